This design comes from an exercise in tuning for small area and few clock cycles on the open sky130 flow, not from production work. The RTL was checked by simulation tests, not by an equivalence proof against the original design. Order is by start time. A run may have started before the one above it ended, and the first run may already hold edits. Some runs may be left out. An edit can pass the tests and still lose a function that they never use. No activity file was given, so power comes from the tool's default toggle rates.

==> flow/design.v <==
package rv32i_pkg;
  typedef logic [31:0] rv32i_word;
  typedef enum logic [6:0] {
    op_lui   = 7'b0110111,
    op_auipc = 7'b0010111,
    op_jal   = 7'b1101111,
    op_jalr  = 7'b1100111,
    op_br    = 7'b1100011,
    op_load  = 7'b0000011,
    op_store = 7'b0100011,
    op_imm   = 7'b0010011,
    op_reg   = 7'b0110011
  } rv32i_opcode_t;
  typedef enum logic [3:0] {
    alu_add,
    alu_sub,
    alu_sll,
    alu_slt,
    alu_sltu,
    alu_xor,
    alu_srl,
    alu_sra,
    alu_or,
    alu_and,
    alu_pass_b
  } alu_ops_t;
  typedef enum logic [2:0] {
    beq  = 3'b000,
    bne  = 3'b001,
    blt  = 3'b100,
    bge  = 3'b101,
    bltu = 3'b110,
    bgeu = 3'b111
  } branch_funct3_t;
  typedef enum logic [2:0] {
    lb  = 3'b000,
    lh  = 3'b001,
    lw  = 3'b010,
    lbu = 3'b100,
    lhu = 3'b101
  } load_funct3_t;
  typedef enum logic [1:0] {
    pc_plus4,
    alu_out,
    alu_mod2
  } pcmux_sel_t;
  typedef struct packed {
    rv32i_opcode_t  opcode;
    alu_ops_t       aluop;
    branch_funct3_t cmpop;
    logic [2:0]     funct3;
    pcmux_sel_t     pcmux_sel;
    logic           cmp_imm;    
    logic           mem_read;
    logic           mem_write;
    logic [4:0]     rd;
  } rv32i_ctrl_t;
endpackage
`timescale 1ns/1ps
module ex_decode (
  input  rv32i_pkg::rv32i_word   instruction,
  input  rv32i_pkg::rv32i_word   pc,
  input  rv32i_pkg::rv32i_word   rs1_data,
  input  rv32i_pkg::rv32i_word   rs2_data,
  output rv32i_pkg::rv32i_ctrl_t ctrl,
  output rv32i_pkg::rv32i_word   alu_a,
  output rv32i_pkg::rv32i_word   alu_b,
  output rv32i_pkg::rv32i_word   cmp_b
);
  rv32i_pkg::rv32i_opcode_t opcode;
  logic [2:0]    funct3;
  rv32i_pkg::rv32i_word     imm_i, imm_s, imm_b, imm_u, imm_j;
  function automatic rv32i_pkg::alu_ops_t arith_op(input logic [2:0] f3, input logic alt);
    case (f3)
      3'b000:  arith_op = alt ? rv32i_pkg::alu_sub : rv32i_pkg::alu_add;
      3'b001:  arith_op = rv32i_pkg::alu_sll;
      3'b010:  arith_op = rv32i_pkg::alu_slt;
      3'b011:  arith_op = rv32i_pkg::alu_sltu;
      3'b100:  arith_op = rv32i_pkg::alu_xor;
      3'b101:  arith_op = alt ? rv32i_pkg::alu_sra : rv32i_pkg::alu_srl;
      3'b110:  arith_op = rv32i_pkg::alu_or;
      default: arith_op = rv32i_pkg::alu_and;
    endcase
  endfunction
  assign opcode = rv32i_pkg::rv32i_opcode_t'(instruction[6:0]);
  assign funct3 = instruction[14:12];
  assign imm_i = {{20{instruction[31]}}, instruction[31:20]};
  assign imm_s = {{20{instruction[31]}}, instruction[31:25], instruction[11:7]};
  assign imm_b = {{19{instruction[31]}}, instruction[31], instruction[7],
                  instruction[30:25], instruction[11:8], 1'b0};
  assign imm_u = {instruction[31:12], 12'h000};
  assign imm_j = {{11{instruction[31]}}, instruction[31], instruction[19:12],
                  instruction[20], instruction[30:21], 1'b0};
  always_comb begin
    ctrl.opcode    = rv32i_pkg::op_imm;
    ctrl.aluop     = rv32i_pkg::alu_add;
    ctrl.cmpop     = rv32i_pkg::beq;
    ctrl.funct3    = funct3;
    ctrl.pcmux_sel = rv32i_pkg::pc_plus4;
    ctrl.cmp_imm   = 1'b0;
    ctrl.mem_read  = 1'b0;
    ctrl.mem_write = 1'b0;
    ctrl.rd        = 5'd0;
    alu_a          = rs1_data;
    alu_b          = imm_i;
    case (opcode)
      rv32i_pkg::op_lui: begin
        ctrl.opcode = rv32i_pkg::op_lui;
        ctrl.aluop  = rv32i_pkg::alu_pass_b;
        ctrl.rd     = instruction[11:7];
        alu_b       = imm_u;
      end
      rv32i_pkg::op_auipc: begin
        ctrl.opcode = rv32i_pkg::op_auipc;
        ctrl.rd     = instruction[11:7];
        alu_a       = pc;
        alu_b       = imm_u;
      end
      rv32i_pkg::op_jal: begin
        ctrl.opcode    = rv32i_pkg::op_jal;
        ctrl.pcmux_sel = rv32i_pkg::alu_out;
        ctrl.rd        = instruction[11:7];
        alu_a          = pc;
        alu_b          = imm_j;
      end
      rv32i_pkg::op_jalr: begin
        ctrl.opcode    = rv32i_pkg::op_jalr;
        ctrl.pcmux_sel = rv32i_pkg::alu_mod2;
        ctrl.rd        = instruction[11:7];
      end
      rv32i_pkg::op_br: begin
        ctrl.opcode    = rv32i_pkg::op_br;
        ctrl.cmpop     = rv32i_pkg::branch_funct3_t'(funct3);
        ctrl.pcmux_sel = rv32i_pkg::alu_out;
        alu_a          = pc;
        alu_b          = imm_b;
      end
      rv32i_pkg::op_load: begin
        ctrl.opcode   = rv32i_pkg::op_load;
        ctrl.mem_read = 1'b1;
        ctrl.rd       = instruction[11:7];
      end
      rv32i_pkg::op_store: begin
        ctrl.opcode    = rv32i_pkg::op_store;
        ctrl.mem_write = 1'b1;
        alu_b          = imm_s;
      end
      rv32i_pkg::op_imm: begin
        ctrl.aluop   = arith_op(funct3, (funct3 == 3'b101) && instruction[30]);
        ctrl.cmp_imm = 1'b1;
        ctrl.rd      = instruction[11:7];
      end
      rv32i_pkg::op_reg: begin
        ctrl.opcode = rv32i_pkg::op_reg;
        ctrl.aluop  = arith_op(funct3, instruction[30]);
        ctrl.rd     = instruction[11:7];
        alu_b       = rs2_data;
      end
      default: ;   
    endcase
  end
  assign cmp_b = ctrl.cmp_imm ? imm_i : rs2_data;
endmodule
`timescale 1ns/1ps
module ex_alu (
  input  rv32i_pkg::alu_ops_t       aluop,
  input  rv32i_pkg::rv32i_word      a,
  input  rv32i_pkg::rv32i_word      b,
  output rv32i_pkg::rv32i_word      f,
  input  rv32i_pkg::branch_funct3_t cmpop,
  input  rv32i_pkg::rv32i_word      cmp_a,
  input  rv32i_pkg::rv32i_word      cmp_b,
  output logic           br_en
);
  always_comb begin
    case (aluop)
      rv32i_pkg::alu_add:  f = a + b;
      rv32i_pkg::alu_sub:  f = a - b;
      rv32i_pkg::alu_sll:  f = a << b[4:0];
      rv32i_pkg::alu_slt:  f = {31'd0, $signed(a) < $signed(b)};
      rv32i_pkg::alu_sltu: f = {31'd0, a < b};
      rv32i_pkg::alu_xor:  f = a ^ b;
      rv32i_pkg::alu_srl:  f = a >> b[4:0];
      rv32i_pkg::alu_sra:  f = $signed(a) >>> b[4:0];
      rv32i_pkg::alu_or:   f = a | b;
      rv32i_pkg::alu_and:  f = a & b;
      default:  f = b;   
    endcase
  end
  always_comb begin
    case (cmpop)
      rv32i_pkg::beq:     br_en = (cmp_a == cmp_b);
      rv32i_pkg::bne:     br_en = (cmp_a != cmp_b);
      rv32i_pkg::blt:     br_en = ($signed(cmp_a) < $signed(cmp_b));
      rv32i_pkg::bge:     br_en = ($signed(cmp_a) >= $signed(cmp_b));
      rv32i_pkg::bltu:    br_en = (cmp_a < cmp_b);
      rv32i_pkg::bgeu:    br_en = (cmp_a >= cmp_b);
      default: br_en = 1'b0;
    endcase
  end
endmodule
`timescale 1ns/1ps
module ex_stage #(
  parameter int FIFO_DEPTH = 4
) (
  input  logic                   clk,
  input  logic                   rst,
  input  logic                   valid,
  input  rv32i_pkg::rv32i_ctrl_t ctrl,
  input  rv32i_pkg::rv32i_word   alu_a,
  input  rv32i_pkg::rv32i_word   alu_b,
  input  rv32i_pkg::rv32i_word   cmp_a,
  input  rv32i_pkg::rv32i_word   cmp_b,
  input  rv32i_pkg::rv32i_word   rs2_data,
  output logic                   ready,
  output logic                   br_taken,
  output rv32i_pkg::pcmux_sel_t  pcmux_sel,
  output rv32i_pkg::rv32i_word   alu_out_to_pc,
  output logic                   mem_push,
  output rv32i_pkg::rv32i_ctrl_t mem_ctrl,
  output rv32i_pkg::rv32i_word   mem_addr,
  output logic [3:0]             mem_byte_enable,
  output rv32i_pkg::rv32i_word   mem_wdata,
  input  logic                   mem_pop_credit
);
  localparam int CW = $clog2(FIFO_DEPTH + 1);
  rv32i_pkg::rv32i_word alu_f;
  logic           br_en;
  logic           is_mem;
  logic           is_jump;
  logic [3:0]     be_base;
  logic [CW-1:0]  credits;
  ex_alu u_alu (
    .aluop (ctrl.aluop),
    .a     (alu_a),
    .b     (alu_b),
    .f     (alu_f),
    .cmpop (ctrl.cmpop),
    .cmp_a (cmp_a),
    .cmp_b (cmp_b),
    .br_en (br_en)
  );
  assign is_jump  = (ctrl.opcode == rv32i_pkg::op_jal) || (ctrl.opcode == rv32i_pkg::op_jalr);
  assign br_taken = valid && (is_jump || (br_en && ctrl.opcode == rv32i_pkg::op_br));
  assign pcmux_sel = br_taken ? ctrl.pcmux_sel : rv32i_pkg::pc_plus4;
  always_comb begin
    if (!valid)
      alu_out_to_pc = '0;
    else if (ctrl.opcode == rv32i_pkg::op_jalr)
      alu_out_to_pc = {alu_f[31:1], 1'b0};   
    else
      alu_out_to_pc = alu_f;
  end
  always_comb begin
    case (ctrl.funct3)
      rv32i_pkg::lb, rv32i_pkg::lbu: be_base = 4'b0001;
      rv32i_pkg::lh, rv32i_pkg::lhu: be_base = 4'b0011;
      default: be_base = 4'b1111;
    endcase
  end
  assign is_mem = ctrl.mem_read || ctrl.mem_write;
  assign ready = (credits != '0);
  always_ff @(posedge clk) begin
    if (rst)
      credits <= CW'(FIFO_DEPTH);
    else
      credits <= credits - CW'(mem_push) + CW'(mem_pop_credit);
  end
  assign mem_push        = valid && is_mem && ready;
  assign mem_ctrl        = ctrl;
  assign mem_addr        = alu_f;
  assign mem_byte_enable = is_mem ? (be_base << alu_f[1:0]) : 4'b0000;
  assign mem_wdata       = rs2_data;
endmodule
`timescale 1ns/1ps
module ex_mem_queue #(
  parameter int FIFO_DEPTH = 4
) (
  input  logic                   clk,
  input  logic                   rst,
  input  logic                   push,
  input  rv32i_pkg::rv32i_ctrl_t ctrl,
  input  rv32i_pkg::rv32i_word   addr,
  input  logic [3:0]             byte_enable,
  input  rv32i_pkg::rv32i_word   wdata,
  output logic                   pop_credit,
  output logic                   deq_valid,
  input  logic                   deq_ready,
  output rv32i_pkg::rv32i_ctrl_t head_ctrl,
  output rv32i_pkg::rv32i_word   head_addr,
  output logic [3:0]             head_byte_enable,
  output rv32i_pkg::rv32i_word   head_wdata
);
  localparam int PW = (FIFO_DEPTH > 1) ? $clog2(FIFO_DEPTH) : 1;
  localparam int CW = $clog2(FIFO_DEPTH + 1);
  logic [26:0]   ctrl_q [FIFO_DEPTH];   
  rv32i_pkg::rv32i_word   addr_q [FIFO_DEPTH];
  logic [3:0]    be_q   [FIFO_DEPTH];
  rv32i_pkg::rv32i_word   data_q [FIFO_DEPTH];
  logic [PW-1:0] wr_ptr, rd_ptr;
  logic [CW-1:0] count;
  logic          pop;
  function automatic logic [PW-1:0] next_ptr(input logic [PW-1:0] p);
    next_ptr = (p == PW'(FIFO_DEPTH - 1)) ? '0 : p + 1'b1;
  endfunction
  assign deq_valid        = (count != '0);
  assign pop              = deq_valid && deq_ready;
  assign head_ctrl        = ctrl_q[rd_ptr];
  assign head_addr        = addr_q[rd_ptr];
  assign head_byte_enable = be_q[rd_ptr];
  assign head_wdata       = data_q[rd_ptr];
  always_ff @(posedge clk) begin
    if (push) begin
      ctrl_q[wr_ptr] <= ctrl;
      addr_q[wr_ptr] <= addr;
      be_q[wr_ptr]   <= byte_enable;
      data_q[wr_ptr] <= wdata;
    end
  end
  always_ff @(posedge clk) begin
    if (rst) begin
      wr_ptr     <= '0;
      rd_ptr     <= '0;
      count      <= '0;
      pop_credit <= 1'b0;
    end else begin
      if (push) wr_ptr <= next_ptr(wr_ptr);
      if (pop) rd_ptr <= next_ptr(rd_ptr);
      count      <= count + CW'(push) - CW'(pop);
      pop_credit <= pop;   
    end
  end
endmodule
`timescale 1ns/1ps
module mem_access (
  input  logic                   clk,
  input  logic                   rst,
  input  logic                   deq_valid,
  output logic                   deq_ready,
  input  rv32i_pkg::rv32i_ctrl_t head_ctrl,
  input  rv32i_pkg::rv32i_word   head_addr,
  input  logic [3:0]             head_byte_enable,
  input  rv32i_pkg::rv32i_word   head_wdata,
  input  logic                   mem_ready,
  output logic                   mem_valid,
  output rv32i_pkg::rv32i_word   mem_addr,
  output logic                   mem_read,
  output logic                   mem_write,
  output logic [3:0]             mem_byte_enable,
  output rv32i_pkg::rv32i_word   mem_wdata
);
  assign deq_ready = !mem_valid || mem_ready;
  always_ff @(posedge clk) begin
    if (rst) begin
      mem_valid       <= 1'b0;
      mem_read        <= 1'b0;
      mem_write       <= 1'b0;
      mem_byte_enable <= 4'b0000;
    end else if (deq_ready) begin
      mem_valid       <= deq_valid;
      mem_read        <= deq_valid && head_ctrl.mem_read;
      mem_write       <= deq_valid && head_ctrl.mem_write;
      mem_byte_enable <= deq_valid ? head_byte_enable : 4'b0000;
    end
  end
  always_ff @(posedge clk) begin
    if (deq_ready && deq_valid) begin
      mem_addr <= {head_addr[31:2], 2'b00};
      if (head_ctrl.mem_write)
        mem_wdata <= head_wdata << {head_addr[1:0], 3'b000};
      else
        mem_wdata <= '0;
    end
  end
endmodule
`timescale 1ns/1ps
module ex_subsystem #(
  parameter int FIFO_DEPTH = 4
) (
  input  logic                  clk,
  input  logic                  rst,
  input  logic                  in_valid,
  input  rv32i_pkg::rv32i_word  in_pc,
  input  rv32i_pkg::rv32i_word  in_instruction,
  input  rv32i_pkg::rv32i_word  in_rs1_data,
  input  rv32i_pkg::rv32i_word  in_rs2_data,
  output logic                  in_ready,
  output logic                  br_taken,
  output rv32i_pkg::pcmux_sel_t pcmux_sel,
  output rv32i_pkg::rv32i_word  alu_out_to_pc,
  input  logic                  mem_ready,
  output logic                  mem_valid,
  output rv32i_pkg::rv32i_word  mem_addr,
  output logic                  mem_read,
  output logic                  mem_write,
  output logic [3:0]            mem_byte_enable,
  output rv32i_pkg::rv32i_word  mem_wdata
);
  rv32i_pkg::rv32i_ctrl_t ctrl;
  rv32i_pkg::rv32i_word   alu_a, alu_b, cmp_b;
  logic                   q_push;
  rv32i_pkg::rv32i_ctrl_t q_ctrl;
  rv32i_pkg::rv32i_word   q_addr;
  logic [3:0]             q_byte_enable;
  rv32i_pkg::rv32i_word   q_wdata;
  logic                   q_pop_credit;
  logic                   q_deq_valid;
  logic                   q_deq_ready;
  rv32i_pkg::rv32i_ctrl_t q_head_ctrl;
  rv32i_pkg::rv32i_word   q_head_addr;
  logic [3:0]             q_head_byte_enable;
  rv32i_pkg::rv32i_word   q_head_wdata;
  ex_decode u_decode (
    .instruction (in_instruction),
    .pc          (in_pc),
    .rs1_data    (in_rs1_data),
    .rs2_data    (in_rs2_data),
    .ctrl        (ctrl),
    .alu_a       (alu_a),
    .alu_b       (alu_b),
    .cmp_b       (cmp_b)
  );
  ex_stage #(.FIFO_DEPTH(FIFO_DEPTH)) u_ex (
    .clk             (clk),
    .rst             (rst),
    .valid           (in_valid),
    .ctrl            (ctrl),
    .alu_a           (alu_a),
    .alu_b           (alu_b),
    .cmp_a           (in_rs1_data),
    .cmp_b           (cmp_b),
    .rs2_data        (in_rs2_data),
    .ready           (in_ready),
    .br_taken        (br_taken),
    .pcmux_sel       (pcmux_sel),
    .alu_out_to_pc   (alu_out_to_pc),
    .mem_push        (q_push),
    .mem_ctrl        (q_ctrl),
    .mem_addr        (q_addr),
    .mem_byte_enable (q_byte_enable),
    .mem_wdata       (q_wdata),
    .mem_pop_credit  (q_pop_credit)
  );
  ex_mem_queue #(.FIFO_DEPTH(FIFO_DEPTH)) u_queue (
    .clk              (clk),
    .rst              (rst),
    .push             (q_push),
    .ctrl             (q_ctrl),
    .addr             (q_addr),
    .byte_enable      (q_byte_enable),
    .wdata            (q_wdata),
    .pop_credit       (q_pop_credit),
    .deq_valid        (q_deq_valid),
    .deq_ready        (q_deq_ready),
    .head_ctrl        (q_head_ctrl),
    .head_addr        (q_head_addr),
    .head_byte_enable (q_head_byte_enable),
    .head_wdata       (q_head_wdata)
  );
  mem_access u_mem (
    .clk              (clk),
    .rst              (rst),
    .deq_valid        (q_deq_valid),
    .deq_ready        (q_deq_ready),
    .head_ctrl        (q_head_ctrl),
    .head_addr        (q_head_addr),
    .head_byte_enable (q_head_byte_enable),
    .head_wdata       (q_head_wdata),
    .mem_ready        (mem_ready),
    .mem_valid        (mem_valid),
    .mem_addr         (mem_addr),
    .mem_read         (mem_read),
    .mem_write        (mem_write),
    .mem_byte_enable  (mem_byte_enable),
    .mem_wdata        (mem_wdata)
  );
endmodule
==> flow/run.sh <==
#!/bin/bash
# synth_recipe.tcl (not shown) runs the flow's synth.tcl, then flattens the netlist and writes it again
# the make line also repeats each setting of config.mk as NAME=value (left out here)
make -C /OpenROAD-flow-scripts/flow DESIGN_CONFIG=/design/flow/config.mk WORK_HOME=/design/flow/orfs CLKGATE_MAP_FILE= SYNTH_SCRIPT=/design/flow/synth_recipe.tcl finish
==> flow/config.mk <==
export PLATFORM = sky130hd
export DESIGN_NAME = ex_subsystem
export DESIGN_NICKNAME = ex_subsystem
export VERILOG_FILES = /design/flow/design.v
export SDC_FILE = /design/flow/constraint.sdc
export NUM_CORES = 4
export LEC_CHECK = 0
export CAP_MARGIN = 20
export CORE_MARGIN = 2
export CORE_UTILIZATION = 40
export SLEW_MARGIN = 20
==> flow/constraint.sdc <==
create_clock -name core_clock -period 10.0 [get_ports {clk}]
set_input_delay 2.0000 -clock core_clock [delete_from_list [all_inputs] [get_ports {clk}]]
set_output_delay 2.0000 -clock core_clock [all_outputs]
set_load 0.01 [all_outputs]
==> flow_summary.ini, run 1 <==
[min_path]
holdPathEnd = u_mem.mem_write
holdPathStages = 2
hp-class = flop to flop
hp-start = u_mem.mem_write

[pwr]
power_mw = 5.749
total_leakage_power_nw = 12.15
power_density_nw_per_um2 = 180.4
ir_drop_v = 0.0001307

[layout]
layout_common_cells = 342 x edfxtp_1, 290 x buf_4, 230 x clkdlybuf4s50_1
fillers = 5767
syn_to_final_growth_pct = 24.19
nNetsFinal = 3138
drive_above_1_share_pct = 18.16
fin_cells = 3738
final_common_cell = edfxtp_1

[synth]
synth_edf_count = 342
synthFlopType = edfxtp_1
synth_top_area_share_pct = 40.01
synth-seq-cells = 362
yosysTopAreaCell = edfxtp_1
syn_avg_cell_area_um2 = 10.38
postSynth.asyncResetShare_pct = 0
synth.cell_area_um2 = 25670
ys_warn_count = 5
synth_cells = 2473
synth_area_leaders = edfxtp_1 40%, ha_1 6.7%, mux4_2 6.4%, mux2i_1 5.4%, a21oi_1 3.7%
synth_cell_types = 102
yosysSeqAreaShare_pct = 41.57

[floorplanning]
dieWidth_um = 257.3
start_util_pct = 40.54
core_um2 = 63310
die_height_um = 257.3
core.rowCount = 92
io_pins = 239
dieArea_um2 = 66210

[placed_design]
dp_hpwl_um = 93640
finalWeightedCongestion = 1.023
place_ws_ns = -0.3046
placedCellCount = 3668
io_buffer_count = 236

[critical_path]
crit_path_cell_trace = clkdlybuf4s50_1 -> and4b_2 -> and2_1 -> and3_1 -> or2_2 -> buf_4 -> a22oi_1 -> a21oi_1 -> buf_4 -> ha_1 -> inv_1 -> a21oi_1 -> o31ai_1 -> a221oi_1 -> buf_4 -> a21boi_0 -> o311ai_1 -> buf_4 -> o21ai_0 -> nand2_1 -> a32oi_1 -> buf_4 -> and2_1 -> clkdlybuf4s50_1
end_kind = output pin
r2r_cells = 5
critPathArrivalTime_ns = 7.83
r2r-end = u_mem.mem_wdata[3]
worstSetupStartpointType = primary input
critPathBufInv = 8
required_ns = 8.00
crit_start = in_instruction[4]
crit_slowest_cell = clkdlybuf4s50_1
cp_max_fo = 7
worstSetupPathType = primary input to output pin
crit_family = compound AO/OA/AOI/OAI gates
critPathMaxStageDelay_ns = 0.53
cpMostUsedCell = buf_4
cp.depth = 24
r2r_slack_ns = 6.23

[timing]
fin_skew_ns = 0.01779
hold_viol_final = 0
grt_setup_unrepaired = no
finalMaxSlewViolations = 0
fmax_mhz = 101.8
tightest_slew_ns = 1.099
setup_viol_count_final = 0
min_period_over_period_pct = 98.27
slew_headroom_pct = 26.60
fin_ws_ns = 0.1726
fin_crit_ns = 9.827

[clock_network]
path_clk_slew_ns = 0.06
clkLatencyLatePin_ns = 0.54
cts_inserted_buffers = 36
htree_levels = 2
cts_max_path_buffers = 3
cts.sinks = 362
clockRootBuffer = clkbuf_16
cts_tree = built

[global_routing]
grt_first_pass_wirelength_um = 168600
antenna_found_initial = 4
grt_overflow = 0
grt_max_degree = 71
track_usage_pct = 35.25
grt_pass1_vias = 23100

[drt]
ant_nets = 0
vias_per_cell = 6.327
drc = 0
drt_wl_total_um = 120000
wl_per_cell_um = 32.11
route.vias.total = 23650
drt_iter0_markers = 3145
dr.pass1.iters = 6

[status]
status = finished clean

[run]
drv_cap = 0
==> registers in the layout, indices dropped and copies added, names as in the netlist, named ones only <==
| signal | cells |
|---|---|
| u_mem.mem_valid | 1 |
| u_mem.mem_addr | 30 |
| u_queue.addr_q | 128 |
| u_queue.pop_credit | 1 |
| u_mem.mem_byte_enable | 4 |
| u_mem.mem_write | 1 |
| u_queue.rd_ptr | 2 |
| u_mem.mem_read | 1 |
| u_queue.count | 3 |
| u_mem.mem_wdata | 32 |
| u_queue.data_q | 128 |
| u_queue.ctrl_q | 8 |
| u_queue.be_q | 16 |
| u_ex.credits | 3 |
| u_queue.wr_ptr | 2 |
==> worst register-to-register path, cell delays in order, from the launching register on <==
cell,delay (ns)
dfxtp_4,0.81
buf_4,0.75
mux4_2,0.92
or2_2,0.50
nor2_1,0.44
and2_1,0.21
==> power breakdown <==
part	internal, mW	switching, mW	total, mW
Clock	0.725	0.567	1.29
Sequential	1.94	0.108	2.05
Combinational	1.07	1.33	2.41
Total	3.74	2.01	5.75
==> Yosys cell counts (all sizes together) (11+ instances only) <==
| library cell | n |
|---|---|
| edfxtp | 342 |
| o22ai | 15 |
| a21boi | 17 |
| o21ai | 133 |
| nand3 | 56 |
| and2 | 44 |
| nor2 | 215 |
| a32oi | 11 |
| a21o | 29 |
| buf | 66 |
| dfxtp | 20 |
| a311oi | 11 |
| xnor2 | 23 |
| a221oi | 35 |
| and3 | 30 |
| mux4 | 73 |
| a22oi | 20 |
| nor2b | 26 |
| a31oi | 21 |
| o31ai | 14 |
| clkbuf | 114 |
| a211o | 11 |
| mux2i | 142 |
| or3 | 15 |
| nand2 | 140 |
| inv | 114 |
| nand4 | 17 |
| mux2 | 31 |
| a22o | 15 |
| a21oi | 193 |
| ha | 138 |
| o21bai | 28 |
| o21a | 11 |
| nor4 | 17 |
| nor3 | 37 |
| o211ai | 34 |
| nand2b | 19 |
| a211oi | 65 |
==> per-stage QoR <==
step / setup TNS, ns / utilization, % / cell area [um2] / hold slack (ns)
after floorplan: 0 / - / 25670 / 0.4827
final: 0 / 50.35 / 31870 / 0.4759
after global placement: -1.022 / 48.30 / 30580 / 0.4556
after CTS: 0 / 50.12 / 31730 / 0.4830
after global routing: 0 / 50.34 / 31870 / 0.4947
after detailed placement: -0.8867 / 48.30 / 30580 / 0.4653
==> final cells by class <==
cell class	instances	area (um2)	area share, %
Clock inverter	21	191.4	0.6006
Multi-Input combinational cell	1817	13920	43.66
Sequential cell	362	10680	33.49
Clock buffer	44	930.9	2.921
Tap cell	846	1059	3.321
Timing Repair Buffer	532	4664	14.63
Antenna cell	1	2.502	0.007851
Inverter	115	434.2	1.362
==> repair_timing <==
item	in CTS	in global routing
endpoints found under the setup margin	6	16
pin swaps	1	4
gates resized for setup	4	21
hold buffers	0	0
setup buffers	1	2
==> metal layers <==
| metal | up-vias | GRT usage (%) | part of all wire [%] |
|---|---|---|---|
| met1 | 11810 | 46.26 | 41 |
| met3 | 283 | 5.959 | 7.9 |
| li1 | 10300 | - | - |
| met4 | 2 | 19.06 | 6.3 |
| met2 | 1255 | 55.65 | 45 |
| met5 | - | 0 | 0.011 |
==> worst max path at each step <==
stage,end,slack (ns)
floorplan,alu_out_to_pc[24],1.15
CTS,alu_out_to_pc[29],0.006
finish,alu_out_to_pc[23],0.17
global placement,alu_out_to_pc[25],-0.32
global route,alu_out_to_pc[29],0.02
detailed placement,alu_out_to_pc[25],-0.30
==> cells by family after synthesis <==
group	Yosys count	synth area share (%)
simple gates	649	12.54
other cells	1	0.01461
buf+inv	295	4.860
mux	246	13.36
fa+ha+maj	142	7.039
flops	362	41.57
compound gates	753	19.76
xor+xnor	25	0.8531
Testbench counts, summed over its fixed seeds: cycles 23,595.
==> run 2, diff against run 1 <==
==> flow/design.v (replaced) <==
package rv32i_pkg;
  typedef logic [31:0] rv32i_word;
endpackage
`timescale 1ns/1ps
module ex_subsystem #(
  parameter int DEPTH  = 1,   
  parameter int STORES = 1    
) (
  input  logic                  clk,
  input  logic                  rst,
  input  logic                  in_valid,
  input  rv32i_pkg::rv32i_word  in_pc,
  input  rv32i_pkg::rv32i_word  in_instruction,
  input  rv32i_pkg::rv32i_word  in_rs1_data,
  input  rv32i_pkg::rv32i_word  in_rs2_data,
  output logic                  in_ready,
  output logic                  br_taken,
  output logic [1:0]            pcmux_sel,
  output rv32i_pkg::rv32i_word  alu_out_to_pc,
  input  logic                  mem_ready,
  output logic                  mem_valid,
  output rv32i_pkg::rv32i_word  mem_addr,
  output logic                  mem_read,
  output logic                  mem_write,
  output logic [3:0]            mem_byte_enable,
  output rv32i_pkg::rv32i_word  mem_wdata
);
  logic [31:0] ins, rs1, rs2, pc;
  assign ins = in_instruction;
  assign rs1 = in_rs1_data;
  assign rs2 = in_rs2_data;
  assign pc  = in_pc;
  logic [6:0] op;
  logic [2:0] f3;
  assign op = ins[6:0];
  assign f3 = ins[14:12];
  logic is_lui, is_auipc, is_jal, is_jalr, is_br, is_load, is_store, is_imm, is_reg;
  assign is_lui   = (op == 7'b0110111);
  assign is_auipc = (op == 7'b0010111);
  assign is_jal   = (op == 7'b1101111);
  assign is_jalr  = (op == 7'b1100111);
  assign is_br    = (op == 7'b1100011);
  assign is_load  = (op == 7'b0000011);
  assign is_store = (op == 7'b0100011);
  assign is_imm   = (op == 7'b0010011);
  assign is_reg   = (op == 7'b0110011);
  logic [31:0] imm_i, imm_s, imm_b, imm_u, imm_j;
  assign imm_i = {{20{ins[31]}}, ins[31:20]};
  assign imm_s = {{20{ins[31]}}, ins[31:25], ins[11:7]};
  assign imm_b = {{19{ins[31]}}, ins[31], ins[7], ins[30:25], ins[11:8], 1'b0};
  assign imm_u = {ins[31:12], 12'h000};
  assign imm_j = {{11{ins[31]}}, ins[31], ins[19:12], ins[20], ins[30:21], 1'b0};
  logic [31:0] add_a, add_b, sum;
  always_comb begin
    if (is_lui)                          add_a = '0;
    else if (is_auipc || is_jal || is_br) add_a = pc;
    else                                 add_a = rs1;
    if (is_lui || is_auipc) add_b = imm_u;
    else if (is_jal)        add_b = imm_j;
    else if (is_br)         add_b = imm_b;
    else if (is_store)      add_b = imm_s;
    else if (is_reg)        add_b = rs2;
    else                    add_b = imm_i;
  end
  assign sum = add_a + add_b;
  logic [31:0] cb;
  logic [32:0] diff;
  logic        eq, lt, ltu, br_en;
  assign cb   = is_imm ? imm_i : rs2;
  assign diff = {1'b0, rs1} - {1'b0, cb};
  assign ltu  = diff[32];
  assign lt   = (rs1[31] ^ cb[31]) ? rs1[31] : diff[31];
  assign eq   = (diff[31:0] == 32'd0);
  always_comb begin
    case (f3)
      3'b000:  br_en = eq;
      3'b001:  br_en = !eq;
      3'b100:  br_en = lt;
      3'b101:  br_en = !lt;
      3'b110:  br_en = ltu;
      3'b111:  br_en = !ltu;
      default: br_en = 1'b0;
    endcase
  end
  logic        shl;
  logic [31:0] sh_in, sh_out, sh_res;
  assign shl = !f3[2];
  always_comb begin
    for (int i = 0; i < 32; i++) sh_in[i] = shl ? rs1[31-i] : rs1[i];
  end
  assign sh_out = 32'($signed({ins[30] & !shl & rs1[31], sh_in}) >>> cb[4:0]);
  always_comb begin
    for (int i = 0; i < 32; i++) sh_res[i] = shl ? sh_out[31-i] : sh_out[i];
  end
  logic [31:0] f;
  always_comb begin
    f = sum;
    if (is_imm || is_reg) begin
      case (f3)
        3'b000:  f = (is_reg && ins[30]) ? diff[31:0] : sum;
        3'b010:  f = {31'd0, lt};
        3'b011:  f = {31'd0, ltu};
        3'b100:  f = rs1 ^ cb;
        3'b110:  f = rs1 | cb;
        3'b111:  f = rs1 & cb;
        default: f = sh_res;
      endcase
    end
  end
  assign br_taken      = in_valid && (is_jal || is_jalr || (is_br && br_en));
  assign pcmux_sel     = !br_taken ? 2'd0 : is_jalr ? 2'd2 : 2'd1;
  assign alu_out_to_pc = !in_valid ? 32'd0 : {f[31:1], f[0] & !is_jalr};
  logic [3:0]  be_base, be;
  logic [31:0] wdata;
  assign be_base = f3[1] ? 4'b1111 : f3[0] ? 4'b0011 : 4'b0001;
  assign be      = be_base << sum[1:0];
  assign wdata   = rs2 << {sum[1:0], 3'b000};
  localparam int CW = $clog2(DEPTH + 1);
  localparam int PW = (DEPTH > 1) ? $clog2(DEPTH) : 1;
  logic [29:0] q_addr [DEPTH];
  logic [3:0]  q_be   [DEPTH];
  logic        q_st   [DEPTH];
  logic [31:0] q_data [DEPTH];
  logic [PW-1:0] wp, rp;
  logic [CW-1:0] cnt, scnt;
  logic          push, pop, room;
  assign mem_valid       = (cnt != '0);
  assign pop             = mem_valid && mem_ready;
  assign mem_addr        = {q_addr[rp], 2'b00};
  assign mem_byte_enable = q_be[rp];
  assign mem_write       = q_st[rp];
  assign mem_read        = !q_st[rp];
  assign mem_wdata       = q_data[rp];
  assign room     = (cnt != CW'(DEPTH) || mem_ready) &&
                    (!is_store || scnt != CW'(STORES) || (mem_ready && q_st[rp]));
  assign in_ready = !mem_valid || room;
  assign push     = in_valid && (is_load || is_store) && in_ready;
  function automatic logic [PW-1:0] nxt(input logic [PW-1:0] p);
    nxt = (p == PW'(DEPTH - 1)) ? '0 : p + 1'b1;
  endfunction
  always_ff @(posedge clk) begin
    if (push) begin
      q_addr[wp] <= sum[31:2];
      q_be[wp]   <= be;
      q_st[wp]   <= is_store;
      q_data[wp] <= wdata;
    end
  end
  always_ff @(posedge clk) begin
    if (rst) begin
      wp   <= '0;
      rp   <= '0;
      cnt  <= '0;
      scnt <= '0;
    end else begin
      if (push) wp <= nxt(wp);
      if (pop)  rp <= nxt(rp);
      cnt  <= cnt + CW'(push) - CW'(pop);
      scnt <= scnt + CW'(push && is_store) - CW'(pop && q_st[rp]);
    end
  end
endmodule
==> run 2 against run 1 <==
Against the previous run: synthesized cell count is 22% lower; global-route usage up 7.5 points; setup slack improved by 0.022 ns; count of clock-buffer cells in the layout decreased by 35; wire length fell by 34%; fmax up 0.23%; die area shrank 46%; critical path type unchanged; largest power group unchanged.
==> flow_summary.ini, run 2 <==
[clock_network]
postCtsHoldBufs = 0
path_clk_slew_ns = 0.06
cts_max_path_buffers = 2
clkLatencyLatePin_ns = 0.35
cts_tree = built
cts.sinks = 69
cts_inserted_buffers = 9
post_cts_buffers = 0
htree_levels = 3
clockRootBuffer = clkbuf_16

[timing]
tns_ns = 0
hold_viol_final = 0
slew_headroom_pct = 27.49
min_period_over_period_pct = 98.05
fin_skew_ns = 0.006301
fmax_mhz = 102.0
fin_ws_ns = 0.1949
fin_crit_ns = 9.805
finalMaxSlewViolations = 0
tightest_slew_ns = 1.078
holdWs_ns = 0.5676
setup_viol_count_final = 0

[layout]
syn_to_final_growth_pct = 32.39
final_common_cell = nand2_1
layout_common_cells = 260 x nand2_1, 238 x a21oi_1, 230 x clkdlybuf4s50_1
fillers = 3326
largest_reg_flops = 32
fin_cells = 2689
nNetsFinal = 2491
multi_input_area_um2 = 10890
reg_top3 = q_data: 32 flops, q_addr: 30 flops, q_be: 4 flops
top_register = q_data
finish.instance_area_um2 = 18170
diodes = 0
final_core_util_pct = 53.93
register_area_um2 = 2052
drive_above_1_share_pct = 14.68

[synth]
synth_area_leaders = edfxtp_1 15%, ha_1 11%, a21oi_1 8.9%, nand2_1 7.1%, mux2i_1 5.5%
yosys-top-cells-count = 260 x nand2_1, 243 x a21oi_1, 150 x nor2_1, 150 x o21ai_0, 121 x ha_1
synth_cells = 1926
yosysSeqAreaShare_pct = 14.95
yosysMostFrequentCell = nand2_1
synthFlopType = edfxtp_1
syn_avg_cell_area_um2 = 7.127
ys_warn_count = 1
synth_top_area_share_pct = 14.66
synth.cell_area_um2 = 13730
synth_edf_count = 67
synth_cell_types = 96
yosysTopAreaCell = edfxtp_1
postSynth.asyncResetShare_pct = 0
synth-seq-cells = 69

[drt]
dr.pass1.iters = 6
vias_per_cell = 6.444
route.vias.total = 17330
drc = 0
drt_iter0_markers = 2523
wl_per_cell_um = 29.32
drt_wl_total_um = 78840
ant_nets = 0

[pwr]
ir_drop_v = 0.00006330
total_leakage_power_nw = 7.643
power_mw = 1.805
power_density_nw_per_um2 = 99.31

[critical_path]
worstSetupStartpointType = primary input
end_kind = output pin
crit_path_cell_trace = clkdlybuf4s50_1 -> nand3_1 -> nor2_1 -> nand3_1 -> o21ai_2 -> buf_4 -> buf_4 -> nand2_1 -> a21oi_1 -> ha_1 -> a21oi_1 -> o21bai_1 -> a2111o_1 -> a31oi_1 -> o211ai_1 -> o21ai_1 -> a21oi_1 -> buf_4 -> o21ai_0 -> nand2b_1 -> mux2i_1 -> buf_4 -> a31oi_1 -> clkdlybuf4s50_1
critPathMaxStageDelay_ns = 0.59
cp_max_fo = 15
crit_family = compound AO/OA/AOI/OAI gates
critPathBufInv = 6
critPathArrivalTime_ns = 7.81
r2r_cells = 8
worstSetupPathType = primary input to output pin
cpMostUsedCell = buf_4
required_ns = 8.00
crit_slowest_cell = clkdlybuf4s50_1
cp.depth = 24

[global_routing]
grt_overflow = 0
grt_max_degree = 75
grt_pass1_vias = 16210
antenna_found_initial = 4
grt_first_pass_wirelength_um = 111300
track_usage_pct = 42.71

[min_path]
holdPathStages = 2
hp-class = flop to flop

[floorplanning]
io_pins = 239
die_height_um = 189.3
core_um2 = 33700
core.rowCount = 67
dieArea_um2 = 35820
dieWidth_um = 189.3
start_util_pct = 40.73

[run]
drv_cap = 0

[placed_design]
place_ws_ns = -0.1535
placedCellCount = 2672
postPlaceCellArea_um2 = 17670
io_buffer_count = 236
finalWeightedCongestion = 1.092
dp_hpwl_um = 64380

[status]
status = finished clean
==> run 2: layer usage <==
metal  global-route usage (%)  vias to the layer above  share of wire [%]
met5                        0                        -              0.041
met4                    28.83                        4                8.4
met3                    8.638                      285                 12
met2                    63.24                     1240                 41
met1                    55.95                     8139                 39
li1                         -                     7660                  -
==> run 2: what timing repair did <==
action / CTS / global route
pin swaps: 0 / 5
gates resized for setup: 6 / 34
cloned: 0 / 0
setup endpoints to repair: 4 / 9
==> run 2: cell families after synthesis <==
family          Yosys count  synth area share [%]
compound gates          690                 31.34
xor+xnor                 57                 3.637
fa+ha+maj               123                 11.32
buf+inv                 251                 7.173
flops                    69                 14.95
mux                     112                 10.55
other cells               1               0.02732
simple gates            623                 21.01
==> run 2: power breakdown <==
group / switching, mW / internal (mW)
Clock: 0.138 / 0.197
Combinational: 0.690 / 0.445
Sequential: 0.000621 / 0.334
Total: 0.829 / 0.976
==> run 2: worst reg2reg max path, delay by kind of cell (launching register included) <==
family                 cells  cell delay (ns)
AND/OR/NAND/NOR            4             0.99
AO/OA/AOI/OAI              1             0.47
flip-flops                 1             0.37
buffers and inverters      2             0.37
XOR/XNOR                   1             0.13
==> run 2: path summary, 6_finish.rpt <==
path | end | slack (ns) | startpoint
setup / recovery | alu_out_to_pc[29] | 0.19 | in_instruction[1]
hold / removal | cnt | 0.57 | cnt
setup reg to reg | scnt | 7.55 | q_st[0]
hold reg to reg | cnt | 0.57 | cnt
==> run 2: final cells by class <==
| type | count | area share [%] |
|---|---|---|
| Tap cell | 448 | 3.084 |
| Multi-Input combinational cell | 1607 | 59.92 |
| Timing Repair Buffer | 447 | 21.89 |
| Inverter | 102 | 2.134 |
| Clock buffer | 9 | 1.239 |
| Sequential cell | 69 | 11.29 |
| Clock inverter | 7 | 0.4406 |
Testbench counts for the RTL of run 2, summed over its fixed seeds: cycles 27,746.
==> run 3, diff against run 2 <==
==> flow/design.v (replaced) <==
package rv32i_pkg;
  typedef logic [31:0] rv32i_word;
endpackage
`timescale 1ns/1ps
module ex_add32 (
  input  logic [31:0] a,
  input  logic [31:0] b,
  input  logic        cin,
  output logic [31:0] y,
  output logic        cout,
  output logic [31:0] p,    
  output logic [31:0] g     
);
  logic [31:0] gg, pp;
  assign p = a ^ b;
  assign g = a & b;
  always_comb begin
    gg = g;
    pp = p;
    gg[0] = g[0] | (p[0] & cin);
    for (int l = 0; l < 5; l++)
      for (int i = 0; i < 32; i++)
        if (((i + 1) % (2 << l)) == 0) begin
          gg[i] = gg[i] | (pp[i] & gg[i - (1 << l)]);
          pp[i] = pp[i] & pp[i - (1 << l)];
        end
    for (int l = 3; l >= 0; l--)
      for (int i = 0; i < 32; i++)
        if (i >= 3 * (1 << l) - 1 && ((i + 1) % (2 << l)) == (1 << l)) begin
          gg[i] = gg[i] | (pp[i] & gg[i - (1 << l)]);
          pp[i] = pp[i] & pp[i - (1 << l)];
        end
  end
  assign y    = p ^ {gg[30:0], cin};
  assign cout = gg[31];
endmodule
module ex_cmp32 (
  input  logic [31:0] a,
  input  logic [31:0] b,
  output logic        eq,
  output logic        lt,
  output logic        ltu
);
  logic [31:0] gg, pp;
  logic        g31u, g31s, p31;
  always_comb begin
    gg = {1'b0, a[30:0] & ~b[30:0]};
    pp = {1'b1, ~(a[30:0] ^ b[30:0])};
    for (int l = 0; l < 5; l++)
      for (int i = 0; i < 32; i++)
        if (((i + 1) % (2 << l)) == 0) begin
          gg[i] = gg[i] | (pp[i] & gg[i - (1 << l)]);
          pp[i] = pp[i] & pp[i - (1 << l)];
        end
  end
  assign p31  = ~(a[31] ^ b[31]);
  assign g31u = a[31] & ~b[31];
  assign g31s = ~a[31] & b[31];
  assign ltu  = !(g31u | (p31 & (gg[31] | pp[31])));
  assign lt   = !(g31s | (p31 & (gg[31] | pp[31])));
  assign eq   = p31 & pp[31];
endmodule
`timescale 1ns/1ps
module ex_shift32 (
  input  logic [31:0] x,
  input  logic [4:0]  n,
  input  logic        left,
  input  logic        fill,
  output logic [31:0] y
);
  logic [31:0] s [6];
  assign s[0] = x;
  for (genvar k = 0; k < 5; k++) begin : g_stage
    for (genvar i = 0; i < 32; i++) begin : g_bit
      logic l, r;
      if (i >= (1 << k)) assign l = s[k][i - (1 << k)];
      else               assign l = 1'b0;
      if (i + (1 << k) < 32) assign r = s[k][i + (1 << k)];
      else                   assign r = fill;
      assign s[k+1][i] = !n[k] ? s[k][i] : left ? l : r;
    end
  end
  assign y = s[5];
endmodule
`timescale 1ns/1ps
module ex_subsystem (
  input  logic                  clk,
  input  logic                  rst,
  input  logic                  in_valid,
  input  rv32i_pkg::rv32i_word  in_pc,
  input  rv32i_pkg::rv32i_word  in_instruction,
  input  rv32i_pkg::rv32i_word  in_rs1_data,
  input  rv32i_pkg::rv32i_word  in_rs2_data,
  output logic                  in_ready,
  output logic                  br_taken,
  output logic [1:0]            pcmux_sel,
  output rv32i_pkg::rv32i_word  alu_out_to_pc,
  input  logic                  mem_ready,
  output logic                  mem_valid,
  output rv32i_pkg::rv32i_word  mem_addr,
  output logic                  mem_read,
  output logic                  mem_write,
  output logic [3:0]            mem_byte_enable,
  output rv32i_pkg::rv32i_word  mem_wdata
);
  logic [31:0] ins, rs1, rs2, pc;
  assign ins = in_instruction;
  assign rs1 = in_rs1_data;
  assign rs2 = in_rs2_data;
  assign pc  = in_pc;
  logic [6:0] op;
  logic [2:0] f3;
  assign op = ins[6:0];
  assign f3 = ins[14:12];
  logic is_lui, is_auipc, is_jal, is_jalr, is_br, is_load, is_store, is_imm, is_reg, is_arith;
  assign is_lui   = (op == 7'b0110111);
  assign is_auipc = (op == 7'b0010111);
  assign is_jal   = (op == 7'b1101111);
  assign is_jalr  = (op == 7'b1100111);
  assign is_br    = (op == 7'b1100011);
  assign is_load  = (op == 7'b0000011);
  assign is_store = (op == 7'b0100011);
  assign is_imm   = (op == 7'b0010011);
  assign is_reg   = (op == 7'b0110011);
  assign is_arith = is_imm || is_reg;
  logic [31:0] imm;
  always_comb begin
    if (is_lui || is_auipc) imm = {ins[31:12], 12'h000};
    else if (is_jal)        imm = {{11{ins[31]}}, ins[31], ins[19:12], ins[20], ins[30:21], 1'b0};
    else if (is_br)         imm = {{19{ins[31]}}, ins[31], ins[7], ins[30:25], ins[11:8], 1'b0};
    else if (is_store)      imm = {{20{ins[31]}}, ins[31:25], ins[11:7]};
    else                    imm = {{20{ins[31]}}, ins[31:20]};
  end
  logic        inv;
  logic [31:0] add_a, add_b, sum, ax, aa;
  logic        cout;
  assign inv   = is_arith && ((f3 == 3'b000 && is_reg && ins[30]) || f3 == 3'b010 || f3 == 3'b011);
  assign add_a = (is_auipc || is_jal || is_br) ? pc : is_lui ? 32'd0 : rs1;
  assign add_b = (is_reg ? rs2 : imm) ^ {32{inv}};
  ex_add32 u_add (
    .a    (add_a),
    .b    (add_b),
    .cin  (inv),
    .y    (sum),
    .cout (cout),
    .p    (ax),
    .g    (aa)
  );
  logic slt, sltu;
  assign sltu = !cout;
  assign slt  = (rs1[31] ^ add_b[31]) ? sum[31] : rs1[31];
  logic eq, lt, ltu, br_en;
  ex_cmp32 u_cmp (
    .a   (rs1),
    .b   (rs2),
    .eq  (eq),
    .lt  (lt),
    .ltu (ltu)
  );
  always_comb begin
    case (f3)
      3'b000:  br_en = eq;
      3'b001:  br_en = !eq;
      3'b100:  br_en = lt;
      3'b101:  br_en = !lt;
      3'b110:  br_en = ltu;
      3'b111:  br_en = !ltu;
      default: br_en = 1'b0;
    endcase
  end
  logic [31:0] sh_x, sh_y;
  logic [4:0]  sh_n;
  logic        sh_left, sh_fill;
  assign sh_x    = is_store ? rs2 : rs1;
  assign sh_n    = is_store ? {sum[1:0], 3'b000} : is_reg ? rs2[4:0] : ins[24:20];
  assign sh_left = is_store || !f3[2];
  assign sh_fill = !sh_left && ins[30] && rs1[31];
  ex_shift32 u_shift (
    .x    (sh_x),
    .n    (sh_n),
    .left (sh_left),
    .fill (sh_fill),
    .y    (sh_y)
  );
  logic s_sum, s_sh, s_xor, s_or, s_and, s_slt, s_sltu;
  assign s_sum  = in_valid && (!is_arith || f3 == 3'b000);
  assign s_sh   = in_valid && is_arith && f3[1:0] == 2'b01;
  assign s_xor  = in_valid && is_arith && f3 == 3'b100;
  assign s_or   = in_valid && is_arith && f3 == 3'b110;
  assign s_and  = in_valid && is_arith && f3 == 3'b111;
  assign s_slt  = in_valid && is_arith && f3 == 3'b010;
  assign s_sltu = in_valid && is_arith && f3 == 3'b011;
  always_comb begin
    alu_out_to_pc = ({32{s_sum}} & sum) | ({32{s_sh}} & sh_y) |
                    ({32{s_xor || s_or}} & ax) | ({32{s_and || s_or}} & aa);
    alu_out_to_pc[0] = (s_sum && !is_jalr && sum[0]) | (s_sh && sh_y[0]) |
                       ((s_xor || s_or) && ax[0]) | ((s_and || s_or) && aa[0]) |
                       (s_slt && slt) | (s_sltu && sltu);
  end
  assign br_taken  = in_valid && (is_jal || is_jalr || (is_br && br_en));
  assign pcmux_sel = {br_taken && is_jalr, br_taken && !is_jalr};
  logic [3:0] be;
  assign be = (f3[1] ? 4'b1111 : f3[0] ? 4'b0011 : 4'b0001) << sum[1:0];
  logic        q_st;
  logic [29:0] q_addr;
  logic [3:0]  q_be;
  logic [31:0] q_data;
  assign in_ready        = !mem_valid || mem_ready;
  assign mem_addr        = {q_addr, 2'b00};
  assign mem_byte_enable = q_be;
  assign mem_write       = q_st;
  assign mem_read        = !q_st;
  assign mem_wdata       = q_data;
  always_ff @(posedge clk) begin
    if (rst)
      mem_valid <= 1'b0;
    else if (in_ready)
      mem_valid <= in_valid && (is_load || is_store);
  end
  always_ff @(posedge clk) begin
    if (in_ready) begin
      q_st   <= is_store;
      q_addr <= sum[31:2];
      q_be   <= be;
      q_data <= sh_y;
    end
  end
endmodule
--- a/flow/config.mk
+++ b/flow/config.mk
@@ -5,6 +5,7 @@
 export SDC_FILE = /design/flow/constraint.sdc
 export NUM_CORES = 4
 export LEC_CHECK = 0
+export ABC_AREA = 1
 export CAP_MARGIN = 20
 export CORE_MARGIN = 2
 export CORE_UTILIZATION = 40
==> run 3 against run 2 <==
Against the previous run: still clean on timing, DRC and antenna; first-iteration DRC count fell by 39%; sequential power rose by 19%; worst hold slack improved by 0.49 ns; final cell count fell by 19%; wire length fell by 40%; cell area fell by 27%; clock power barely moved; via count fell by 28%; total power fell by 16%; non-clock buffer count fell by 175; highest routed layer is now met4.
==> flow_summary.ini, run 3 <==
[status]
status = finished clean

[critical_path]
required_ns = 8.00
critPathMaxStageDelay_ns = 0.49
r2r_cells = 2
worstSetupPathType = primary input to output pin
critPathArrivalTime_ns = 7.36
r2r-end = q_data[27]
crit_slowest_cell = clkdlybuf4s50_1
rr_startpoint = mem_valid
r2r_slack_ns = 8.48
cp_max_fo = 8
cpMostUsedCell = nand2_1
end_kind = output pin
worstSetupStartpointType = primary input

[clock_network]
clockRootBuffer = clkbuf_16
cts.sinks = 68
cts_inserted_buffers = 9
cts_max_path_buffers = 2
postCtsHoldBufs = 0
clkLatencyLatePin_ns = 0.34
htree_levels = 3
path_clk_slew_ns = 0.07
cts_tree = built

[drt]
dr.pass1.iters = 5
drc = 0
ant_nets = 0
vias_per_cell = 5.716
drt_iter0_markers = 1533
drt_wl_total_um = 47330
wl_per_cell_um = 21.75
route.vias.total = 12440

[run]
drv_cap = 0

[global_routing]
grt_first_pass_wirelength_um = 70140
track_usage_pct = 35.26
grt_overflow = 0
grt_pass1_vias = 11320
antenna_found_initial = 1
grt_max_degree = 69

[floorplanning]
dieWidth_um = 163.6
core_um2 = 25110
io_pins = 239
die_height_um = 163.6
core.rowCount = 58
dieArea_um2 = 26780
start_util_pct = 40.60

[synth]
synth_top_area_share_pct = 20.29
synth_area_leaders = nand2_1 20%, edfxtp_1 20%, nand3_1 11%, ha_1 8.0%, inv_1 7.1%
yosys-top-cells-count = 551 x nand2_1, 221 x nand3_1, 193 x inv_1
synth-seq-cells = 68
synth_cell_types = 50
synth.cell_area_um2 = 10190
yosysMostFrequentCell = nand2_1
yosysTopAreaCell = nand2_1
synth_edf_count = 67
synth_cells = 1632
ys_warn_count = 5
syn_avg_cell_area_um2 = 6.247
postSynth.asyncResetShare_pct = 0
synthFlopType = edfxtp_1
yosysSeqAreaShare_pct = 19.93

[layout]
final_common_cell = nand2_1
final_core_util_pct = 52.68
finish.instance_area_um2 = 13230
largest_reg_flops = 32
layout_common_cells = 548 x nand2_1, 235 x clkdlybuf4s50_1, 220 x nand3_1
nNetsFinal = 2053
top_register = q_data
fillers = 2595
syn_to_final_growth_pct = 29.74
drive_above_1_share_pct = 6.233
reg_top3 = q_data: 32 flops, q_addr: 30 flops, q_be: 4 flops

[placed_design]
finalWeightedCongestion = 0.9980
postPlaceCellArea_um2 = 12810
dp_hpwl_um = 39550
io_buffer_count = 236

[timing]
tns_ns = 0
slew_headroom_pct = 40.45
hold_viol_final = 0
fmax_mhz = 106.8
fin_crit_ns = 9.364
setup_viol_count_final = 0
grt_setup_unrepaired = no
min_period_over_period_pct = 93.64
fin_skew_ns = 0.01332
finalMaxSlewViolations = 0
tightest_slew_ns = 0.8933

[min_path]
hp-start = mem_valid
hp-class = flop to flop
holdPathEnd = mem_valid
holdPathStages = 3

[pwr]
ir_drop_v = 0.0001061
total_leakage_power_nw = 6.393
power_density_nw_per_um2 = 114.1
run 3: changes by cell type after synthesis, moves of 56 or more:
cell / before / now
a21oi_1: 243 / 48
nand2_1: 260 / 551
clkbuf_1: 119 / 33
nor2_1: 150 / 71
nand3_1: 40 / 221
inv_1: 100 / 193
ha_1: 121 / 65
o21ai_0: 150 / 72
mux2i_1: 76 / 0
run 3: how the worst max path moves through the flow:
stage / start / end / cells after the start
after floorplan: in_instruction[1] / alu_out_to_pc[0] / 28
after global routing: in_instruction[1] / alu_out_to_pc[31] / 31
after global placement: in_instruction[1] / alu_out_to_pc[0] / 33
final: in_instruction[1] / alu_out_to_pc[31] / 31
after detailed placement: in_instruction[1] / alu_out_to_pc[0] / 33
after CTS: in_instruction[1] / alu_out_to_pc[0] / 33
run 3: area by class of cell:
type	instances	area [um2]	share of cell area, %
diodes	1	2.502	0.01892
clock buffers	9	225.2	1.703
clock inverters	7	82.58	0.6244
inverters	202	762.0	5.761
multi-input cells	1287	7074	53.49
flip-flops and latches	68	2032	15.36
well taps	330	412.9	3.122
repair buffers	272	2635	19.92
run 3: repair_timing:
action	CTS	global route
endpoints found under the setup margin	0	5
setup buffers	0	7
gates resized for setup	0	17
run 3: critical path, delay by kind of cell:
kind | cells | cell delay [ns]
buffers and inverters | 8 | 1.59
AOI/OAI and AO/OA | 8 | 1.33
and+or+nand+nor | 11 | 1.30
adders and majority gates | 2 | 0.69
xor gates and xnor gates | 2 | 0.47
run 3: kinds of logic after synthesis:
group / count (synthesis) / synth area share, %
compound gates: 246 / 14.84
other cells: 1 / 0.03678
fa+ha+maj: 81 / 11.12
buf+inv: 278 / 11.28
xor+xnor: 45 / 3.866
flops: 68 / 19.93
simple gates: 913 / 38.93
run 3: per-layer routing:
layer | GRT usage (%) | up-vias | wire, um
li1 | - | 5868 | -
met1 | 50.46 | 5718 | 20610
met2 | 53.06 | 767 | 20200
met3 | 4.977 | 85 | 4542
met4 | 14.35 | 0 | 1974
met5 | 0 | - | 0
run 3: power by group:
part           internal [mW]  switching (mW)  total, mW
sequential             0.384          0.0155      0.399
clock                  0.197           0.134      0.332
combinational          0.331           0.447      0.778
run 3: through the flow:
step	std cells	total power, mW	setup slack (ns)	hold slack [ns]
after floorplan	1633	0.7979	1.760	2.035
after global placement	2152	1.163	0.3290	1.056
after detailed placement	2152	1.167	0.1613	1.077
after CTS	2168	1.498	0.1129	1.094
after global routing	2175	1.593	0.1848	1.129
final	2176	1.509	0.6357	1.056
Testbench counts for the RTL of run 3, summed over its fixed seeds: cycles 27,746.
==> run 4, diff against run 3 <==
--- a/flow/design.v
+++ b/flow/design.v
@@ -64,23 +64,10 @@
 module ex_shift32 (
   input  logic [31:0] x,
   input  logic [4:0]  n,
-  input  logic        left,
   input  logic        fill,
   output logic [31:0] y
 );
-  logic [31:0] s [6];
-  assign s[0] = x;
-  for (genvar k = 0; k < 5; k++) begin : g_stage
-    for (genvar i = 0; i < 32; i++) begin : g_bit
-      logic l, r;
-      if (i >= (1 << k)) assign l = s[k][i - (1 << k)];
-      else               assign l = 1'b0;
-      if (i + (1 << k) < 32) assign r = s[k][i + (1 << k)];
-      else                   assign r = fill;
-      assign s[k+1][i] = !n[k] ? s[k][i] : left ? l : r;
-    end
-  end
-  assign y = s[5];
+  assign y = 32'($signed({fill, x}) >>> n);
 endmodule
 `timescale 1ns/1ps
 module ex_subsystem (
@@ -168,32 +155,36 @@
       default: br_en = 1'b0;
     endcase
   end
-  logic [31:0] sh_x, sh_y;
+  logic [31:0] sh_x, sh_y, sh_l;
   logic [4:0]  sh_n;
-  logic        sh_left, sh_fill;
-  assign sh_x    = is_store ? rs2 : rs1;
+  logic        sh_fill;
+  always_comb begin
+    for (int i = 0; i < 32; i++)
+      sh_x[i] = is_store ? rs2[31-i] : f3[2] ? rs1[i] : rs1[31-i];
+    for (int i = 0; i < 32; i++)
+      sh_l[i] = sh_y[31-i];
+  end
   assign sh_n    = is_store ? {sum[1:0], 3'b000} : is_reg ? rs2[4:0] : ins[24:20];
-  assign sh_left = is_store || !f3[2];
-  assign sh_fill = !sh_left && ins[30] && rs1[31];
+  assign sh_fill = !is_store && f3[2] && ins[30] && rs1[31];
   ex_shift32 u_shift (
     .x    (sh_x),
     .n    (sh_n),
-    .left (sh_left),
     .fill (sh_fill),
     .y    (sh_y)
   );
-  logic s_sum, s_sh, s_xor, s_or, s_and, s_slt, s_sltu;
+  logic s_sum, s_sll, s_sr, s_xor, s_or, s_and, s_slt, s_sltu;
   assign s_sum  = in_valid && (!is_arith || f3 == 3'b000);
-  assign s_sh   = in_valid && is_arith && f3[1:0] == 2'b01;
+  assign s_sll  = in_valid && is_arith && f3 == 3'b001;
+  assign s_sr   = in_valid && is_arith && f3 == 3'b101;
   assign s_xor  = in_valid && is_arith && f3 == 3'b100;
   assign s_or   = in_valid && is_arith && f3 == 3'b110;
   assign s_and  = in_valid && is_arith && f3 == 3'b111;
   assign s_slt  = in_valid && is_arith && f3 == 3'b010;
   assign s_sltu = in_valid && is_arith && f3 == 3'b011;
   always_comb begin
-    alu_out_to_pc = ({32{s_sum}} & sum) | ({32{s_sh}} & sh_y) |
+    alu_out_to_pc = ({32{s_sum}} & sum) | ({32{s_sll}} & sh_l) | ({32{s_sr}} & sh_y) |
                     ({32{s_xor || s_or}} & ax) | ({32{s_and || s_or}} & aa);
-    alu_out_to_pc[0] = (s_sum && !is_jalr && sum[0]) | (s_sh && sh_y[0]) |
+    alu_out_to_pc[0] = (s_sum && !is_jalr && sum[0]) | (s_sll && sh_l[0]) | (s_sr && sh_y[0]) |
                        ((s_xor || s_or) && ax[0]) | ((s_and || s_or) && aa[0]) |
                        (s_slt && slt) | (s_sltu && sltu);
   end
@@ -222,7 +213,7 @@
       q_st   <= is_store;
       q_addr <= sum[31:2];
       q_be   <= be;
-      q_data <= sh_y;
+      q_data <= sh_l;
     end
   end
 endmodule
==> flow/flow/run.sh (new file) <==
#!/bin/bash
# The standard layout (standard.sh), with three changes:
#  - synthesis maps with an area-oriented ABC script (flow/abc_area.script,
#    picked through ABC_AREA=1 from a copy of the ORFS scripts folder);
#  - no full/half adder extraction before ABC (ADDER_MAP_FILE empty);
#  - the port buffers are the smallest buffer cell.
# Registers are untouched: ABC runs on the combinational logic only.
set -euo pipefail
here=$(pwd)
rm -rf "$here/own_scripts"
cp -r "$FLOW_HOME/scripts" "$here/own_scripts"
cp "$here/flow/abc_area.script" "$here/own_scripts/abc_area.script"
bash "$here/standard.sh" \
  "SCRIPTS_DIR=$here/own_scripts" \
  "ADDER_MAP_FILE=" \
  "BUFFER_PORTS_ARGS=-buffer_cell sky130_fd_sc_hd__buf_1" \
  finish > "$here/make_finish.log" 2>&1
==> flow/flow/abc_area.script (new file) <==
strash
dch
amap
topo
==> flow/standard.sh (new file) <==
#!/bin/bash
# synth_recipe.tcl (not shown) runs the flow's synth.tcl, then flattens the netlist and writes it again
# the make line also repeats each setting of config.mk as NAME=value (left out here)
make -C /OpenROAD-flow-scripts/flow DESIGN_CONFIG=/design/flow/config.mk WORK_HOME=/design/flow/orfs CLKGATE_MAP_FILE= SYNTH_SCRIPT=/design/flow/synth_recipe.tcl "${@:-finish}"
removed: flow/run.sh
==> run 4 against run 3 <==
Against the previous run: highest routed layer unchanged; wire length fell by 21%; clock skew fell by 0.0089 ns; critical path type unchanged; critical endpoint unchanged; largest power group unchanged; total power fell by 21%; first-iteration DRC count fell by 25%; cell area fell by 26%; utilization fell by 0.74 points; via count fell by 16%; register-to-register slack got worse by 0.15 ns; fmax fell by 2.9%.
==> flow_summary.ini, run 4 <==
[synth]
synth_cells = 1092
synth_top_area_share_pct = 26.16
synth-seq-cells = 68
synthFlopType = edfxtp_1
synth_cell_types = 50
syn_avg_cell_area_um2 = 7.042
yosysTopAreaCell = edfxtp_1
postSynth.asyncResetShare_pct = 0
yosys-top-cells-count = 215 x nor2_1, 141 x clkinv_1, 107 x o22ai_1
yosysMostFrequentCell = nor2_1
synth_edf_count = 67
synth.cell_area_um2 = 7690
synth_area_leaders = edfxtp_1 26%, nor2_1 10%, o22ai_1 8.7%, o22a_1 7.9%, clkinv_1 6.9%
yosysSeqAreaShare_pct = 26.42
ys_warn_count = 3

[drt]
drt_wl_total_um = 37610
route.vias.total = 10400
vias_per_cell = 6.401
dr.pass1.iters = 5
drt_iter0_markers = 1153
wl_per_cell_um = 23.14
drc = 0
ant_nets = 0

[clock_network]
path_clk_slew_ns = 0.06
cts_tree = built
htree_levels = 3
clockRootBuffer = clkbuf_16
cts_inserted_buffers = 9
cts.sinks = 68
postCtsHoldBufs = 0
clkLatencyLatePin_ns = 0.35
cts_max_path_buffers = 2

[timing]
tightest_slew_ns = 1.043
min_period_over_period_pct = 96.47
fin_crit_ns = 9.647
setup_viol_count_final = 0
hold_viol_final = 0
slew_headroom_pct = 30.27
holdWs_ns = 0.6436
fin_skew_ns = 0.004435
fmax_mhz = 103.7
finalMaxSlewViolations = 0

[critical_path]
worstSetupPathType = primary input to output pin
required_ns = 8.00
end_kind = output pin
r2r-end = q_addr[28]
rr_startpoint = mem_valid
worstSetupStartpointType = primary input
crit_slowest_cell = or3_4
r2r_cells = 3
cp_max_fo = 6
critPathMaxStageDelay_ns = 0.40
r2r_slack_ns = 8.33
critPathArrivalTime_ns = 7.65

[min_path]
hp-class = flop to flop
hp-start = mem_valid
holdPathEnd = mem_valid
holdPathStages = 3

[layout]
largest_reg_flops = 32
final_common_cell = buf_1
syn_to_final_growth_pct = 26.75
top_register = q_data
drive_above_1_share_pct = 7.261
diodes = 0
nNetsFinal = 1518
reg_top3 = q_data: 32 flops, q_addr: 30 flops, q_be: 4 flops
layout_common_cells = 234 x buf_1, 211 x nor2_1, 135 x clkinv_1

[global_routing]
grt_max_degree = 68
use_met2_pct = 52.68
grt_pass1_vias = 9245
grt_first_pass_wirelength_um = 54510
grt_overflow = 0
track_usage_pct = 35.53
grt-busiest-layer = met2
antenna_found_initial = 1
gr-usage-met3_pct = 8.920
met1_usage_pct = 49.39

[floorplanning]
die_height_um = 142.7
io_pins = 239
core.rowCount = 50
dieArea_um2 = 20350
dieWidth_um = 142.7
core_um2 = 18770
start_util_pct = 40.97

[pwr]
ir_drop_v = 0.00007944
power_density_nw_per_um2 = 122.8
total_leakage_power_nw = 3.192
power_mw = 1.197

[placed_design]
io_buffer_count = 236
finalWeightedCongestion = 0.9920
dp_hpwl_um = 28910

[run]
drv_cap = 0

[status]
status = finished clean
[run 4: changes by cell type after synthesis, moves of 38 or more]
cell and change:
a21oi_1 +51, ha_1 -65, nand3_1 -214, clkinv_1 +141, inv_1 -193, o22a_1 +69, xor2_1 -38, o22ai_1 +82
nor2_1 +144, nand2_1 -468
[run 4: area by class of cell]
cell class                      instances  area [um2]
Clock buffer                           14       254.0
Clock inverter                          2       12.51
Fill cell                            1982        9021
Inverter                              141       545.5
Multi-Input combinational cell        882        5355
Sequential cell                        68        2032
Tap cell                              234       292.8
Timing Repair Buffer                  284        1255
[run 4: cells by family after synthesis]
| logic type | Yosys count | synth area share (%) |
|---|---|---|
| buffers and inverters | 143 | 7.078 |
| other | 1 | 0.04877 |
| and+or+nand+nor | 356 | 18.99 |
| AOI/OAI and AO/OA | 524 | 47.46 |
| DFF | 68 | 26.42 |
[run 4: repair_timing]
item,CTS,global route
hold endpoints to repair,0,0
resized for setup,0,17
endpoints found under the setup margin,0,4
setup buffers,0,8
[run 4: routing by layer]
layer  routed length, um  vias up
met5                   0        -
met4                1615        0
met3                3837      100
met2               15950      624
met1               16200     4763
li1                    -     4914
[run 4: how the worst max path moves through the flow]
stage | startpoint | to | depth (start not counted)
after global placement | in_instruction[3] | alu_out_to_pc[31] | 35
after floorplan | in_instruction[4] | alu_out_to_pc[31] | 30
after CTS | in_instruction[3] | alu_out_to_pc[31] | 35
after detailed placement | in_instruction[3] | alu_out_to_pc[31] | 35
after global routing | in_instruction[3] | alu_out_to_pc[31] | 34
final | in_instruction[3] | alu_out_to_pc[31] | 35
[run 4: where the power goes]
part | switching, mW | internal [mW]
sequential | 0.0112 | 0.364
clock | 0.136 | 0.175
combinational | 0.342 | 0.169
total | 0.489 | 0.708
[run 4: stage by stage]
step           setup WS (ns)  instances  area [um2]  setup TNS, ns  utilization [%]
5_1_grt             -0.05070       1625        9747       -0.07606            51.93
4_1_cts               0.1161       1616        9624              0            51.28
3_5_place_dp          0.1482       1600        9358              0            49.86
2_1_floorplan        -0.6275       1093        7875         -2.778                -
3_3_place_gp          0.3081       1600        9358              0            49.86
6_report              0.3533       1625        9747              0            51.93
[run 4: worst max-delay path: cells and delay by family]
kind                   cells  cell delay (ns)
AO/OA/AOI/OAI             13             2.06
buffers and inverters      5             0.80
AND/OR/NAND/NOR           17             2.74
Testbench counts for the RTL of run 4, summed over its fixed seeds: cycles 27,746.
==> run 5, diff against run 4 <==
--- a/flow/design.v
+++ b/flow/design.v
@@ -67,7 +67,16 @@
   input  logic        fill,
   output logic [31:0] y
 );
-  assign y = 32'($signed({fill, x}) >>> n);
+  logic [31:0] s [6];
+  assign s[0] = x;
+  for (genvar k = 0; k < 5; k++) begin : g_stage
+    localparam int SH = 16 >> k;
+    for (genvar i = 0; i < 32; i++) begin : g_bit
+      if (i + SH < 32) assign s[k+1][i] = n[4-k] ? s[k][i + SH] : s[k][i];
+      else             assign s[k+1][i] = n[4-k] ? fill : s[k][i];
+    end
+  end
+  assign y = s[5];
 endmodule
 `timescale 1ns/1ps
 module ex_subsystem (
--- a/flow/config.mk
+++ b/flow/config.mk
@@ -8,5 +8,5 @@
 export ABC_AREA = 1
 export CAP_MARGIN = 20
 export CORE_MARGIN = 2
-export CORE_UTILIZATION = 40
+export CORE_UTILIZATION = 60
 export SLEW_MARGIN = 20
==> run 5 against run 4 <==
Against the previous run: count of clock-buffer cells in the layout is 4 lower; final cell count decreased by 8.5%; die area fell by 33%; sequential share of layout area is 0.88 points higher; register-to-register slack about the same; total power fell by 2.8%; global-route usage increased by 12 points; setup slack gained 0.14 ns; utilization increased by 23 points; synthesized area down 1.4%; non-clock buffer count shrank 9; clock power fell by 9.3%.
==> flow_summary.ini, run 5 <==
[status]
status = finished clean

[synth]
ys_warn_count = 5
synth_cells = 1027
yosysSeqAreaShare_pct = 26.81
synth_area_leaders = edfxtp_1 27%, o22ai_1 11%, nor2_1 8.8%, o22a_1 8.1%, a21oi_1 6.7%
yosysTopAreaCell = edfxtp_1
yosysMostFrequentCell = nor2_1
synth.cell_area_um2 = 7580
synth_edf_count = 67
yosys-top-cells-count = 178 x nor2_1, 131 x clkinv_1, 130 x o22ai_1
synth-seq-cells = 68
synth_cell_types = 47
synth_top_area_share_pct = 26.54
postSynth.asyncResetShare_pct = 0
synthFlopType = edfxtp_1
syn_avg_cell_area_um2 = 7.380

[timing]
fmax_mhz = 105.1
fin_skew_ns = 0.003873
fin_ws_ns = 0.4892
hold_viol_final = 0
min_period_over_period_pct = 95.11
tightest_slew_ns = 0.9969
grt_setup_unrepaired = no
finalMaxSlewViolations = 0
slew_headroom_pct = 33.13
tns_ns = 0
setup_viol_count_final = 0
fin_crit_ns = 9.511

[pwr]
power_density_nw_per_um2 = 124.5
total_leakage_power_nw = 3.000
ir_drop_v = 0.00009653
power_mw = 1.164

[clock_network]
post_cts_buffers = 0
path_clk_slew_ns = 0.05
clkLatencyLatePin_ns = 0.35
clockRootBuffer = clkbuf_16
ctsResizeCount = 0
postCtsHoldBufs = 0
cts.sinks = 68
cts_tree = built
htree_levels = 3
cts_inserted_buffers = 9
cts_max_path_buffers = 2

[global_routing]
grt_pass1_vias = 9394
grt_first_pass_wirelength_um = 48820
antenna_found_initial = 0
track_usage_pct = 47.21
grt_max_degree = 42
grt_overflow = 0

[critical_path]
critPathMaxStageDelay_ns = 0.52
r2r_slack_ns = 8.33
required_ns = 8.00
crit_slowest_cell = a311oi_2
end_kind = output pin
cpMostUsedCell = nor2_1
cp_max_fo = 5
worstSetupPathType = primary input to output pin
critPathArrivalTime_ns = 7.51
worstSetupStartpointType = primary input

[layout]
multi_input_area_um2 = 5164
fillers = 1063
reg_top3 = q_data: 32 flops, q_addr: 30 flops, q_be: 4 flops
nNetsFinal = 1444
layout_common_cells = 235 x buf_1, 178 x nor2_1, 131 x clkinv_1
drive_above_1_share_pct = 5.475
final_common_cell = buf_1
register_area_um2 = 2032
finish.instance_area_um2 = 9354
largest_reg_flops = 32
diodes = 0
syn_to_final_growth_pct = 23.41
top_register = q_data
fin_cells = 1487

[placed_design]
placedCellCount = 1473
place_ws_ns = -0.001566
io_buffer_count = 236
finalWeightedCongestion = 1.053
postPlaceCellArea_um2 = 9084
dp_hpwl_um = 24530

[floorplanning]
start_util_pct = 60.80
core_um2 = 12470
io_pins = 239
dieWidth_um = 116.4
die_height_um = 116.4
dieArea_um2 = 13550
core.rowCount = 41

[drt]
route.vias.total = 10640
ant_nets = 0
vias_per_cell = 7.157
drc = 0
dr.pass1.iters = 7
drt_wl_total_um = 32940
wl_per_cell_um = 22.15
drt_iter0_markers = 2335

[min_path]
hp-class = flop to flop

[run]
drv_cap = 0
[run 5: cell count changes in the layout (fill, tap and decap cells not counted), sizes merged, moves of 6 or more]
cell    delta
nand2     -46
nor2      -37
o21a      +23
o22ai     +23
o21ai     -22
o32ai     -18
a32oi     +10
a222oi     +7
clkbuf     -7
a21o       +6
buf        -6
clkinv     -6
[run 5: through the flow]
step                hold WS (ns)  util (%)
global route              0.9547     75.04
CTS                       0.9113     74.86
detailed placement        0.9088     72.87
floorplan                  2.034         -
global placement          0.8748     72.87
finish                    0.9186     75.04
[run 5: kinds of logic (layout without fill, tap and decap cells)]
| kind of cell | Yosys count | in the layout | share of synthesized area (%) |
|---|---|---|---|
| AND/OR/NAND/NOR | 270 | 270 | 14.99 |
| AO/OA/AOI/OAI | 555 | 555 | 51.47 |
| other | 1 | 2 | 0.04947 |
| flip-flops | 68 | 68 | 26.81 |
| buffers and inverters | 133 | 420 | 6.685 |
[run 5: final timing paths]
check                                         to               from  depth (start not counted)
worst min-delay path                  q_addr[11]          mem_valid                          1
worst min register to register        q_addr[11]          mem_valid                          1
worst max-delay path            alu_out_to_pc[0]  in_instruction[3]                         32
worst max register to register              q_st          mem_valid                          2
[run 5: final cells by class]
cell class / count / share of cell area (%)
well taps: 172 / 2.301
clock buffers: 10 / 2.448
repair buffers: 275 / 12.75
inverters: 131 / 5.377
multi-input cells: 827 / 55.20
clock inverters: 4 / 0.2006
flip-flops and latches: 68 / 21.72
[run 5: critical path, delay by kind of cell]
kind	cells	cell delay, ns
AO/OA/AOI/OAI	13	2.71
buffers and inverters	5	0.71
AND/OR/NAND/NOR	14	2.07
[run 5: per-layer routing]
metal | wire length (um) | share of wire, % | global-route usage, %
met5 | 0 | 0 | 0
met4 | 1843 | 5.6 | 26.27
met3 | 5063 | 15 | 13.60
met2 | 14600 | 44 | 73.49
met1 | 11430 | 35 | 58.95
[run 5: power by group]
| part | total, mW | internal, mW | switching [mW] | leakage [nW] |
|---|---|---|---|---|
| combinational | 0.502 | 0.171 | 0.330 | 2.19 |
| clock | 0.282 | 0.162 | 0.120 | 0.117 |
| sequential | 0.380 | 0.368 | 0.0123 | 0.693 |
| total | 1.16 | 0.701 | 0.463 | 3.00 |
Testbench counts for the RTL of run 5, summed over its fixed seeds: cycles 27,746.
==> run 6, diff against run 5 <==
--- a/flow/config.mk
+++ b/flow/config.mk
@@ -9,4 +9,5 @@
 export CAP_MARGIN = 20
 export CORE_MARGIN = 2
 export CORE_UTILIZATION = 60
+export CTS_BUF_LIST = sky130_fd_sc_hd__clkbuf_8
 export SLEW_MARGIN = 20
==> run 6 against run 5 <==
Against the previous run: critical path type unchanged; final cell count is the same; sequential share of layout area grew 0.24 points; critical endpoint is now alu_out_to_pc[31]; synthesized area did not move; die area unchanged; total power is 8.0% lower; count of clock-buffer cells in the layout fell by 1; via count grew 0.64%; utilization fell by 0.81 points; clock skew grew 0.0064 ns.
==> flow_summary.ini, run 6 <==
[layout]
nNetsFinal = 1444
reg_top3 = q_data: 32 flops, q_addr: 30 flops, q_be: 4 flops
fin_cells = 1487
diodes = 0
fillers = 1083
top_register = q_data
multi_input_area_um2 = 5164
finish.instance_area_um2 = 9253
syn_to_final_growth_pct = 22.07
layout_common_cells = 235 x buf_1, 178 x nor2_1, 131 x clkinv_1
register_area_um2 = 2032
largest_reg_flops = 32
drive_above_1_share_pct = 5.475
final_core_util_pct = 74.22
final_common_cell = buf_1

[pwr]
total_leakage_power_nw = 2.958
ir_drop_v = 0.00009345
power_density_nw_per_um2 = 115.8
power_mw = 1.072

[synth]
yosysTopAreaCell = edfxtp_1
synth_edf_count = 67
yosysMostFrequentCell = nor2_1
syn_avg_cell_area_um2 = 7.380
synth_top_area_share_pct = 26.54
synth_cells = 1027
ys_warn_count = 5
synthFlopType = edfxtp_1
synth_area_leaders = edfxtp_1 27%, o22ai_1 11%, nor2_1 8.8%, o22a_1 8.1%, a21oi_1 6.7%
synth.cell_area_um2 = 7580
postSynth.asyncResetShare_pct = 0
yosys-top-cells-count = 178 x nor2_1, 131 x clkinv_1, 130 x o22ai_1
synth_cell_types = 47
yosysSeqAreaShare_pct = 26.81
synth-seq-cells = 68

[clock_network]
cts_inserted_buffers = 9
postCtsHoldBufs = 0
clkLatencyLatePin_ns = 0.38
clockRootBuffer = clkbuf_8
htree_levels = 3
cts.sinks = 68
cts_max_path_buffers = 2
ctsResizeCount = 0
cts_tree = built
post_cts_buffers = 0
path_clk_slew_ns = 0.07

[critical_path]
worstSetupStartpointType = primary input
critPathBufInv = 6
cp_max_fo = 5
cpMostUsedCell = nor2_1
end_kind = output pin
worstSetupPathType = primary input to output pin
critPathMaxStageDelay_ns = 0.38
crit_slowest_cell = o31ai_2
crit_family = compound AO/OA/AOI/OAI gates
critPathArrivalTime_ns = 7.54
required_ns = 8.00

[drt]
drc = 0
route.vias.total = 10710
ant_nets = 0
drt_iter0_markers = 2468
dr.pass1.iters = 8
wl_per_cell_um = 22.03
drt_wl_total_um = 32760
vias_per_cell = 7.202

[timing]
hold_viol_final = 0
holdWs_ns = 0.9177
min_period_over_period_pct = 95.41
setup_viol_count_final = 0
slew_headroom_pct = 33.26
finalMaxSlewViolations = 0
fin_crit_ns = 9.541
tightest_slew_ns = 0.9949
tns_ns = 0
fmax_mhz = 104.8
fin_ws_ns = 0.4590
fin_skew_ns = 0.01023

[global_routing]
grt_pass1_vias = 9361
grt_overflow = 0
grt_max_degree = 42
antenna_found_initial = 0
track_usage_pct = 47.07
grt_first_pass_wirelength_um = 48760

[run]
drv_cap = 0

[placed_design]
placedCellCount = 1473
io_buffer_count = 236
finalWeightedCongestion = 1.053
place_ws_ns = -0.001566
postPlaceCellArea_um2 = 9084
dp_hpwl_um = 24530

[floorplanning]
dieArea_um2 = 13550
dieWidth_um = 116.4
core_um2 = 12470
start_util_pct = 60.80
die_height_um = 116.4
io_pins = 239
core.rowCount = 41

[status]
status = finished clean

[min_path]
hp-class = flop to flop
-- run 6: changes by cell type in the layout (fill, tap and decap cells not counted), sizes merged --
| cell | delta |
|---|---|
| inv | +1 |
| clkbuf | -1 |
-- run 6: power by group --
| group | total (mW) | leakage, nW | internal [mW] | switching [mW] |
|---|---|---|---|---|
| Clock | 0.192 | 0.0749 | 0.0836 | 0.108 |
| Sequential | 0.379 | 0.693 | 0.367 | 0.0121 |
| Combinational | 0.501 | 2.19 | 0.171 | 0.329 |
-- run 6: cells by family after synthesis --
group                  share of synthesized area [%]
AO/OA/AOI/OAI                                  51.47
AND/OR/NAND/NOR                                14.99
buffers and inverters                          6.685
flip-flops                                     26.81
other                                        0.04947
-- run 6: cell type report --
| cell class | count | share of cell area [%] |
|---|---|---|
| multi-input cells | 827 | 55.81 |
| flip-flops and latches | 68 | 21.96 |
| repair buffers | 275 | 12.89 |
| inverters | 131 | 5.436 |
| well taps | 172 | 2.326 |
| clock buffers | 9 | 1.339 |
| clock inverters | 5 | 0.2434 |
-- run 6: worst paths after layout --
| kind | start | end | slack [ns] | depth (start not counted) |
|---|---|---|---|---|
| hold / removal | mem_valid | q_addr[11] | 0.92 | 1 |
| setup / recovery | in_instruction[6] | alu_out_to_pc[31] | 0.46 | 30 |
| hold reg to reg | mem_valid | q_addr[11] | 0.92 | 1 |
| setup reg to reg | mem_valid | q_st | 8.32 | 2 |
-- run 6: worst reg2reg max path, cell delays in order (launching register included) --
cell and delay [ns]:
dfxtp_1 0.34, nand2b_4 0.35, buf_4 0.60
-- run 6: layer usage --
layer,vias to the layer above,GRT usage (%),share of wire (%)
met1,4731,59.44,35
met5,-,0,0
met2,994,72.83,43
li1,4769,-,-
met3,216,11.78,16
met4,0,28.17,6.7
==> run 7, diff against run 6 <==
--- a/flow/design.v
+++ b/flow/design.v
@@ -72,11 +72,11 @@
   for (genvar k = 0; k < 5; k++) begin : g_stage
     localparam int SH = 16 >> k;
     for (genvar i = 0; i < 32; i++) begin : g_bit
-      if (i + SH < 32) assign s[k+1][i] = n[4-k] ? s[k][i + SH] : s[k][i];
-      else             assign s[k+1][i] = n[4-k] ? fill : s[k][i];
+      if (i + SH < 32) assign s[k+1][i] = ~(n[4-k] ? s[k][i + SH] : s[k][i]);
+      else             assign s[k+1][i] = ~(n[4-k] ? ((k % 2) ? ~fill : fill) : s[k][i]);
     end
   end
-  assign y = s[5];
+  assign y = ~s[5];
 endmodule
 `timescale 1ns/1ps
 module ex_subsystem (
==> run 7 against run 6 <==
Against the previous run: synthesized cell count rose by 0.49%; first-iteration DRC count fell by 4.8%; non-clock buffer count fell by 8.
==> flow_summary.ini, run 7 <==
[synth]
synth.cell_area_um2 = 7432
synth-seq-cells = 68
yosysSeqAreaShare_pct = 27.34
synth_top_area_share_pct = 27.07
postSynth.asyncResetShare_pct = 0
synth_cells = 1032
synthFlopType = edfxtp_1
synth_area_leaders = edfxtp_1 27%, o22ai_1 15%, nor2_1 9.1%, a21oi_1 7.0%, clkinv_1 6.8%
synth_edf_count = 67
syn_avg_cell_area_um2 = 7.202
ys_warn_count = 5
yosys-top-cells-count = 181 x nor2_1, 175 x o22ai_1, 135 x clkinv_1
synth_cell_types = 48
yosysMostFrequentCell = nor2_1
yosysTopAreaCell = edfxtp_1

[timing]
slew_headroom_pct = 29.93
tightest_slew_ns = 1.044
fmax_mhz = 103.5
fin_ws_ns = 0.3378
fin_crit_ns = 9.662
min_period_over_period_pct = 96.62
grt_setup_unrepaired = no
finalMaxSlewViolations = 0
fin_skew_ns = 0.008939
setup_viol_count_final = 0
holdWs_ns = 1.144
hold_viol_final = 0
tns_ns = 0

[global_routing]
grt_pass1_vias = 9350
track_usage_pct = 47.15
antenna_found_initial = 0
grt_overflow = 0
grt_max_degree = 69
grt_first_pass_wirelength_um = 48020

[critical_path]
cp_max_fo = 5
r2r_slack_ns = 8.47
worstSetupStartpointType = primary input
required_ns = 8.00
critPathMaxStageDelay_ns = 0.44
end_kind = output pin
crit_slowest_cell = o31ai_2
critPathArrivalTime_ns = 7.66
worstSetupPathType = primary input to output pin
cpMostUsedCell = nor2_1

[clock_network]
cts_tree = built
htree_levels = 3
clockRootBuffer = clkbuf_8
cts.sinks = 68
cts_inserted_buffers = 9
path_clk_slew_ns = 0.07
cts_max_path_buffers = 2
post_cts_buffers = 0
clkLatencyLatePin_ns = 0.39

[drt]
wl_per_cell_um = 21.66
route.vias.total = 10590
vias_per_cell = 7.146
drt_iter0_markers = 2350
drc = 0
drt_wl_total_um = 32110
dr.pass1.iters = 10
ant_nets = 0

[pwr]
power_density_nw_per_um2 = 122.3
power_mw = 1.118
total_leakage_power_nw = 2.887
ir_drop_v = 0.0001060

[placed_design]
postPlaceCellArea_um2 = 8889
placedCellCount = 1466
finalWeightedCongestion = 1.137
io_buffer_count = 236
place_ws_ns = 0.1922
dp_hpwl_um = 23840

[floorplanning]
dieArea_um2 = 13290
core.rowCount = 40
io_pins = 239
start_util_pct = 61.62
die_height_um = 115.3
core_um2 = 12060
dieWidth_um = 115.3

[layout]
fin_cells = 1482
final_core_util_pct = 75.82
top_register = q_data
diodes = 0
largest_reg_flops = 32
syn_to_final_growth_pct = 23.05
final_common_cell = buf_1
finish.instance_area_um2 = 9145
nNetsFinal = 1441
layout_common_cells = 236 x buf_1, 181 x nor2_1, 174 x o22ai_1
reg_top3 = q_data: 32 flops, q_addr: 30 flops, q_be: 4 flops
drive_above_1_share_pct = 5.556

[run]
drv_cap = 0

[min_path]
hp-class = flop to flop

[status]
status = finished clean
-- run 7: changes by cell type after synthesis, sizes merged, moves of 4 or more --
| cell | delta |
|---|---|
| clkinv | +4 |
| o21a | -22 |
| o21ai | +22 |
| o22a | -45 |
| o22ai | +45 |
-- run 7: power breakdown --
group          leakage (nW)  internal [mW]  switching [mW]
sequential            0.707          0.367          0.0127
combinational          2.07          0.159           0.328
clock                 0.109          0.137           0.114
-- run 7: worst paths after layout --
path                                        start           endpoint  cells past startpoint
worst max-delay path            in_instruction[3]  alu_out_to_pc[31]                     31
worst min-delay path                    mem_valid          mem_valid                      3
worst min register to register          mem_valid          mem_valid                      3
worst max register to register          mem_valid          q_data[7]                      2
-- run 7: logic make-up after synthesis --
logic type / synth area share (%)
compound gates: 50.72
other cells: 0.05046
flops: 27.34
simple gates: 14.87
buf+inv: 7.020
-- run 7: layout make-up --
type                            instances  area (um2)
Sequential cell                        68        2032
Clock inverter                          7       83.83
Timing Repair Buffer                  267        1122
Inverter                              135       525.5
Multi-Input combinational cell        828        5047
Fill cell                            1034        2917
Clock buffer                            9       123.9
Tap cell                              168       210.2
-- run 7: layer usage --
layer  global-route usage (%)  vias to the layer above  share of wire (%)
li1                         -                     4752                  -
met1                    57.28                     4570                 34
met2                    71.53                     1027                 42
met3                    13.81                      242                 16
met4                    33.57                        0                8.3
met5                        0                        -                  0
-- run 7: worst max-delay path: cells and delay by family --
family                 cells  cell delay [ns]
and+or+nand+nor           13             2.09
AOI/OAI and AO/OA         13             2.79
buffers and inverters      5             0.74
-- run 7: what timing repair did --
action | in CTS | in global routing
setup endpoints to repair | 0 | 7
resized for setup | 0 | 12
hold buffers | 0 | 0
Testbench counts for the RTL of run 7, summed over its fixed seeds: cycles 27,746.
==> run 8, diff against run 7 <==
--- a/flow/flow/run.sh
+++ b/flow/flow/run.sh
@@ -3,7 +3,8 @@
 #  - synthesis maps with an area-oriented ABC script (flow/abc_area.script,
 #    picked through ABC_AREA=1 from a copy of the ORFS scripts folder);
 #  - no full/half adder extraction before ABC (ADDER_MAP_FILE empty);
-#  - the port buffers are the smallest buffer cell.
+#  - the port buffers are the smallest buffer cell;
+#  - clock tree synthesis with clkbuf_8 only and no dummy loads.
 # Registers are untouched: ABC runs on the combinational logic only.
 set -euo pipefail
 here=$(pwd)
@@ -14,4 +15,5 @@
   "SCRIPTS_DIR=$here/own_scripts" \
   "ADDER_MAP_FILE=" \
   "BUFFER_PORTS_ARGS=-buffer_cell sky130_fd_sc_hd__buf_1" \
+  "CTS_ARGS=-sink_clustering_enable -repair_clock_nets -buf_list sky130_fd_sc_hd__clkbuf_8 -dont_use_dummy_load" \
   finish > "$here/make_finish.log" 2>&1
==> run 8 against run 7 <==
Against the previous run: clock skew is 0.0058 ns higher; count of clock-buffer cells in the layout stayed put; sequential power hardly changed; first-iteration DRC count is 13% lower; wire length is 0.38% lower; combinational power hardly changed; register-to-register slack hardly changed; critical path type unchanged.
==> flow_summary.ini, run 8 <==
[synth]
synth-seq-cells = 68
synth_area_leaders = edfxtp_1 27%, o22ai_1 15%, nor2_1 9.1%, a21oi_1 7.0%, clkinv_1 6.8%
yosys-top-cells-count = 181 x nor2_1, 175 x o22ai_1, 135 x clkinv_1
synthAdderAreaFrac_pct = 0
yosysMostFrequentCell = nor2_1
syn_avg_cell_area_um2 = 7.202
synth_mux_area_share_pct = 0
synth-xor-area-share_pct = 0
synth_top_area_share_pct = 27.07
yosysTopAreaCell = edfxtp_1
synth_cells = 1032
synth_comb_area_leader = compound AO/OA/AOI/OAI gates
synth_edf_count = 67
yosysSeqAreaShare_pct = 27.34
synthSimpleGateAreaFrac_pct = 14.87
synthFlopType = edfxtp_1
synth_cell_types = 48
synth.cell_area_um2 = 7432
ys_warn_count = 5
postSynth.asyncResetShare_pct = 0
synth_compound_area_share_pct = 50.72

[min_path]
hp-class = flop to flop

[drt]
wl_met1_um = 10940
vias_per_cell = 7.261
drt_iter0_markers = 2054
dr.pass1.iters = 10
ant_nets = 0
wl_met3_um = 5060
wl_met2_um = 13320
drc = 0
drt_wl_total_um = 31990
wl_per_cell_um = 21.67
route.vias.total = 10720
top_layer_used = met4

[critical_path]
end_kind = output pin
worstSetupStartpointType = primary input
cp.depth = 30
cp_max_fo = 31
critPathArrivalTime_ns = 7.71
crit_start = in_instruction[6]
setup.worst_path.end = alu_out_to_pc[0]
critPathBufInv = 7
r2r-end = q_addr[9]
critPathMaxStageDelay_ns = 0.45
worstSetupPathType = primary input to output pin
rr_startpoint = mem_valid
r2r_cells = 2
required_ns = 8.00
crit_slowest_cell = a311oi_2
crit_family = compound AO/OA/AOI/OAI gates
r2r_slack_ns = 8.47
cpMostUsedCell = nor2_1

[floorplanning]
start_util_pct = 61.62
io_pins = 239
core.rowCount = 40
dieWidth_um = 115.3
dieArea_um2 = 13290
core_um2 = 12060
die_height_um = 115.3

[layout]
nNetsFinal = 1442
diodes = 0
drive_above_1_share_pct = 5.352
layout_common_cells = 236 x buf_1, 181 x nor2_1, 174 x o22ai_1
final_common_cell = buf_1
syn_to_final_growth_pct = 22.00
top_register = q_data
fillers = 1050
reg_top3 = q_data: 32 flops, q_addr: 30 flops, q_be: 4 flops
largest_reg_flops = 32

[timing]
finalMaxSlewViolations = 0
fmax_mhz = 102.9
tightest_slew_ns = 1.011
slew_headroom_pct = 32.16
tns_ns = 0
fin_crit_ns = 9.714
min_period_over_period_pct = 97.14
fin_skew_ns = 0.01478
setup_viol_count_final = 0
hold_viol_final = 0
holdWs_ns = 1.149

[pwr]
power_density_nw_per_um2 = 115.2
total_leakage_power_nw = 2.846
switching_power_mw = 0.4375
pwr-share-seq_pct = 36.3
ir_drop_v = 0.0001010
switching_share_pct = 41.89
internal-power_mw = 0.6069
power_frac_clock_pct = 16.9
power_mw = 1.044
p_comb_share_pct = 46.7

[clock_network]
htree_levels = 3
cts_inserted_buffers = 9
cts.sinks = 68
clkLatencyLatePin_ns = 0.38
clockRootBuffer = clkbuf_8
postCtsHoldBufs = 0
cts_tree = built
cts_max_path_buffers = 2
path_clk_slew_ns = 0.06

[run]
drv_cap = 0

[global_routing]
grt_pass1_vias = 9378
antenna_found_initial = 0
grt_overflow = 0
grt_first_pass_wirelength_um = 47940
grt_max_degree = 69
track_usage_pct = 46.90

[placed_design]
finalWeightedCongestion = 1.137
dp_hpwl_um = 23840
io_buffer_count = 236

[status]
status = finished clean
-- run 8: timing repair --
action                                  4_1_cts  5_1_grt
endpoints found under the setup margin        0        7
resized for setup                             0       12
setup buffers                                 0        1
-- run 8: worst min path at each step --
stage	end	cells past startpoint	from
after floorplan	mem_valid	2	mem_valid
after global placement	mem_valid	3	mem_valid
final	mem_valid	3	mem_valid
after detailed placement	mem_valid	3	mem_valid
after global routing	q_be[1]	2	mem_valid
after CTS	mem_valid	3	mem_valid
-- run 8: power by group through the flow --
| stage | clock network [mW] | registers, mW | logic [mW] |
|---|---|---|---|
| after floorplan | 0 | 0.410 | 0.271 |
| after global placement | 0 | 0.383 | 0.451 |
| after detailed placement | 0 | 0.384 | 0.459 |
| after CTS | 0.174 | 0.380 | 0.462 |
| after global routing | 0.184 | 0.384 | 0.523 |
| final | 0.177 | 0.380 | 0.488 |
-- run 8: cell type report --
class	count	area (um2)	share of cell area [%]
Sequential cell	68	2032	22.41
Tap cell	168	210.2	2.318
Multi-Input combinational cell	828	5046	55.65
Inverter	135	525.5	5.795
Timing Repair Buffer	268	1130	12.46
Clock buffer	9	123.9	1.366
-- run 8: worst register-to-register path, stage by stage (launching register included) --
cell      delay, ns
dfxtp_1        0.34
nand2b_4       0.11
buf_4          0.68
-- run 8: layer usage --
metal,up-vias,track usage [%]
li1,4765,-
met1,4599,56.39
met2,1083,71.57
met3,270,14.50
met4,0,32.85
met5,-,0
-- run 8: kinds of logic (layout without fill, tap and decap cells) --
group | after synthesis | count (layout)
compound gates | 560 | 560
buf+inv | 137 | 412
flops | 68 | 68
other cells | 1 | 2
simple gates | 266 | 266
-- run 8: stage by stage --
stage	area [um2]	worst slack (ns)	utilization, %	cells
after floorplan	7498	-2.084	-	1033
after detailed placement	8889	0.1922	73.69	1466
final	9067	0.2860	75.18	1476
after CTS	9012	0.1021	74.72	1475
after global placement	8889	0.3978	73.69	1466
after global routing	9067	-0.008890	75.18	1476
==> run 9, diff against run 8 <==
--- a/flow/design.v
+++ b/flow/design.v
@@ -41,24 +41,29 @@
   output logic        lt,
   output logic        ltu
 );
-  logic [31:0] gg, pp;
-  logic        g31u, g31s, p31;
-  always_comb begin
-    gg = {1'b0, a[30:0] & ~b[30:0]};
-    pp = {1'b1, ~(a[30:0] ^ b[30:0])};
-    for (int l = 0; l < 5; l++)
-      for (int i = 0; i < 32; i++)
-        if (((i + 1) % (2 << l)) == 0) begin
-          gg[i] = gg[i] | (pp[i] & gg[i - (1 << l)]);
-          pp[i] = pp[i] & pp[i - (1 << l)];
-        end
+  logic [30:0] g, p;
+  logic [3:0]  gc, gp;
+  logic        c, g31u, g31s, p31;
+  assign g = a[30:0] & ~b[30:0];
+  assign p = ~(a[30:0] ^ b[30:0]);
+  always_comb begin
+    for (int k = 0; k < 4; k++) begin
+      gc[k] = 1'b0;
+      gp[k] = 1'b1;
+      for (int i = 8 * k; i < 8 * k + 8 && i < 31; i++) begin
+        gc[k] = g[i] | (p[i] & gc[k]);
+        gp[k] = gp[k] & p[i];
+      end
+    end
+    c = 1'b1;
+    for (int k = 0; k < 4; k++) c = gc[k] | (gp[k] & c);
   end
   assign p31  = ~(a[31] ^ b[31]);
   assign g31u = a[31] & ~b[31];
   assign g31s = ~a[31] & b[31];
-  assign ltu  = !(g31u | (p31 & (gg[31] | pp[31])));
-  assign lt   = !(g31s | (p31 & (gg[31] | pp[31])));
-  assign eq   = p31 & pp[31];
+  assign ltu  = !(g31u | (p31 & c));
+  assign lt   = !(g31s | (p31 & c));
+  assign eq   = p31 & (&gp);
 endmodule
 `timescale 1ns/1ps
 module ex_shift32 (
--- a/flow/flow/run.sh
+++ b/flow/flow/run.sh
@@ -1,5 +1,5 @@
 #!/bin/bash
-# The standard layout (standard.sh), with three changes:
+# The standard layout (standard.sh), with four changes:
 #  - synthesis maps with an area-oriented ABC script (flow/abc_area.script,
 #    picked through ABC_AREA=1 from a copy of the ORFS scripts folder);
 #  - no full/half adder extraction before ABC (ADDER_MAP_FILE empty);
==> run 9 against run 8 <==
Against the previous run: still clean; count of clock-buffer cells in the layout unchanged; first-iteration DRC count decreased by 4.8%; fmax increased by 1.6%; sequential power about the same; cell area about the same; worst hold slack lost 0.21 ns; total power is essentially flat; register-to-register slack worse by 0.06 ns; combinational power hardly changed; synthesized area is 0.56% lower; wire length is 1.8% lower; setup slack improved by 0.15 ns; critical path type unchanged; critical endpoint is now alu_out_to_pc[31]; largest cell class unchanged; largest power group unchanged; highest routed layer unchanged.
==> flow_summary.ini, run 9 <==
[status]
status = finished clean

[drt]
drc = 0
wl_per_cell_um = 21.51
wl_met2_um = 13700
vias_per_cell = 7.217
ant_nets = 0
top_layer_used = met4
dr.pass1.iters = 9
drt_wl_total_um = 31420
drt_iter0_markers = 1956
wl_met3_um = 4772
wl_met1_um = 10890
route.vias.total = 10540

[timing]
tns_ns = 0
tightest_slew_ns = 1.132
setup_viol_count_final = 0
fin_skew_ns = 0.01448
fmax_mhz = 104.6
fin_ws_ns = 0.4388
hold_viol_final = 0
slew_headroom_pct = 23.72
finalMaxSlewViolations = 0
fin_crit_ns = 9.561
min_period_over_period_pct = 95.61
holdWs_ns = 0.9409
grt_setup_unrepaired = no

[floorplanning]
start_util_pct = 61.53
dieWidth_um = 115.0
core.rowCount = 40
core_um2 = 12010
io_pins = 239
die_height_um = 115.0
dieArea_um2 = 13220

[critical_path]
critPathBufInv = 7
worstSetupPathType = primary input to output pin
critPathMaxStageDelay_ns = 0.42
cp_max_fo = 22
worstSetupStartpointType = primary input
r2r_slack_ns = 8.41
crit_family = compound AO/OA/AOI/OAI gates
end_kind = output pin
required_ns = 8.00
critPathArrivalTime_ns = 7.56
crit_slowest_cell = or3_1
cpMostUsedCell = nor2_1

[synth]
synth_top_area_share_pct = 27.22
synthSimpleGateAreaFrac_pct = 15.03
synthAdderAreaFrac_pct = 0
yosysSeqAreaShare_pct = 27.49
syn_avg_cell_area_um2 = 7.162
synth_mux_area_share_pct = 0
synthFlopType = edfxtp_1
postSynth.asyncResetShare_pct = 0
yosysTopAreaCell = edfxtp_1
yosysMostFrequentCell = o22ai_1
synth_compound_area_share_pct = 50.16
synth_comb_area_leader = compound AO/OA/AOI/OAI gates
synth_cells = 1032
synth-seq-cells = 68
synth-xor-area-share_pct = 0
synth.cell_area_um2 = 7391
synth_edf_count = 67
yosys-top-cells-count = 183 x o22ai_1, 174 x nor2_1, 139 x clkinv_1
synth_cell_types = 45
ys_warn_count = 5
synth_area_leaders = edfxtp_1 27%, o22ai_1 15%, nor2_1 8.8%, a21oi_1 7.4%, clkinv_1 7.1%

[layout]
fin_cells = 1461
final_common_cell = buf_1
syn_to_final_growth_pct = 22.62
nNetsFinal = 1448
layout_common_cells = 236 x buf_1, 181 x o22ai_1, 174 x nor2_1
reg_top3 = q_data: 32 flops, q_addr: 30 flops, q_be: 4 flops
drive_above_1_share_pct = 6.012
largest_reg_flops = 32
top_register = q_data
diodes = 0

[placed_design]
place_ws_ns = 0.3957
dp_hpwl_um = 23930
io_buffer_count = 236
finalWeightedCongestion = 1.107
placedCellCount = 1452

[clock_network]
cts_tree = built
ctsResizeCount = 0
clockRootBuffer = clkbuf_8
cts_inserted_buffers = 9
path_clk_slew_ns = 0.06
cts.sinks = 68
clkLatencyLatePin_ns = 0.38
htree_levels = 3
postCtsHoldBufs = 0
post_cts_buffers = 0
cts_max_path_buffers = 2

[pwr]
power_density_nw_per_um2 = 115.2
power_mw = 1.044
ir_drop_v = 0.00009315
total_leakage_power_nw = 2.889

[global_routing]
grt_first_pass_wirelength_um = 47040
grt_overflow = 0
track_usage_pct = 46.07
antenna_found_initial = 0
grt_pass1_vias = 9108
grt_max_degree = 41

[min_path]
hp-class = flop to flop

[run]
drv_cap = 0
run 9: cells by family (layout without fill, tap and decap cells):
logic type | Yosys count | in the layout
DFF | 68 | 68
AOI/OAI and AO/OA | 557 | 557
buffers and inverters | 141 | 422
and+or+nand+nor | 265 | 265
other | 1 | 2
run 9: final timing paths:
| check | startpoint | to | depth (start not counted) |
|---|---|---|---|
| setup reg to reg | mem_valid | q_data[16] | 2 |
| setup / recovery | in_instruction[3] | alu_out_to_pc[31] | 29 |
| hold / removal | mem_valid | mem_valid | 2 |
| hold reg to reg | mem_valid | mem_valid | 2 |
run 9: power by group:
part           internal [mW]  switching, mW  leakage (nW)
Combinational          0.162          0.327          2.12
Sequential             0.367         0.0122         0.706
Clock                 0.0799         0.0958        0.0647
Total                  0.609          0.435          2.89
run 9: final cells by class:
cell class,instances,area (um2)
clock buffers,9,123.9
fillers,984,2949
inverters,139,533.0
multi-input cells,824,5019
flip-flops and latches,68,2032
well taps,147,183.9
repair buffers,274,1171
run 9: through the flow:
| step | util (%) | cell area, um2 |
|---|---|---|
| 6_report | 75.45 | 9062 |
| 5_1_grt | 75.45 | 9062 |
| 4_1_cts | 75.23 | 9036 |
| 3_5_place_dp | 74.20 | 8912 |
| 3_3_place_gp | 74.20 | 8912 |
| 2_1_floorplan | - | 7496 |
run 9: per-layer routing:
layer | vias to the layer above | GRT usage (%)
li1 | 4760 | -
met1 | 4571 | 58.13
met2 | 998 | 72.20
met3 | 215 | 10.49
met4 | 0 | 27.71
met5 | - | 0
run 9: worst min-delay path: stages (launching register included):
cell	delay [ns]
dfxtp_1	0.34
nand2b_4	0.41
a21oi_1	0.14
Testbench counts for the RTL of run 9, summed over its fixed seeds: cycles 27,746.

## port drivers added, routing unchanged
How much do the figures lean on ideal ports? The routed layouts below were timed once more, with nothing changed but the port constraints. Step 1 assumes that a clkbuf_16 drives the clock port and a buf_2 every other input. Step 2, shift: input delay + t, output delay - t, t = (earliest + latest rising clock arrival at the registers) / 2. This alone moves slack from input paths to output paths. Slacks: no drivers / after step 1 / after step 2; pairs: no drivers / after step 1.
| run | t, ns | slack for setup (ns) | hold WS [ns] | latest minus earliest clock arrival (ns) | pins driven straight from the clock port |
|---|---|---|---|---|---|
| run 1 | 0.591 | 0.173 / 0.109 / 0.109 | 0.476 / 0.476 / 0.476 | 0.021 / 0.021 | 1 |
| run 2 | 0.388 | 0.195 / 0.167 / 0.167 | 0.568 / 0.568 / 0.568 | 0.010 / 0.010 | 1 |
| run 3 | 0.380 | 0.636 / 0.605 / 0.605 | 1.056 / 1.056 / 1.056 | 0.013 / 0.014 | 1 |
| run 4 | 0.394 | 0.353 / 0.326 / 0.326 | 0.644 / 0.644 / 0.644 | 0.009 / 0.009 | 1 |
| run 5 | 0.393 | 0.489 / 0.468 / 0.468 | 0.919 / 0.919 / 0.919 | 0.004 / 0.004 | 1 |
| run 6 | 0.409 | 0.459 / 0.437 / 0.437 | 0.918 / 0.918 / 0.918 | 0.011 / 0.010 | 1 |
| run 7 | 0.426 | 0.338 / 0.317 / 0.317 | 1.144 / 1.144 / 1.144 | 0.011 / 0.010 | 1 |
| run 8 | 0.410 | 0.286 / 0.262 / 0.262 | 1.149 / 1.149 / 1.149 | 0.019 / 0.018 | 1 |
| run 9 | 0.408 | 0.439 / 0.418 / 0.418 | 0.941 / 0.941 / 0.941 | 0.021 / 0.022 | 1 |
After both steps setup and hold are still met in every run listed. For run 1, which loses most, drivers alone change the setup slack by -0.064 ns; drivers and shift together by -0.064 ns.
